This design comes from an exercise in tuning for small area and a short achievable clock period on the open sky130 flow, not from production work.
Function was checked by simulation only, so behaviour that the tests miss may differ from the original.
The runs stand in the order in which they began. Some may have run side by side, so a run need not build on the results above it, and the first need not be the original design.
Not every run is shown, and edits may drop behaviour that the tests do not exercise.
Power and IR drop assume default switching activity.

File: run.sh
#!/bin/bash
# synth_recipe.tcl (not shown) runs the flow's synth.tcl, then flattens the netlist and writes it again
# the make line also repeats each setting of config.mk as NAME=value (left out here)
make -C /OpenROAD-flow-scripts/flow DESIGN_CONFIG=/design/flow/config.mk WORK_HOME=/design/flow/orfs CLKGATE_MAP_FILE= SYNTH_SCRIPT=/design/flow/synth_recipe.tcl finish
File: config.mk
export PLATFORM = sky130hd
export DESIGN_NAME = adc_capture_top
export DESIGN_NICKNAME = adc_capture_top
export VERILOG_FILES = /design/flow/design.v
export SDC_FILE = /design/flow/constraint.sdc
export NUM_CORES = 4
export LEC_CHECK = 0
export CAP_MARGIN = 20
export CORE_MARGIN = 2
export CORE_UTILIZATION = 50
export PLACE_DENSITY = 0.6
export SLEW_MARGIN = 20
export SYNTH_MEMORY_MAX_BITS = 16384
File: constraint.sdc
create_clock -name core_clock -period 14.0 [get_ports {clk}]
set_input_delay 2.8000 -clock core_clock [delete_from_list [all_inputs] [get_ports {clk}]]
set_output_delay 2.8000 -clock core_clock [all_outputs]
set_load 0.01 [all_outputs]
File: design.v
`timescale 1ns/1ps
`default_nettype none
package capture_pkg;
	typedef struct packed {
		logic [12-1:0] a0;  
		logic [12-1:0] a1;  
		logic [12-1:0] b0;  
		logic [12-1:0] b1;  
	} adc_frame_t;
	typedef struct packed {
		logic [3:0] tag;  
		logic [12-1:0] value;
	} sample_word_t;
	typedef enum logic [1:0] {
		SLOT_A0,  
		SLOT_A1,
		SLOT_B0,
		SLOT_B1
	} slot_t;
endpackage
`default_nettype wire
`timescale 1ns/1ps
`default_nettype none
package psram_pkg;
	typedef logic [25-1:0] addr_t;  
	typedef struct packed {
		logic valid;  
		addr_t addr;  
	} write_req_t;
	typedef enum logic {
		CAPTURING,  
		HALTED  
	} writer_state_t;
endpackage
`default_nettype wire
`timescale 1ns/1ps
`default_nettype none
module sample_packer (
	input  logic clk,
	input  logic reset,
	input  logic ad_strobe,  
	input  logic psram_ready,  
	input  capture_pkg::adc_frame_t ad_frame,
	input  logic [12-1:0] iest,  
	input  logic pwm,
	output capture_pkg::sample_word_t word,
	output logic we
);
	capture_pkg::slot_t slot;  
	capture_pkg::adc_frame_t frame_q;  
	logic [7:0] iest_q;  
	logic pwm_q;  
	logic take;  
	assign take = ad_strobe & psram_ready;
	always_ff @(posedge clk) begin
		if (take) begin
			frame_q <= ad_frame;
			iest_q <= iest[7:0];
			pwm_q <= pwm;
		end
	end
	always_ff @(posedge clk) begin
		if (reset) begin
			slot <= capture_pkg::SLOT_A0;
		end else begin
			case (slot)
				capture_pkg::SLOT_A0: slot <= take ? capture_pkg::SLOT_A1 : capture_pkg::SLOT_A0;
				capture_pkg::SLOT_A1: slot <= capture_pkg::SLOT_B0;
				capture_pkg::SLOT_B0: slot <= capture_pkg::SLOT_B1;
				default: slot <= capture_pkg::SLOT_A0;  
			endcase
		end
	end
	always_comb begin
		case (slot)
			capture_pkg::SLOT_A0: begin
				word.tag = iest[11:8];  
				word.value = ad_frame.a0;
			end
			capture_pkg::SLOT_A1: begin
				word.tag = iest_q[7:4];
				word.value = frame_q.a1;
			end
			capture_pkg::SLOT_B0: begin
				word.tag = iest_q[3:0];
				word.value = frame_q.b0;
			end
			default: begin
				word.tag = {3'b000, pwm_q};  
				word.value = frame_q.b1;
			end
		endcase
	end
	assign we = take | (slot != capture_pkg::SLOT_A0);  
endmodule
`default_nettype wire
`timescale 1ns/1ps
`default_nettype none
module sample_fifo (
	input  logic clk,
	input  logic reset,
	input  logic we,  
	input  capture_pkg::sample_word_t word,
	input  logic re,  
	output logic [16-1:0] q,  
	output logic empty,
	output logic almost_empty,  
	output logic overflow  
);
	logic [16-1:0] mem [512];
	logic [9:0] wr_ptr;  
	logic [9:0] rd_ptr;
	logic [9:0] level;  
	logic full;
	logic push;
	logic pop;
	assign full = level == 512;
	assign push = we & ~full;  
	assign pop = re & ~empty;
	assign empty = wr_ptr == rd_ptr;  
	assign almost_empty = level < 8;
	assign q = mem[rd_ptr[9-1:0]];
	always_ff @(posedge clk) begin
		if (push) begin
			mem[wr_ptr[9-1:0]] <= word;
		end
	end
	always_ff @(posedge clk) begin
		if (reset) begin
			wr_ptr <= '0;
			rd_ptr <= '0;
			level <= '0;
			overflow <= 1'b0;
		end else begin
			if (push) begin
				wr_ptr <= wr_ptr + 1'b1;
			end
			if (pop) begin
				rd_ptr <= rd_ptr + 1'b1;
			end
			case ({push, pop})
				2'b10: level <= level + 1'b1;
				2'b01: level <= level - 1'b1;
				default: level <= level;  
			endcase
			if (we && full) begin
				overflow <= 1'b1;  
			end
		end
	end
endmodule
`default_nettype wire
`timescale 1ns/1ps
`default_nettype none
module burst_writer (
	input  logic clk,
	input  logic reset,
	input  logic almost_empty,  
	input  logic awready,  
	input  logic pwm,
	input  logic halt,  
	output psram_pkg::write_req_t awreq,
	output psram_pkg::addr_t base_addr
);
	psram_pkg::writer_state_t state;
	psram_pkg::writer_state_t state_next;
	psram_pkg::addr_t addr;  
	logic valid;
	logic pwm_d;
	logic pwm_rise;
	logic wrap_hit;  
	assign pwm_rise = pwm & ~pwm_d;
	assign wrap_hit = halt && (addr == base_addr);
	assign state_next = wrap_hit ? psram_pkg::HALTED : state;  
	assign awreq.valid = valid;
	assign awreq.addr = addr;
	always_ff @(posedge clk) begin
		if (reset) begin
			state <= psram_pkg::CAPTURING;
			valid <= 1'b0;
			addr <= '0;
			base_addr <= '0;
			pwm_d <= 1'b0;
		end else begin
			state <= state_next;
			valid <= (state_next == psram_pkg::CAPTURING) && !almost_empty;
			if (valid && awready) begin
				addr <= addr + psram_pkg::addr_t'(16);  
			end
			if (pwm_rise && !halt) begin
				base_addr <= addr - psram_pkg::addr_t'(1024);
			end
			pwm_d <= pwm;
		end
	end
endmodule
`default_nettype wire
`timescale 1ns/1ps
`default_nettype none
module adc_capture_top (
	input  logic clk,
	input  logic reset,
	input  logic ad_strobe,
	input  logic psram_ready,
	input  logic [4*12-1:0] ad_frame,  
	input  logic [12-1:0] iest,
	input  logic pwm,
	input  logic halt,
	input  logic wready,  
	output logic [16-1:0] wdata,
	input  logic awready,
	output logic [25:0] awreq,  
	output logic [25-1:0] base_addr,
	output logic overflow
);
	capture_pkg::sample_word_t word;  
	logic we;
	logic almost_empty;  
	sample_packer sample_packer_i (
		.clk(clk),
		.reset(reset),
		.ad_strobe(ad_strobe),
		.psram_ready(psram_ready),
		.ad_frame(ad_frame),
		.iest(iest),
		.pwm(pwm),
		.word(word),
		.we(we)
	);
	sample_fifo sample_fifo_i (
		.clk(clk),
		.reset(reset),
		.we(we),
		.word(word),
		.re(wready),
		.q(wdata),
		.empty(),  
		.almost_empty(almost_empty),
		.overflow(overflow)
	);
	burst_writer burst_writer_i (
		.clk(clk),
		.reset(reset),
		.almost_empty(almost_empty),
		.awready(awready),
		.pwm(pwm),
		.halt(halt),
		.awreq(awreq),
		.base_addr(base_addr)
	);
endmodule
`default_nettype wire
==> reports/qor.yml, run 1 <==
wl_mm: 932.0
min_path_type: "reg -> reg"
dpl_worst_slack_ps: 4299
vias: 161100
first_pass_iters: 7
synthDistinctLibCells: 80
fin_setup_tns_ps: 0
gr-total-overflow: 0
cp_slowest_stage_delay_ps: 1150
fin_skew_ps: 82.77
cts_made_buffers: 824
grt_pass1_vias: 158900
core.rowCount: 294
critPathTopFamily: "buffers and inverters"
fin_nets: 15420
grtUsageMet1_pct: 40.49
hold_end: "burst_writer_i.state$_SDFF_PP0_"
start_util_pct: 50.11
crit_slowest_cell: "dfxtp_4"
arrival_ps: 8090
yosysTopAreaCell: "edfxtp_1"
worstSetupEndpointType: "primary output"
netlist_instances: 14390
finalHoldViolCount: 0
rr_worst_depth: 15
drc_errors: 0
min-delay-start: "burst_writer_i.state$_SDFF_PP0_"
cap_violations: 0
relSlewSlack_pct: 6.140
io_buffers: 127
start_kind: "register"
synth-edff-count: 8237
cts-root-buf: "clkbuf_16"
post_cts.repair.setup_buffers: 0
ctsHtreeMaxLevel: 6
syn2layout_area_growth_pct: 12.87
path_buf_inv: 4
max_slew.worst_pin.slew_ps: 1408
top_usage_layer: "met2"
dieHeight_um: 805.2
cp_common_cell: "buf_4"
powerDensity_nw_per_um2: 170.3
via_per_inst: 6.537
synth.area.top_cells: "edfxtp_1, mux4_2, mux2i_1"
grt_max_degree: 200
die_w_um: 805.2
ios: 136
ys_seq_area_share_pct: 77.61
r2r_slack_ps: 8530
design.core.area_sq_um: 640400
ys_warn_count: 3
period_needed_ps: 10890
hpwl_mm: 546.9
insertion_delay_ps: 1200
wire_per_inst_um: 37.82
final_max_slew_viol_count: 0
hold_buffers: 0
die_area_sq_um: 648300
met2_usage_pct: 44.33
holdPathStages: 2
initialDrtViolationCount: 25200
path_clk_slew_ps: 60
setup_viol: 0
syn_avg_cell_area_sq_um: 22.30
whs_ps: 470.6
final_layout_size_suffix_gt1_share_pct: 27.66
critPathMaxFanout: 64
synth_seq_cells: 8324
antenna_found_initial: 90
criticalPathCategory: "reg -> out"
placed_area_sq_um: 336200
clkSinkCount: 8324
synth_flop_cell: "edfxtp_1"
cts.repair.resized: 0
placed_cells: 23080
ant_nets: 0
layoutNonFillerInstCount: 24640
worst_r2r_endpoint: "sample_fifo_i.level[6]$_SDFFE_PP0P_"
netlist_area_sq_um: 320900
crit_required_ps: 11200
rsz0062_at_grt: "no"
grt_usage_pct: 28.37
status: "no timing/DRC/antenna violations"
path_cells: "buf_12 -> buf_4 -> buf_4 -> mux4_2 -> mux2_2 -> o22ai_1 -> a221oi_1 -> o31ai_1 -> nand4_1 -> clkdlybuf4s50_1"
worstReg2RegStart: "sample_fifo_i.level[5]$_SDFFE_PP0P_"
place_congestion: 0.8498
max_freq_mhz: 91.81
grt_pass1_wl_mm: 1283
cts_buffer_depth: 4
irDropWorstVdd_v: 0.0001550
p_leak_nw: 110.6
synth_top_area_share_pct: 77.07
fin_crit_sh_pct: 77.80
setup_ws_ps: 3108
ys_async_sr_fraction_pct: 0
final_cell_area_sq_um: 362300
cts_tree: "done"
use_met3_pct: 5.246
[metal layers]
layer  wire [um]  part of all wire, %  up-vias
met1      356300                   38    86900
met4       39820                  4.3       26
met3       96080                   10     1548
li1            -                    -    62740
met2      439600                   47     9852
met5         172                0.018        -
[registers in the layout, summed over array words and instances (netlist names), named ones only]
name	count
sample_packer_i.frame_q	36
burst_writer_i.state	1
sample_fifo_i.overflow	1
sample_fifo_i.rd_ptr	10
burst_writer_i.base_addr	21
burst_writer_i.pwm_d	1
sample_fifo_i.mem	8192
sample_fifo_i.wr_ptr	10
sample_fifo_i.level	10
burst_writer_i.valid	1
burst_writer_i.addr	21
sample_packer_i.pwm_q	1
sample_packer_i.slot	2
sample_packer_i.iest_q	8
[cells in the mapped netlist (25+ instances only)]
master / instances
o21ai_0: 164
nor2b_1: 25
o211ai_1: 42
buf_6: 109
xor2_1: 34
o221ai_1: 67
a22oi_1: 53
buf_2: 178
o22ai_1: 165
a221oi_1: 63
a211oi_1: 41
mux2_2: 115
buf_4: 178
inv_1: 26
dfxtp_1: 87
nor4_1: 37
xnor2_1: 48
buf_1: 58
a21oi_1: 181
nand3_1: 66
nand2_1: 403
mux2i_1: 423
nor3_1: 33
nand4_1: 30
edfxtp_1: 8237
clkbuf_1: 344
mux4_2: 2114
a31oi_1: 46
nor2_1: 755
[how the worst max path moves through the flow]
stage | startpoint | slack (ps) | cells past startpoint | to
after floorplan | ad_frame[36] | -5590 | 2 | sample_fifo_i.mem[0][0]$_DFFE_PP_
after global placement | register | 4350 | 10 | wdata[3]
after detailed placement | register | 4300 | 10 | wdata[3]
after CTS | register | 2990 | 10 | wdata[3]
after global routing | register | 2900 | 10 | wdata[3]
final | register | 3110 | 10 | wdata[3]
[power by group]
| group | switching (mW) | total, mW | internal (mW) |
|---|---|---|---|
| logic | 6.72 | 11.4 | 4.68 |
| clock network | 9.38 | 21.3 | 11.9 |
| registers | 0.100 | 29.0 | 28.9 |
| total | 16.2 | 61.7 | 45.5 |
[per-stage QoR]
step / total power, mW / util [%]
after floorplan: 38.64 / -
after global placement: 40.73 / 52.46
after detailed placement: 40.98 / 52.49
after CTS: 62.05 / 56.51
after global routing: 63.51 / 56.55
final: 61.70 / 56.56
[area by class of cell]
type | count | area (sq um)
clock inverters | 476 | 4110
clock buffers | 1033 | 21620
fillers | 46460 | 278200
multi-input cells | 5175 | 67870
well taps | 8584 | 10740
flip-flops and latches | 8324 | 249100
diodes | 38 | 95.09
repair buffers | 980 | 8584
inverters | 29 | 121.4
[cells in the final DEF, fill, tap and decap left out, drive strengths merged, types with 25 or more instances in the layout]
cell and n:
a211oi 41, clkinv 378, clkbuf 1033, a22oi 53
nand3 66, nand4 30, xnor2 48, o21ai 166
edfxtp 8237, mux4 2114, dfxtp 87, nor2b 25
nand2 403, o221ai 67, clkdlybuf4s50 126, nor4 37
a31oi 46, xor2 34, mux2i 423, o211ai 42
bufinv 55, inv 55, diode 38, o22ai 165
buf 854, mux2 115, nor3 33, a221oi 64
a21oi 181, nor2 755
[worst min-delay path: stages (launching register included)]
cell and delay [ps]:
dfxtp_1 310, a41oi_1 50, nor2_1 70
[cells by family (layout without fill, tap and decap cells)]
logic type | after synthesis | count (layout) | synth area share [%]
xor+xnor | 82 | 82 | 0.2238
fa+ha+maj | 16 | 16 | 0.06237
flops | 8324 | 8324 | 77.61
buf+inv | 901 | 2518 | 1.610
compound gates | 972 | 972 | 2.040
other cells | 1 | 46 | 0.001168
mux | 2652 | 2652 | 16.56
simple gates | 1445 | 1445 | 1.895
==> run 2: changes to the inputs <==
--- a/design.v
+++ b/design.v
@@ -107,36 +107,54 @@
 	output logic almost_empty,  
 	output logic overflow  
 );
-	logic [16-1:0] mem [512];
-	logic [9:0] wr_ptr;  
-	logic [9:0] rd_ptr;
+	logic [9-1:0] wr_ptr;  
+	logic [9-1:0] rn_ptr;  
 	logic [9:0] level;  
+	logic phase;  
+	logic [16-1:0] head;
 	logic full;
 	logic push;
 	logic pop;
-	assign full = level == 512;
+	logic lvl_ge2;
+	logic [512-1:0] ws;  
+	logic [512-1:0] wt;  
+	logic [512-1:0] rsn;  
+	logic [16-1:0] wx;  
+	logic [512-1:0][16-1:0] mq;
+	logic [16-1:0] rd_n;  
+	logic [16-1:0] rd_word;  
+	assign full = level[9];
+	assign empty = level == '0;
+	assign lvl_ge2 = |level[9:1];
 	assign push = we & ~full;  
 	assign pop = re & ~empty;
-	assign empty = wr_ptr == rd_ptr;  
 	assign almost_empty = level < 8;
-	assign q = mem[rd_ptr[9-1:0]];
-	always_ff @(posedge clk) begin
-		if (push) begin
-			mem[wr_ptr[9-1:0]] <= word;
+	assign q = head;
+	assign wx = word ^ {16{phase}};
+	fifo_wdec wdec_i (.ptr(wr_ptr), .en(push), .s(ws), .t(wt));
+	genvar r;
+	generate
+		for (r = 0; r < 512; r++) begin : row
+			fifo_word word_i (.clk(clk), .s(ws[r]), .t(wt[r]), .x(wx), .q(mq[r]));
 		end
-	end
+	endgenerate
+	fifo_rdec rdec_i (.ptr(rn_ptr), .sn(rsn));
+	fifo_rtree rtree_i (.d(mq), .sn(rsn), .y(rd_n));
+	assign rd_word = rd_n ^ {16{~phase}};
 	always_ff @(posedge clk) begin
 		if (reset) begin
 			wr_ptr <= '0;
-			rd_ptr <= '0;
+			rn_ptr <= 9'(1);
 			level <= '0;
 			overflow <= 1'b0;
+			phase <= 1'b0;
 		end else begin
+			phase <= ~phase;
 			if (push) begin
 				wr_ptr <= wr_ptr + 1'b1;
 			end
 			if (pop) begin
-				rd_ptr <= rd_ptr + 1'b1;
+				rn_ptr <= rn_ptr + 1'b1;
 			end
 			case ({push, pop})
 				2'b10: level <= level + 1'b1;
@@ -148,6 +166,171 @@
 			end
 		end
 	end
+	always_ff @(posedge clk) begin
+		if (pop && lvl_ge2) begin
+			head <= rd_word;
+		end else if (empty || pop) begin
+			head <= word;  
+		end
+	end
+endmodule
+module fifo_word (
+	input  logic clk,
+	input  logic s,  
+	input  logic t,
+	input  logic [16-1:0] x,
+	output logic [16-1:0] q
+);
+	genvar b;
+	generate
+		for (b = 0; b < 16; b++) begin : bit_
+			fifo_bit bit_i (.clk(clk), .s(s), .t(t), .x(x[b]), .q(q[b]));
+		end
+	endgenerate
+endmodule
+module fifo_bit (
+	input  logic clk,
+	input  logic s,
+	input  logic t,
+	input  logic x,
+	output logic q
+);
+	always_ff @(posedge clk) begin
+		q <= ~((q | s) & (x | t));
+	end
+endmodule
+module fifo_wdec (
+	input  logic [9-1:0] ptr,
+	input  logic en,
+	output logic [512-1:0] s,
+	output logic [512-1:0] t
+);
+	logic [7:0] pa;
+	logic [7:0] pb;
+	logic [7:0] pc;
+	assign pa = {8{en}} & (8'd1 << ptr[2:0]);
+	assign pb = 8'd1 << ptr[5:3];
+	assign pc = 8'd1 << ptr[8:6];
+	genvar i;
+	generate
+		for (i = 0; i < 512; i++) begin : r
+			dec_st st_i (.a(pa[i % 8]), .b(pb[(i / 8) % 8]), .c(pc[i / 64]), .s(s[i]), .t(t[i]));
+		end
+	endgenerate
+endmodule
+module dec_st (
+	input  logic a,
+	input  logic b,
+	input  logic c,
+	output logic s,
+	output logic t
+);
+	rt_nand3 t_i (.a(a), .b(b), .c(c), .y(t));
+	rt_inv s_i (.a(t), .y(s));
+endmodule
+module fifo_rdec (
+	input  logic [9-1:0] ptr,
+	output logic [512-1:0] sn
+);
+	logic [7:0] pa;
+	logic [7:0] pb;
+	logic [7:0] pc;
+	assign pa = 8'd1 << ptr[2:0];
+	assign pb = 8'd1 << ptr[5:3];
+	assign pc = 8'd1 << ptr[8:6];
+	genvar i;
+	generate
+		for (i = 0; i < 512; i++) begin : r
+			rt_nand3 sn_i (.a(pa[i % 8]), .b(pb[(i / 8) % 8]), .c(pc[i / 64]), .y(sn[i]));
+		end
+	endgenerate
+endmodule
+module fifo_rtree (
+	input  logic [512-1:0][16-1:0] d,
+	input  logic [512-1:0] sn,
+	output logic [16-1:0] y
+);
+	genvar b;
+	generate
+		for (b = 0; b < 16; b++) begin : bit_
+			logic [512-1:0] db;
+			logic [255:0] l1;  
+			logic [127:0] l2;  
+			logic [31:0] l3;  
+			logic [15:0] l4;  
+			logic [3:0] l5;  
+			logic [1:0] l6;  
+			genvar i;
+			for (i = 0; i < 512; i++) begin : col
+				assign db[i] = d[i][b];
+			end
+			for (i = 0; i < 256; i++) begin : g1
+				rt_o22ai o_i (.a(db[2*i]), .sa(sn[2*i]), .b(db[2*i+1]), .sb(sn[2*i+1]), .y(l1[i]));
+			end
+			for (i = 0; i < 128; i++) begin : g2
+				rt_nor2 n_i (.a(l1[2*i]), .b(l1[2*i+1]), .y(l2[i]));
+			end
+			for (i = 0; i < 32; i++) begin : g3
+				rt_nand4 n_i (.a(l2[4*i]), .b(l2[4*i+1]), .c(l2[4*i+2]), .d(l2[4*i+3]), .y(l3[i]));
+			end
+			for (i = 0; i < 16; i++) begin : g4
+				rt_nor2 n_i (.a(l3[2*i]), .b(l3[2*i+1]), .y(l4[i]));
+			end
+			for (i = 0; i < 4; i++) begin : g5
+				rt_nand4 n_i (.a(l4[4*i]), .b(l4[4*i+1]), .c(l4[4*i+2]), .d(l4[4*i+3]), .y(l5[i]));
+			end
+			for (i = 0; i < 2; i++) begin : g6
+				rt_nor2 n_i (.a(l5[2*i]), .b(l5[2*i+1]), .y(l6[i]));
+			end
+			rt_nand2 n7_i (.a(l6[0]), .b(l6[1]), .y(y[b]));
+		end
+	endgenerate
+endmodule
+module rt_o22ai (
+	input  logic a,
+	input  logic sa,
+	input  logic b,
+	input  logic sb,
+	output logic y
+);
+	assign y = ~((a | sa) & (b | sb));
+endmodule
+module rt_nor2 (
+	input  logic a,
+	input  logic b,
+	output logic y
+);
+	assign y = ~(a | b);
+endmodule
+module rt_nand2 (
+	input  logic a,
+	input  logic b,
+	output logic y
+);
+	assign y = ~(a & b);
+endmodule
+module rt_inv (
+	input  logic a,
+	output logic y
+);
+	assign y = ~a;
+endmodule
+module rt_nand4 (
+	input  logic a,
+	input  logic b,
+	input  logic c,
+	input  logic d,
+	output logic y
+);
+	assign y = ~(a & b & c & d);
+endmodule
+module rt_nand3 (
+	input  logic a,
+	input  logic b,
+	input  logic c,
+	output logic y
+);
+	assign y = ~(a & b & c);
 endmodule
 `default_nettype wire
 `timescale 1ns/1ps
--- a/config.mk
+++ b/config.mk
@@ -10,4 +10,5 @@
 export CORE_UTILIZATION = 50
 export PLACE_DENSITY = 0.6
 export SLEW_MARGIN = 20
+export SYNTH_HIERARCHICAL = 1
 export SYNTH_MEMORY_MAX_BITS = 16384
==> run 2 against run 1 <==
Effect of this change:
- combinational power is 42% lower
- clock power up 5%
- register-to-register slack worse by 1700 ps
- maximum frequency is 46% higher
- still clean
- largest cell class unchanged
- non-clock buffer count fell by 573
- die area decreased by 16%
- critical endpoint is now sample_fifo_i.row[497].word_i.bit_[10].bit_i.q$_DFF_P_
- final area down 15%
==> reports/qor.yml, run 2 <==
status: "no timing/DRC/antenna violations"  # unchanged
ant_nets: 0  # unchanged
final_cell_area_sq_um: 308200  # was 362300 sq um
final_cell_mix: "o22ai_1, dfxtp_1, nor2_1, nand3_1, clkbuf_16"  # was edfxtp_1, mux4_2, clkbuf_16, buf_4, nor2_1
die_w_um: 735.9  # was 805.2 um
min_path_type: "reg -> reg"  # unchanged
p_leak_nw: 121.7  # was 110.6 nW
placed_area_sq_um: 280700  # was 336200 sq um
ios: 136  # unchanged
post_cts.repair.setup_buffers: 0  # unchanged
wire_per_inst_um: 30.81  # was 37.82 um
period_needed_ps: 7468  # was 10890 ps
pwr-share-clk_pct: 42.3  # was 34.6%
grt_max_degree: 144  # was 200
final_layout_size_suffix_gt1_share_pct: 6.104  # was 27.66%
mostFrequentLayoutCell: "o22ai_1"  # was edfxtp_1
crit_start: "ad_strobe"
fill_cells: 46260  # was 46460
cts.repair.resized: 0  # unchanged
fin_skew_ps: 57.30  # was 82.77 ps
ctsHtreeMaxLevel: 6  # unchanged
initialDrtViolationCount: 32340  # was 25200
syn2layout_area_growth_pct: 15.06  # was 12.87%
core.rowCount: 268  # was 294
fin_crit_sh_pct: 53.34  # was 77.80%
first_pass_iters: 8  # was 7
grt_usage_pct: 36.93  # was 28.37%
cp_common_cell: "buf_4"  # unchanged
worstSetupEndpointType: "register"  # was primary output
antenna_found_initial: 47  # was 90
design.core.area_sq_um: 533200  # was 640400 sq um
powerDensity_nw_per_um2: 172.2  # was 170.3 nW/um^2
path_clk_slew_ps: 60  # about the same
clkSinkCount: 8330  # was 8324
die_area_sq_um: 541600  # was 648300 sq um
ff_latch_area_sq_um: 167400  # was 249100 sq um
largest_reg_flops: 8192  # unchanged
cts_tree: "done"  # unchanged
ys_warn_count: 10  # was 3
gr-total-overflow: 0  # unchanged
grt_pass1_wl_mm: 1533  # was 1283 mm
crit_slowest_cell: "buf_4"  # was dfxtp_4
max_slew.worst_pin.slew_ps: 1223  # was 1408 ps
cts-root-buf: "clkbuf_16"  # unchanged
wl_mm: 1065  # was 932.0 mm
worstReg2RegStart: "sample_fifo_i.rn_ptr[2]$_SDFFE_PP0P_"  # was sample_fifo_i.level[5]$_SDFFE_PP0P_
insertion_delay_ps: 1170  # was 1200 ps
finalHoldViolCount: 0  # unchanged
crit_required_ps: 15000  # was 11200 ps
cap_violations: 0  # unchanged
multi_input_area_sq_um: 98600  # was 67870 sq um
cts_made_buffers: 814  # was 824
rsz0062_at_grt: "no"  # unchanged
relSlewSlack_pct: 18.19  # was 6.140%
vias: 248700  # was 161100
arrival_ps: 8460  # was 8090 ps
fin_nets: 26930  # was 15420
critPathMaxFanout: 46  # was 64
cts_buffer_depth: 4  # unchanged
start_kind: "primary input"  # was register
hpwl_mm: 627.1  # was 546.9 mm
drc_errors: 0  # unchanged
p_comb_share_pct: 12.4  # was 18.5%
p_int_mw: 38.12  # was 45.50 mW
place_congestion: 0.9253  # was 0.8498
min-delay-start: "burst_writer_i.state$_SDFF_PP0_"  # unchanged
p_sw_share_pct: 28.19  # was 26.25%
dieHeight_um: 735.9  # was 805.2 um
grt_pass1_vias: 227900  # was 158900
netlist_instances: 25680  # was 14390
via_per_inst: 7.197  # was 6.537
max_freq_mhz: 133.9  # was 91.81 MHz
hold_buffers: 0  # unchanged
fin_setup_tns_ps: 0  # unchanged
final_max_slew_viol_count: 0  # unchanged
irDropWorstVdd_v: 0.0001912  # was 0.0001550 V
netlist_area_sq_um: 267900  # was 320900 sq um
io_buffers: 127  # unchanged
whs_ps: 432.5  # was 470.6 ps
p_switching_mw: 14.96  # was 16.20 mW
path_cells: "clkdlybuf4s50_1 -> and2_4 -> or2b_1 -> nor2b_1 -> buf_4 -> and4bb_4 -> buf_4 -> nand3_1 -> inv_1 -> o22ai_1"  # was buf_12 -> buf_4 -> buf_4 -> mux4_2 -> mux2_2 -> o22ai_1 -> a221oi_1 -> o31ai_1 -> nand4_1 -> clkdlybuf4s50_1
cp_slowest_stage_delay_ps: 1030  # was 1150 ps
syn_avg_cell_area_sq_um: 10.43  # was 22.30 sq um
start_util_pct: 50.24  # was 50.11%
criticalPathCategory: "in -> reg"  # was reg -> out
setup_viol: 0  # unchanged
seqPwrFrac_pct: 45.3  # was 47.0%
## run 2: through the flow
step	power (mW)	util [%]	instances	setup WS [ps]
2_1_floorplan	28.25	-	25690	-7168
4_1_cts	52.94	57.80	34540	6473
3_5_place_dp	30.89	52.65	33060	5246
3_3_place_gp	30.85	52.65	33060	5273
6_report	53.08	57.81	34560	6532
5_1_grt	54.12	57.80	34540	6575
## run 2: path summary, 6_finish.rpt
path,endpoint,slack [ps],cells past startpoint
max,sample_fifo_i.row[497].word_i.bit_[10].bit_i.q$_DFF_P_,6530,10
min,burst_writer_i.valid$_SDFF_PP0_,430,1
max reg2reg,sample_fifo_i.head[8]$_DFFE_PP_,6840,13
min reg2reg,burst_writer_i.valid$_SDFF_PP0_,430,1
## run 2: power groups by stage
stage / clock network [mW] / logic (mW) / registers, mW
floorplan: 0 / 3.69 / 24.6
global placement: 0 / 6.28 / 24.6
detailed placement: 0 / 6.31 / 24.6
CTS: 22.6 / 6.31 / 24.1
global route: 23.6 / 6.50 / 24.1
finish: 22.4 / 6.59 / 24.1
## run 2: routing by layer
metal  global-route usage, %  part of all wire, %  routed length, um  up-vias
li1                        -                    -                  -   108400
met1                   51.66                   41             437900   123900
met2                   54.01                   43             454400    13720
met3                   8.190                   11             114300     2632
met4                   17.85                  5.4              57930       20
met5                       0                0.013                135        -
## run 2: area by class of cell
class	instances	share of cell area [%]
Sequential cell	8330	54.31
Multi-Input combinational cell	16760	31.99
Clock buffer	1221	7.871
Tap cell	7020	2.850
Timing Repair Buffer	407	1.269
Clock inverter	265	1.043
Inverter	539	0.6564
Antenna cell	16	0.01299
## run 2: worst max-delay path: cells and delay by family
| kind | cells | cell delay (ps) |
|---|---|---|
| compound gates | 1 | 190 |
| buf+inv | 4 | 2580 |
| simple gates | 5 | 2750 |
==> run 3: changes to the inputs <==
--- a/design.v
+++ b/design.v
@@ -108,7 +108,6 @@
 	output logic overflow  
 );
 	logic [9-1:0] wr_ptr;  
-	logic [9-1:0] rn_ptr;  
 	logic [9:0] level;  
 	logic phase;  
 	logic [16-1:0] head;
@@ -116,6 +115,14 @@
 	logic push;
 	logic pop;
 	logic lvl_ge2;
+	logic push_s;
+	logic [16-1:0] word_s;
+	logic [7:0] wa;  
+	logic [7:0] wb;
+	logic [7:0] wc;
+	logic [7:0] ra;
+	logic [7:0] rb;
+	logic [7:0] rc;
 	logic [512-1:0] ws;  
 	logic [512-1:0] wt;  
 	logic [512-1:0] rsn;  
@@ -130,31 +137,47 @@
 	assign pop = re & ~empty;
 	assign almost_empty = level < 8;
 	assign q = head;
-	assign wx = word ^ {16{phase}};
-	fifo_wdec wdec_i (.ptr(wr_ptr), .en(push), .s(ws), .t(wt));
+	assign wx = word_s ^ {16{phase}};
+	fifo_wdec wdec_i (.pa(wa), .pb(wb), .pc(wc), .s(ws), .t(wt));
 	genvar r;
 	generate
 		for (r = 0; r < 512; r++) begin : row
 			fifo_word word_i (.clk(clk), .s(ws[r]), .t(wt[r]), .x(wx), .q(mq[r]));
 		end
 	endgenerate
-	fifo_rdec rdec_i (.ptr(rn_ptr), .sn(rsn));
+	fifo_rdec rdec_i (.pa(ra), .pb(rb), .pc(rc), .sn(rsn));
 	fifo_rtree rtree_i (.d(mq), .sn(rsn), .y(rd_n));
-	assign rd_word = rd_n ^ {16{~phase}};
+	assign rd_word = (push_s && level == 9'(2)) ? word_s : (rd_n ^ {16{~phase}});
 	always_ff @(posedge clk) begin
 		if (reset) begin
 			wr_ptr <= '0;
-			rn_ptr <= 9'(1);
 			level <= '0;
 			overflow <= 1'b0;
 			phase <= 1'b0;
+			push_s <= 1'b0;
+			wa <= '0;
+			wb <= 8'd1;
+			wc <= 8'd1;
+			ra <= 8'd2;
+			rb <= 8'd1;
+			rc <= 8'd1;
 		end else begin
 			phase <= ~phase;
+			push_s <= push;
+			wa <= push ? (8'd1 << wr_ptr[2:0]) : 8'd0;
+			wb <= 8'd1 << wr_ptr[5:3];
+			wc <= 8'd1 << wr_ptr[8:6];
 			if (push) begin
 				wr_ptr <= wr_ptr + 1'b1;
 			end
 			if (pop) begin
-				rn_ptr <= rn_ptr + 1'b1;
+				ra <= {ra[6:0], ra[7]};
+				if (ra[7]) begin
+					rb <= {rb[6:0], rb[7]};
+					if (rb[7]) begin
+						rc <= {rc[6:0], rc[7]};
+					end
+				end
 			end
 			case ({push, pop})
 				2'b10: level <= level + 1'b1;
@@ -167,6 +190,9 @@
 		end
 	end
 	always_ff @(posedge clk) begin
+		word_s <= word;
+	end
+	always_ff @(posedge clk) begin
 		if (pop && lvl_ge2) begin
 			head <= rd_word;
 		end else if (empty || pop) begin
@@ -200,17 +226,12 @@
 	end
 endmodule
 module fifo_wdec (
-	input  logic [9-1:0] ptr,
-	input  logic en,
+	input  logic [7:0] pa,
+	input  logic [7:0] pb,
+	input  logic [7:0] pc,
 	output logic [512-1:0] s,
 	output logic [512-1:0] t
 );
-	logic [7:0] pa;
-	logic [7:0] pb;
-	logic [7:0] pc;
-	assign pa = {8{en}} & (8'd1 << ptr[2:0]);
-	assign pb = 8'd1 << ptr[5:3];
-	assign pc = 8'd1 << ptr[8:6];
 	genvar i;
 	generate
 		for (i = 0; i < 512; i++) begin : r
@@ -229,15 +250,11 @@
 	rt_inv s_i (.a(t), .y(s));
 endmodule
 module fifo_rdec (
-	input  logic [9-1:0] ptr,
+	input  logic [7:0] pa,
+	input  logic [7:0] pb,
+	input  logic [7:0] pc,
 	output logic [512-1:0] sn
 );
-	logic [7:0] pa;
-	logic [7:0] pb;
-	logic [7:0] pc;
-	assign pa = 8'd1 << ptr[2:0];
-	assign pb = 8'd1 << ptr[5:3];
-	assign pc = 8'd1 << ptr[8:6];
 	genvar i;
 	generate
 		for (i = 0; i < 512; i++) begin : r
--- a/config.mk
+++ b/config.mk
@@ -7,8 +7,10 @@
 export LEC_CHECK = 0
 export CAP_MARGIN = 20
 export CORE_MARGIN = 2
-export CORE_UTILIZATION = 50
-export PLACE_DENSITY = 0.6
+export CORE_UTILIZATION = 60
+export CTS_CLUSTER_DIAMETER = 100
+export CTS_CLUSTER_SIZE = 25
+export PLACE_DENSITY = 0.7
+export SETUP_SLACK_MARGIN = 5
 export SLEW_MARGIN = 20
 export SYNTH_HIERARCHICAL = 1
-export SYNTH_MEMORY_MAX_BITS = 16384
==> run 3 against run 2 <==
Effect of this change:
- critical path depth increased by 4
- critical path type is now reg -> reg
- largest cell class unchanged
- synthesized cell count is 0.42% higher
- global-route usage is 4.7 points higher
- largest power group unchanged
- cell count down 6.0%
- first-iteration DRC count is 12% higher
- sequential cell count up 56
==> reports/qor.yml, run 3 <==
netlist_area_sq_um: 269000  # was 267900 sq um
worst_r2r_endpoint: "sample_fifo_i.head[11]$_DFFE_PP_"  # was sample_fifo_i.head[8]$_DFFE_PP_
critPathMaxFanout: 23  # was 46
synth.area.top_cells: "dfxtp_1, o22ai_1, nor2_1"
insertion_delay_ps: 1060  # was 1170 ps
grt_max_degree: 147  # was 144
cts_buffer_depth: 4  # unchanged
wl_mm: 1004  # was 1065 mm
antenna_found_initial: 38  # was 47
yosysTopAreaCell: "dfxtp_1"
hold_end: "burst_writer_i.valid$_SDFF_PP0_"  # unchanged
whs_ps: 444.7  # was 432.5 ps
hpwl_mm: 607.2  # was 627.1 mm
grt_pass1_wl_mm: 1457  # was 1533 mm
p_sw_share_pct: 28.19  # about the same
seqPwrFrac_pct: 57.8  # was 45.3%
first_pass_iters: 10  # was 8
synth_seq_cells: 8386
final_max_slew_viol_count: 0  # unchanged
criticalPathCategory: "reg -> reg"  # was in -> reg
final_layout_size_suffix_gt1_share_pct: 2.816  # was 6.104%
grt_usage_pct: 41.61  # was 36.93%
worstReg2RegStart: "sample_fifo_i.ra[0]$_SDFFE_PP0N_"  # was sample_fifo_i.rn_ptr[2]$_SDFFE_PP0P_
post_cts.repair.setup_buffers: 0  # unchanged
synth_top_area_share_pct: 61.95
p_comb_share_pct: 12.7  # was 12.4%
design.core.area_sq_um: 446000  # was 533200 sq um
fin_skew_ps: 51.33  # was 57.30 ps
start_kind: "register"  # was primary input
fin_setup_tns_ps: 0  # unchanged
ys_seq_area_share_pct: 62.63
mostFrequentLayoutCell: "o22ai_1"  # unchanged
netlist_top_cells_count: "o22ai_1, dfxtp_1, nor2_1"
p_int_mw: 30.10  # was 38.12 mW
dieHeight_um: 673.6  # was 735.9 um
fill_cells: 36500  # was 46260
place_congestion: 0.9482  # was 0.9253
rsz0062_at_grt: "no"  # unchanged
netlist_instances: 25790  # was 25680
worstSetupEndpointType: "register"  # unchanged
arrival_ps: 6930  # was 8460 ps
ant_nets: 0  # unchanged
final_cell_mix: "o22ai_1, dfxtp_1, nor2_1, nand3_1, nand4_1"  # was o22ai_1, dfxtp_1, nor2_1, nand3_1, clkbuf_16
period_needed_ps: 6139  # was 7468 ps
status: "no timing/DRC/antenna violations"  # unchanged
synth.most_common_cell: "o22ai_1"
drc_errors: 0  # unchanged
via_per_inst: 7.608  # was 7.197
start_util_pct: 60.32  # was 50.24%
cts.repair.resized: 0  # unchanged
max_freq_mhz: 162.9  # was 133.9 MHz
cts_made_buffers: 373  # was 814
syn2layout_area_growth_pct: 7.757  # was 15.06%
fin_crit_sh_pct: 43.85  # was 53.34%
wire_per_inst_um: 30.92  # was 30.81 um
max_slew.worst_pin.slew_ps: 1265  # was 1223 ps
hold_buffers: 0  # unchanged
ctsHtreeMaxLevel: 5  # was 6
min_path_type: "reg -> reg"  # unchanged
ios: 136  # unchanged
crit_required_ps: 14790  # was 15000 ps
powerDensity_nw_per_um2: 144.6  # was 172.2 nW/um^2
relSlewSlack_pct: 15.65  # was 18.19%
pwr-share-clk_pct: 29.5  # was 42.3%
cts_tree: "done"  # unchanged
min-delay-start: "burst_writer_i.state$_SDFF_PP0_"  # unchanged
cts-root-buf: "clkbuf_16"  # unchanged
initialDrtViolationCount: 36290  # was 32340
fin_nets: 26570  # was 26930
clkSinkCount: 8386  # was 8330
holdPathStages: 1  # unchanged
p_switching_mw: 11.82  # was 14.96 mW
io_buffers: 127  # unchanged
rr_worst_depth: 14  # was 13
r2r_slack_ps: 7860  # was 6840 ps
core.rowCount: 245  # was 268
gr-total-overflow: 0  # unchanged
irDropWorstVdd_v: 0.0001359  # was 0.0001912 V
ys_warn_count: 10  # unchanged
finalHoldViolCount: 0  # unchanged
grt_pass1_vias: 222800  # was 227900
die_area_sq_um: 453800  # was 541600 sq um
setup_viol: 0  # unchanged
synthDistinctLibCells: 67
largest_reg_flops: 8192  # unchanged
syn_avg_cell_area_sq_um: 10.43  # about the same
utilization_pct: 65.00  # was 57.81%
ys_async_sr_fraction_pct: 0
path_clk_slew_ps: 100  # was 60 ps
cap_violations: 0  # unchanged
final_cell_area_sq_um: 289900  # was 308200 sq um
synth-edff-count: 61
die_w_um: 673.6  # was 735.9 um
vias: 247000  # was 248700
p_leak_nw: 107.1  # was 121.7 nW
synth_flop_cell: "dfxtp_1"
placed_area_sq_um: 280100  # was 280700 sq um
==> run 3: worst max-delay path, stage by stage (launching register included) <==
cell and delay, ps:
dfxtp_4 600, buf_4 490, buf_4 430, nand3_1 630, o22ai_1 200, nor2_1 200, nand4_1 260, nor2_1 600
nand4_1 730, nor2_1 800, nand2_1 370, xor2_1 210, nor2_1 60, a21oi_1 140, o21ai_1 70
==> run 3: worst max-delay path by stage <==
stage	from	endpoint	slack (ps)	cells past startpoint
2_1_floorplan	sample_fifo_i.phase$_SDFF_PP0_	sample_fifo_i.row[0].word_i.bit_[10].bit_i.q$_DFF_P_	1540	5
3_3_place_gp	ad_strobe	sample_fifo_i.level[4]$_SDFFE_PP0P_	6780	16
3_5_place_dp	ad_strobe	sample_fifo_i.level[8]$_SDFFE_PP0P_	6910	16
4_1_cts	psram_ready	sample_fifo_i.level[8]$_SDFFE_PP0P_	8000	16
5_1_grt	psram_ready	sample_fifo_i.level[8]$_SDFFE_PP0P_	7590	16
6_report	sample_fifo_i.ra[0]$_SDFFE_PP0N_	sample_fifo_i.head[11]$_DFFE_PP_	7860	14
==> run 3: per-layer routing <==
metal	up-vias	track usage, %	routed length (um)
met2	15380	60.07	422700
li1	107100	-	-
met3	3057	8.727	115300
met4	30	25.61	74610
met1	121500	57.22	391400
met5	-	0	193
==> run 3: layout make-up <==
cell class                      instances  area (sq um)  area share (%)
Timing Repair Buffer                  383          3476           1.199
Multi-Input combinational cell      16800         98480           33.97
Clock inverter                          9         71.32         0.02460
Clock buffer                          406          9713           3.351
Tap cell                             5928          7417           2.559
Inverter                              538          2019          0.6966
Antenna cell                           20         50.05         0.01726
Sequential cell                      8386        168700           58.18
==> run 3: kinds of logic (layout without fill, tap and decap cells) <==
| group | Yosys count | after routing | share of synthesized area (%) |
|---|---|---|---|
| DFF | 8386 | 8386 | 62.63 |
| xor gates and xnor gates | 90 | 90 | 0.2930 |
| other | 1 | 28 | 0.001394 |
| AOI/OAI and AO/OA | 12440 | 12440 | 28.94 |
| buffers and inverters | 609 | 1336 | 0.8981 |
| muxes | 33 | 33 | 0.1228 |
| adders and majority gates | 16 | 16 | 0.07441 |
| and+or+nand+nor | 4219 | 4219 | 7.045 |
==> run 3: Yosys stat by module (local to each module, per instance), a selection <==
module | cell area, sq um | flip-flops and latches | cells inside
rt_nand2 | 3.754 | 0 | 1
rt_nor2 | 3.754 | 0 | 1
rt_nand4 | 6.256 | 0 | 1
burst_writer | 2420 | 45 | 274
rt_nand3 | 5.005 | 0 | 1
rt_o22ai | 6.256 | 0 | 1
sample_fifo | 4370 | 102 | 462
fifo_bit | 26.28 | 1 | 2
sample_packer | 1891 | 47 | 110
rt_inv | 3.754 | 0 | 1
==> run 3: through the flow <==
step                setup WS (ps)  total power [mW]  std cells
detailed placement           6913             29.88      32040
CTS                          7998             41.67      32450
finish                       7861             41.91      32470
global route                 7593             42.72      32450
global placement             6780             29.83      32030
floorplan                    1543             27.69      25800
==> run 3: power by group through the flow <==
stage | Combinational (mW) | Clock (mW) | Sequential (mW)
after floorplan | 2.94 | 0 | 24.8
after global placement | 5.04 | 0 | 24.8
after detailed placement | 5.09 | 0 | 24.8
after CTS | 5.10 | 12.3 | 24.2
after global routing | 5.29 | 13.2 | 24.3
final | 5.31 | 12.4 | 24.2
==> run 4: changes to the inputs <==
--- a/design.v
+++ b/design.v
@@ -108,21 +108,27 @@
 	output logic overflow  
 );
 	logic [9-1:0] wr_ptr;  
+	logic [9-1:0] wr_ptr_p1;
 	logic [9:0] level;  
+	logic [9:0] level_p1;
+	logic [9:0] level_m1;
+	logic lvl0;  
+	logic lvl1;  
+	logic lvl2;  
+	logic lvl3;
 	logic phase;  
 	logic [16-1:0] head;
 	logic full;
 	logic push;
 	logic pop;
-	logic lvl_ge2;
+	logic inc;
+	logic dec;
 	logic push_s;
 	logic [16-1:0] word_s;
-	logic [7:0] wa;  
-	logic [7:0] wb;
-	logic [7:0] wc;
-	logic [7:0] ra;
-	logic [7:0] rb;
-	logic [7:0] rc;
+	logic [15:0] wa;  
+	logic [31:0] wb;
+	logic [15:0] ra;
+	logic [31:0] rb;
 	logic [512-1:0] ws;  
 	logic [512-1:0] wt;  
 	logic [512-1:0] rsn;  
@@ -131,59 +137,67 @@
 	logic [16-1:0] rd_n;  
 	logic [16-1:0] rd_word;  
 	assign full = level[9];
-	assign empty = level == '0;
-	assign lvl_ge2 = |level[9:1];
+	assign empty = lvl0;
 	assign push = we & ~full;  
-	assign pop = re & ~empty;
+	assign pop = re & ~lvl0;
+	assign inc = push & ~pop;
+	assign dec = pop & ~push;
 	assign almost_empty = level < 8;
+	assign lvl3 = level == (9+1)'(3);
 	assign q = head;
+	fifo_inc #(.W(9)) wr_inc_i (.a(wr_ptr), .y(wr_ptr_p1));
+	fifo_inc #(.W(9+1)) lvl_inc_i (.a(level), .y(level_p1));
+	fifo_dec #(.W(9+1)) lvl_dec_i (.a(level), .y(level_m1));
 	assign wx = word_s ^ {16{phase}};
-	fifo_wdec wdec_i (.pa(wa), .pb(wb), .pc(wc), .s(ws), .t(wt));
+	fifo_wdec wdec_i (.pa(wa), .pb(wb), .s(ws), .t(wt));
 	genvar r;
 	generate
 		for (r = 0; r < 512; r++) begin : row
 			fifo_word word_i (.clk(clk), .s(ws[r]), .t(wt[r]), .x(wx), .q(mq[r]));
 		end
 	endgenerate
-	fifo_rdec rdec_i (.pa(ra), .pb(rb), .pc(rc), .sn(rsn));
+	fifo_rdec rdec_i (.pa(ra), .pb(rb), .sn(rsn));
 	fifo_rtree rtree_i (.d(mq), .sn(rsn), .y(rd_n));
-	assign rd_word = (push_s && level == 9'(2)) ? word_s : (rd_n ^ {16{~phase}});
+	assign rd_word = (push_s && lvl2) ? word_s : (rd_n ^ {16{~phase}});
 	always_ff @(posedge clk) begin
 		if (reset) begin
 			wr_ptr <= '0;
 			level <= '0;
+			lvl0 <= 1'b1;
+			lvl1 <= 1'b0;
+			lvl2 <= 1'b0;
 			overflow <= 1'b0;
 			phase <= 1'b0;
 			push_s <= 1'b0;
 			wa <= '0;
-			wb <= 8'd1;
-			wc <= 8'd1;
-			ra <= 8'd2;
-			rb <= 8'd1;
-			rc <= 8'd1;
+			wb <= 32'd1;
+			ra <= 16'd2;
+			rb <= 32'd1;
 		end else begin
 			phase <= ~phase;
 			push_s <= push;
-			wa <= push ? (8'd1 << wr_ptr[2:0]) : 8'd0;
-			wb <= 8'd1 << wr_ptr[5:3];
-			wc <= 8'd1 << wr_ptr[8:6];
+			wa <= push ? (16'd1 << wr_ptr[3:0]) : 16'd0;
+			wb <= 32'd1 << wr_ptr[8:4];
 			if (push) begin
-				wr_ptr <= wr_ptr + 1'b1;
+				wr_ptr <= wr_ptr_p1;
 			end
 			if (pop) begin
-				ra <= {ra[6:0], ra[7]};
-				if (ra[7]) begin
-					rb <= {rb[6:0], rb[7]};
-					if (rb[7]) begin
-						rc <= {rc[6:0], rc[7]};
-					end
+				ra <= {ra[14:0], ra[15]};
+				if (ra[15]) begin
+					rb <= {rb[30:0], rb[31]};
 				end
 			end
-			case ({push, pop})
-				2'b10: level <= level + 1'b1;
-				2'b01: level <= level - 1'b1;
-				default: level <= level;  
-			endcase
+			if (inc) begin
+				level <= level_p1;
+				lvl0 <= 1'b0;
+				lvl1 <= lvl0;
+				lvl2 <= lvl1;
+			end else if (dec) begin
+				level <= level_m1;
+				lvl0 <= lvl1;
+				lvl1 <= lvl2;
+				lvl2 <= lvl3;
+			end
 			if (we && full) begin
 				overflow <= 1'b1;  
 			end
@@ -193,13 +207,29 @@
 		word_s <= word;
 	end
 	always_ff @(posedge clk) begin
-		if (pop && lvl_ge2) begin
+		if (pop && !lvl1) begin
 			head <= rd_word;
-		end else if (empty || pop) begin
+		end else if (lvl0 || pop) begin
 			head <= word;  
 		end
 	end
 endmodule
+module fifo_inc #(
+	parameter int W = 1
+) (
+	input  logic [W-1:0] a,
+	output logic [W-1:0] y
+);
+	assign y = a + 1'b1;
+endmodule
+module fifo_dec #(
+	parameter int W = 1
+) (
+	input  logic [W-1:0] a,
+	output logic [W-1:0] y
+);
+	assign y = a - 1'b1;
+endmodule
 module fifo_word (
 	input  logic clk,
 	input  logic s,  
@@ -226,39 +256,36 @@
 	end
 endmodule
 module fifo_wdec (
-	input  logic [7:0] pa,
-	input  logic [7:0] pb,
-	input  logic [7:0] pc,
+	input  logic [15:0] pa,
+	input  logic [31:0] pb,
 	output logic [512-1:0] s,
 	output logic [512-1:0] t
 );
 	genvar i;
 	generate
 		for (i = 0; i < 512; i++) begin : r
-			dec_st st_i (.a(pa[i % 8]), .b(pb[(i / 8) % 8]), .c(pc[i / 64]), .s(s[i]), .t(t[i]));
+			dec_st st_i (.a(pa[i % 16]), .b(pb[i / 16]), .s(s[i]), .t(t[i]));
 		end
 	endgenerate
 endmodule
 module dec_st (
 	input  logic a,
 	input  logic b,
-	input  logic c,
 	output logic s,
 	output logic t
 );
-	rt_nand3 t_i (.a(a), .b(b), .c(c), .y(t));
+	rt_nand2 t_i (.a(a), .b(b), .y(t));
 	rt_inv s_i (.a(t), .y(s));
 endmodule
 module fifo_rdec (
-	input  logic [7:0] pa,
-	input  logic [7:0] pb,
-	input  logic [7:0] pc,
+	input  logic [15:0] pa,
+	input  logic [31:0] pb,
 	output logic [512-1:0] sn
 );
 	genvar i;
 	generate
 		for (i = 0; i < 512; i++) begin : r
-			rt_nand3 sn_i (.a(pa[i % 8]), .b(pb[(i / 8) % 8]), .c(pc[i / 64]), .y(sn[i]));
+			rt_nand2 sn_i (.a(pa[i % 16]), .b(pb[i / 16]), .y(sn[i]));
 		end
 	endgenerate
 endmodule
@@ -341,14 +368,6 @@
 );
 	assign y = ~(a & b & c & d);
 endmodule
-module rt_nand3 (
-	input  logic a,
-	input  logic b,
-	input  logic c,
-	output logic y
-);
-	assign y = ~(a & b & c);
-endmodule
 `default_nettype wire
 `timescale 1ns/1ps
 `default_nettype none
@@ -369,9 +388,11 @@
 	logic pwm_d;
 	logic pwm_rise;
 	logic wrap_hit;  
+	psram_pkg::addr_t addr_next_burst;
 	assign pwm_rise = pwm & ~pwm_d;
 	assign wrap_hit = halt && (addr == base_addr);
 	assign state_next = wrap_hit ? psram_pkg::HALTED : state;  
+	burst_addr_inc addr_inc_i (.a(addr), .y(addr_next_burst));
 	assign awreq.valid = valid;
 	assign awreq.addr = addr;
 	always_ff @(posedge clk) begin
@@ -385,7 +406,7 @@
 			state <= state_next;
 			valid <= (state_next == psram_pkg::CAPTURING) && !almost_empty;
 			if (valid && awready) begin
-				addr <= addr + psram_pkg::addr_t'(16);  
+				addr <= addr_next_burst;  
 			end
 			if (pwm_rise && !halt) begin
 				base_addr <= addr - psram_pkg::addr_t'(1024);
@@ -394,6 +415,12 @@
 		end
 	end
 endmodule
+module burst_addr_inc (
+	input  psram_pkg::addr_t a,
+	output psram_pkg::addr_t y
+);
+	assign y = a + psram_pkg::addr_t'(16);
+endmodule
 `default_nettype wire
 `timescale 1ns/1ps
 `default_nettype none
==> flow/run.sh (new file) <==
#!/bin/bash
# The standard layout, with two changes to how it is made:
#  - port buffers are buf_4 cells instead of the delay buffer the default picks
#  - timing repair aims for more setup slack than the period needs, so the
#    paths get sized for a shorter period than the one the design is built at
set -euo pipefail
bash standard.sh \
	"SETUP_SLACK_MARGIN=9.4" \
	"BUFFER_PORTS_ARGS=-buffer_cell sky130_fd_sc_hd__buf_4" \
	finish > standard.log 2>&1
==> standard.sh (new file) <==
#!/bin/bash
# synth_recipe.tcl (not shown) runs the flow's synth.tcl, then flattens the netlist and writes it again
# the make line also repeats each setting of config.mk as NAME=value (left out here)
make -C /OpenROAD-flow-scripts/flow DESIGN_CONFIG=/design/flow/config.mk WORK_HOME=/design/flow/orfs CLKGATE_MAP_FILE= SYNTH_SCRIPT=/design/flow/synth_recipe.tcl "${@:-finish}"
--- a/config.mk
+++ b/config.mk
@@ -11,6 +11,5 @@
 export CTS_CLUSTER_DIAMETER = 100
 export CTS_CLUSTER_SIZE = 25
 export PLACE_DENSITY = 0.7
-export SETUP_SLACK_MARGIN = 5
 export SLEW_MARGIN = 20
 export SYNTH_HIERARCHICAL = 1
removed: run.sh
==> run 4 against run 3 <==
Effect of this change:
- still clean on timing, DRC and antenna
- non-clock buffer count fell by 21
- global-route usage rose by 0.74 points
- synthesized cell count is 1.0% higher
- clock skew shrank 2.3 ps
- sequential share of layout area increased by 0.16 points
- via count rose by 0.21%
- hold slack better by 2.4 ps
- largest cell class unchanged
- highest routed layer unchanged
==> reports/qor.yml, run 4 <==
insertion_delay_ps: 1060  # about the same
synth_adder_area_share_pct: 0.05103  # was 0.07441%
via_per_inst: 7.552  # was 7.608
synth-xor-area-share_pct: 0.3475  # was 0.2930%
core.rowCount: 246  # was 245
arrival_ps: 5870  # was 6930 ps
final_cell_area_sq_um: 291100  # was 289900 sq um
syn2layout_area_growth_pct: 7.915  # was 7.757%
crit_slowest_cell: "nand4_1"  # was nor2_1
synth_comb_area_leader: "compound AO/OA/AOI/OAI gates"  # unchanged
die_area_sq_um: 454900  # was 453800 sq um
path_clk_slew_ps: 100  # about the same
final_max_slew_viol_count: 0  # unchanged
ios: 136  # unchanged
irDropWorstVdd_v: 0.0001224  # was 0.0001359 V
dieHeight_um: 674.5  # was 673.6 um
period_needed_ps: 4944  # was 6139 ps
final_layout_size_suffix_gt1_share_pct: 3.840  # was 2.816%
grt_pass1_wl_mm: 1471  # was 1457 mm
synth.area.top_cells: "dfxtp_1, o22ai_1, nor2_1"  # unchanged
cp_slowest_stage_delay_ps: 730  # was 800 ps
syn_avg_cell_area_sq_um: 10.35  # was 10.43 sq um
ctsHtreeMaxLevel: 5  # unchanged
finalHoldViolCount: 0  # unchanged
final_cell_mix: "o22ai_1, dfxtp_1, nor2_1, nand2_1, nand4_1"  # was o22ai_1, dfxtp_1, nor2_1, nand3_1, nand4_1
drc_errors: 0  # unchanged
vias: 247600  # was 247000
synthDistinctLibCells: 58  # was 67
status: "no timing/DRC/antenna violations"  # unchanged
yosysTopAreaCell: "dfxtp_1"  # unchanged
gr-total-overflow: 0  # unchanged
crit_required_ps: 14920  # was 14790 ps
synth_top_area_share_pct: 62.23  # was 61.95%
wl_mm: 1022  # was 1004 mm
setup_viol: 0  # unchanged
ys_warn_count: 10  # unchanged
max_freq_mhz: 202.3  # was 162.9 MHz
first_pass_iters: 8  # was 10
ys_seq_area_share_pct: 62.91  # was 62.63%
cts_tree: "done"  # unchanged
start_kind: "register"  # unchanged
placed_area_sq_um: 280200  # was 280100 sq um
fin_crit_sh_pct: 35.32  # was 43.85%
wire_per_inst_um: 31.19  # was 30.92 um
cp_common_cell: "nor2_1"  # unchanged
die_w_um: 674.5  # was 673.6 um
netlist_top_cells_count: "o22ai_1, dfxtp_1, nor2_1"  # unchanged
hpwl_mm: 632.3  # was 607.2 mm
synth.most_common_cell: "o22ai_1"  # unchanged
criticalPathCategory: "reg -> reg"  # unchanged
path_cells: "buf_4 -> buf_4 -> nand2_1 -> o22ai_1 -> nor2_1 -> nand4_1 -> nor2_1 -> nand4_1 -> nor2_1 -> nand2_1 -> xnor2_1 -> mux2i_1 -> a21oi_1"  # was buf_4 -> buf_4 -> nand3_1 -> o22ai_1 -> nor2_1 -> nand4_1 -> nor2_1 -> nand4_1 -> nor2_1 -> nand2_1 -> xor2_1 -> nor2_1 -> a21oi_1 -> o21ai_1
start_util_pct: 60.19  # was 60.32%
io_buffers: 135  # was 127
design.core.area_sq_um: 448200  # was 446000 sq um
cts-root-buf: "clkbuf_16"  # unchanged
netlist_area_sq_um: 269700  # was 269000 sq um
synth-compound-area-share_pct: 28.85  # was 28.94%
largest_reg_flops: 8192  # unchanged
grt_usage_pct: 42.35  # was 41.61%
worstSetupEndpointType: "register"  # unchanged
fin_nets: 26810  # was 26570
synth_seq_cells: 8445  # was 8386
initialDrtViolationCount: 36760  # was 36290
synth_simple_gate_area_share_pct: 6.770  # was 7.045%
cts_made_buffers: 375  # was 373
antenna_found_initial: 72  # was 38
cts_buffer_depth: 4  # unchanged
fin_setup_tns_ps: 0  # unchanged
grt_pass1_vias: 220000  # was 222800
netlist_instances: 26050  # was 25790
r2r_slack_ps: 9060  # was 7860 ps
synthMuxAreaShare_pct: 0.1944  # was 0.1228%
critPathMaxFanout: 16  # was 23
ys_async_sr_fraction_pct: 0  # unchanged
grt_max_degree: 170  # was 147
relSlewSlack_pct: 11.82  # was 15.65%
fin_skew_ps: 49.07  # was 51.33 ps
min_path_type: "reg -> reg"  # unchanged
synth_flop_cell: "dfxtp_1"  # unchanged
powerDensity_nw_per_um2: 143.3  # was 144.6 nW/um^2
max_slew.worst_pin.slew_ps: 1323  # was 1265 ps
mostFrequentLayoutCell: "o22ai_1"  # unchanged
p_leak_nw: 108.6  # was 107.1 nW
clkSinkCount: 8445  # was 8386
cap_violations: 0  # unchanged
ant_nets: 0  # unchanged
synth-edff-count: 61  # unchanged
place_congestion: 0.9631  # was 0.9482
rsz0062_at_grt: "yes"  # was no
[run 4: per-layer routing]
layer	vias up	global-route usage [%]	share of wire, %
met5	-	0	0.044
met4	51	27.60	7.6
met3	3153	10.38	12
met2	15980	60.27	42
met1	121500	57.38	38
li1	106900	-	-
[run 4: through the flow]
stage	cells	util, %	worst slack [ps]	total power, mW	hold WS [ps]
floorplan	26050	-	6611	27.47	406.3
global placement	32300	62.52	8144	29.52	429.4
detailed placement	32300	62.53	8119	29.57	437.5
CTS	32720	64.82	9072	41.46	450.7
global route	32730	64.92	9170	42.47	456.2
finish	32780	64.95	9056	41.72	447.0
[run 4: worst max-delay path, delay by kind of cell (launching register included)]
| family | cells | cell delay (ps) |
|---|---|---|
| AOI/OAI and AO/OA | 2 | 340 |
| xor gates and xnor gates | 1 | 360 |
| buffers and inverters | 2 | 640 |
| DFF | 1 | 510 |
| muxes | 1 | 140 |
| and+or+nand+nor | 7 | 2780 |
[run 4: layout make-up]
| cell class | count | area (sq um) |
|---|---|---|
| sequential | 8445 | 169800 |
| inverter | 546 | 2049 |
| fill | 36760 | 157100 |
| tap | 5952 | 7447 |
| multi-input combinational | 17000 | 98610 |
| clock buffer | 406 | 9734 |
| antenna | 59 | 147.6 |
| timing repair buffer | 362 | 3120 |
| clock inverter | 13 | 132.6 |
[run 4: cells by family after synthesis]
logic type / Yosys count
xor gates and xnor gates: 107
muxes: 51
adders and majority gates: 11
buffers and inverters: 611
and+or+nand+nor: 4381
DFF: 8445
AOI/OAI and AO/OA: 12450
[run 4: final timing paths]
| kind | from | to | cells after the start |
|---|---|---|---|
| max | sample_fifo_i.ra[4]$_SDFFE_PP0P_ | sample_fifo_i.head[4]$_DFFE_PP_ | 13 |
| min | sample_fifo_i.row[486].word_i.bit_[12].bit_i.q$_DFF_P_ | sample_fifo_i.row[486].word_i.bit_[12].bit_i.q$_DFF_P_ | 1 |
| max reg2reg | sample_fifo_i.ra[4]$_SDFFE_PP0P_ | sample_fifo_i.head[4]$_DFFE_PP_ | 13 |
| min reg2reg | sample_fifo_i.row[486].word_i.bit_[12].bit_i.q$_DFF_P_ | sample_fifo_i.row[486].word_i.bit_[12].bit_i.q$_DFF_P_ | 1 |
[run 4: where the power goes]
| group | total (mW) | internal (mW) | switching, mW |
|---|---|---|---|
| clock network | 12.5 | 4.97 | 7.48 |
| registers | 24.4 | 24.2 | 0.193 |
| logic | 4.87 | 1.04 | 3.83 |
[run 4: timing repair]
item | 4_1_cts | 5_1_grt
hold endpoints to repair | 0 | 0
resized for setup | 142 | 106
setup buffers | 0 | 0
setup endpoints to repair | 50 | 155
pin swaps | 22 | 30
hold buffers | 0 | 0
[run 4: per-module statistics from Yosys, one instance, submodules excluded, a selection]
module | copies in the design | flip-flops and latches | cells inside
rt_nand2 | 1040 | 0 | 1
sample_fifo | 1 | 153 | 573
rt_nand4 | 576 | 0 | 1
fifo_bit | 8192 | 1 | 2
rt_inv | 512 | 0 | 1
burst_writer | 1 | 53 | 305
rt_o22ai | 4096 | 0 | 1
burst_addr_inc | 1 | 0 | 56
sample_packer | 1 | 47 | 110
rt_nor2 | 2336 | 0 | 1
==> run 5: changes to the inputs <==
--- a/design.v
+++ b/design.v
@@ -118,6 +118,7 @@
 	logic lvl3;
 	logic phase;  
 	logic [16-1:0] head;
+	logic [16-1:0] head_d;
 	logic full;
 	logic push;
 	logic pop;
@@ -206,11 +207,30 @@
 	always_ff @(posedge clk) begin
 		word_s <= word;
 	end
+	fifo_head_next head_next_i (
+		.pop(pop), .lvl0(lvl0), .lvl1(lvl1), .rd_word(rd_word), .word(word), .head(head),
+		.head_d(head_d)
+	);
 	always_ff @(posedge clk) begin
+		head <= head_d;
+	end
+endmodule
+module fifo_head_next (
+	input  logic pop,
+	input  logic lvl0,
+	input  logic lvl1,
+	input  logic [16-1:0] rd_word,
+	input  logic [16-1:0] word,
+	input  logic [16-1:0] head,
+	output logic [16-1:0] head_d
+);
+	always_comb begin
 		if (pop && !lvl1) begin
-			head <= rd_word;
+			head_d = rd_word;
 		end else if (lvl0 || pop) begin
-			head <= word;  
+			head_d = word;  
+		end else begin
+			head_d = head;
 		end
 	end
 endmodule
--- a/config.mk
+++ b/config.mk
@@ -7,9 +7,9 @@
 export LEC_CHECK = 0
 export CAP_MARGIN = 20
 export CORE_MARGIN = 2
-export CORE_UTILIZATION = 60
+export CORE_UTILIZATION = 70
 export CTS_CLUSTER_DIAMETER = 100
 export CTS_CLUSTER_SIZE = 25
-export PLACE_DENSITY = 0.7
+export PLACE_DENSITY = 0.8
 export SLEW_MARGIN = 20
 export SYNTH_HIERARCHICAL = 1
==> run 5 against run 4 <==
Effect of this change:
- sequential cell count stayed put
- sequential power hardly changed
- critical path depth stayed put
- clock power hardly changed
- synthesized area hardly changed
- utilization is 10 points higher
- count of clock-buffer cells in the layout is 1 lower
- clock skew is 13 ps lower
- cell count is 2.5% lower
- first-iteration DRC count is 7.8% higher
- routed wire length is 2.7% lower
- largest power group unchanged
==> reports/qor.yml, run 5 <==
crit_required_ps: 14960  # was 14920 ps
start_kind: "register"  # unchanged
cts_buffer_depth: 4  # unchanged
synth_top_area_share_pct: 62.29  # was 62.23%
ys_seq_area_share_pct: 62.80  # was 62.91%
cp_common_cell: "nor2_1"  # unchanged
ys_warn_count: 11  # was 10
grt_usage_pct: 47.96  # was 42.35%
hpwl_mm: 600.6  # was 632.3 mm
grtUsageMet1_pct: 62.51  # was 57.38%
holdPathStages: 1  # unchanged
synth.most_common_cell: "o22ai_1"  # unchanged
min-delay-start: "burst_writer_i.state$_SDFF_PP0_"  # was sample_fifo_i.row[486].word_i.bit_[12].bit_i.q$_DFF_P_
clkSinkCount: 8445  # unchanged
worstSetupEndpointType: "register"  # unchanged
ios: 136  # unchanged
mostFrequentLayoutCell: "o22ai_1"  # unchanged
finalHoldViolCount: 0  # unchanged
min_path_type: "reg -> reg"  # unchanged
cap_violations: 0  # unchanged
p_leak_nw: 108.2  # was 108.6 nW
synth-compound-area-share_pct: 28.82  # was 28.85%
critPathMaxFanout: 18  # was 16
start_util_pct: 70.15  # was 60.19%
cts_tree: "done"  # unchanged
largest_reg_flops: 8192  # unchanged
fin_skew_ps: 35.81  # was 49.07 ps
relSlewSlack_pct: 8.809  # was 11.82%
initialDrtViolationCount: 39610  # was 36760
antenna_found_initial: 67  # was 72
yosysTopAreaCell: "dfxtp_1"  # unchanged
design.core.area_sq_um: 384800  # was 448200 sq um
fin_nets: 26810  # about the same
grt_pass1_vias: 226700  # was 220000
ctsHtreeMaxLevel: 5  # unchanged
die_area_sq_um: 390600  # was 454900 sq um
insertion_delay_ps: 1050  # was 1060 ps
criticalPathCategory: "reg -> reg"  # unchanged
die_w_um: 625.0  # was 674.5 um
final_cell_mix: "o22ai_1, dfxtp_1, nor2_1, nand2_1, nand4_1"  # unchanged
path_clk_slew_ps: 100  # about the same
grt_max_degree: 177  # was 170
via_per_inst: 7.913  # was 7.552
synth-xor-area-share_pct: 0.3472  # was 0.3475%
max_slew.worst_pin.slew_ps: 1363  # was 1323 ps
use_met3_pct: 15.12  # was 10.38%
powerDensity_nw_per_um2: 143.6  # was 143.3 nW/um^2
crit_slowest_cell: "nand4_1"  # unchanged
layoutNonFillerInstCount: 31950  # was 32780
netlist_area_sq_um: 269900  # was 269700 sq um
irDropWorstVdd_v: 0.0001935  # was 0.0001224 V
top_usage_layer: "met2"  # unchanged
netlist_instances: 26090  # was 26050
wire_per_inst_um: 31.14  # was 31.19 um
setup_viol: 0  # unchanged
core.rowCount: 228  # was 246
synth_flop_cell: "dfxtp_1"  # unchanged
worstReg2RegStart: "sample_fifo_i.ra[4]$_SDFFE_PP0P_"  # unchanged
wl_mm: 994.8  # was 1022 mm
gr-total-overflow: 0  # unchanged
path_cells: "buf_4 -> nand2_1 -> o22ai_1 -> nor2_1 -> nand4_1 -> nor2_1 -> nand4_1 -> nor2_1 -> nand2_1 -> xor2_1 -> o21ai_0 -> mux2i_1 -> mux2i_1"  # was buf_4 -> buf_4 -> nand2_1 -> o22ai_1 -> nor2_1 -> nand4_1 -> nor2_1 -> nand4_1 -> nor2_1 -> nand2_1 -> xnor2_1 -> mux2i_1 -> a21oi_1
max_freq_mhz: 200.3  # was 202.3 MHz
status: "no timing/DRC/antenna violations"  # unchanged
synthMuxAreaShare_pct: 0.3129  # was 0.1944%
dieHeight_um: 625.0  # was 674.5 um
syn2layout_area_growth_pct: 7.375  # was 7.915%
cp_slowest_stage_delay_ps: 750  # was 730 ps
synth_simple_gate_area_share_pct: 6.757  # was 6.770%
fin_setup_tns_ps: 0  # unchanged
hold_end: "burst_writer_i.valid$_SDFF_PP0_"  # was sample_fifo_i.row[486].word_i.bit_[12].bit_i.q$_DFF_P_
rsz0062_at_grt: "yes"  # unchanged
met2_usage_pct: 66.46  # was 60.27%
worst_r2r_endpoint: "sample_fifo_i.head[8]$_DFF_P_"  # was sample_fifo_i.head[4]$_DFFE_PP_
synth_adder_area_share_pct: 0.05099  # was 0.05103%
final_max_slew_viol_count: 0  # unchanged
arrival_ps: 5950  # was 5870 ps
placed_cells: 31410  # was 32300
fin_crit_sh_pct: 35.67  # was 35.32%
synth.area.top_cells: "dfxtp_1, o22ai_1, nor2_1"  # unchanged
final_layout_size_suffix_gt1_share_pct: 3.672  # was 3.840%
synthDistinctLibCells: 56  # was 58
synth_seq_cells: 8445  # unchanged
r2r_slack_ps: 9010  # was 9060 ps
period_needed_ps: 4994  # was 4944 ps
synth_comb_area_leader: "compound AO/OA/AOI/OAI gates"  # unchanged
first_pass_iters: 9  # was 8
place_congestion: 0.9947  # was 0.9631
io_buffers: 135  # unchanged
ant_nets: 0  # unchanged
rr_worst_depth: 13  # unchanged
vias: 252800  # was 247600
cts_made_buffers: 375  # unchanged
cts-root-buf: "clkbuf_16"  # unchanged
grt_pass1_wl_mm: 1441  # was 1471 mm
drc_errors: 0  # unchanged
ys_async_sr_fraction_pct: 0  # unchanged
syn_avg_cell_area_sq_um: 10.35  # about the same
netlist_top_cells_count: "o22ai_1, dfxtp_1, nor2_1"  # unchanged
synth-edff-count: 45  # was 61
whs_ps: 436.6  # was 447.0 ps
-- run 5: changes by cell type after synthesis, moves of 16 or more --
cell and delta:
mux2i_1 +32, a21oi_1 -16, xnor2_1 -16, dfxtp_1 +16
edfxtp_1 -16, xor2_1 +16, nand2_1 +16, o21ai_0 +17
nor2_1 -16
-- run 5: area by class of cell --
class	instances	area [sq um]
Timing Repair Buffer	335	2925
Clock inverter	13	125.1
Antenna cell	118	295.3
Fill cell	27390	94980
Clock buffer	405	9762
Tap cell	5060	6331
Sequential cell	8445	169700
Inverter	546	2051
Multi-Input combinational cell	17030	98670
-- run 5: cell families (layout without fill, tap and decap cells) --
| family | count (synthesis) | in the layout |
|---|---|---|
| AO/OA/AOI/OAI | 12450 | 12450 |
| AND/OR/NAND/NOR | 4379 | 4379 |
| adder cells (fa/ha/maj) | 11 | 11 |
| other | 0 | 118 |
| flip-flops | 8445 | 8445 |
| multiplexers | 83 | 83 |
| XOR/XNOR | 107 | 108 |
| buffers and inverters | 617 | 1299 |
-- run 5: per-layer routing --
layer / vias up / part of all wire, %
met5: - / 0.054
met4: 44 / 8.8
met3: 4358 / 14
met2: 19340 / 41
met1: 122100 / 36
li1: 107000 / -
-- run 5: critical path: cells and delay by family (launching register included) --
family / cells / cell delay, ps
compound gates: 2 / 410
mux: 2 / 240
buf+inv: 1 / 430
flops: 1 / 600
xor+xnor: 1 / 150
simple gates: 7 / 3030
-- run 5: Yosys stat by module, one instance, submodules excluded, excerpt --
module / flops+latches / copies in the design / cells
sample_packer: 47 / 1 / 110
burst_writer: 53 / 1 / 305
rt_nand2: 0 / 1040 / 1
burst_addr_inc: 0 / 1 / 56
rt_nand4: 0 / 576 / 1
rt_o22ai: 0 / 4096 / 1
fifo_head_next: 0 / 1 / 54
sample_fifo: 153 / 1 / 555
rt_nor2: 0 / 2336 / 1
rt_inv: 0 / 512 / 1
fifo_bit: 1 / 8192 / 2
-- run 5: worst max-delay path by stage --
stage | startpoint | to | slack (ps) | cells after the start
finish | sample_fifo_i.ra[4]$_SDFFE_PP0P_ | sample_fifo_i.head[8]$_DFF_P_ | 9010 | 13
CTS | sample_fifo_i.ra[13]$_SDFFE_PP0P_ | sample_fifo_i.head[6]$_DFF_P_ | 9250 | 14
global placement | ad_strobe | sample_fifo_i.lvl2$_SDFFE_PP0P_ | 7910 | 8
global route | sample_fifo_i.ra[11]$_SDFFE_PP0P_ | sample_fifo_i.head[6]$_DFF_P_ | 9390 | 14
detailed placement | ad_strobe | sample_fifo_i.lvl2$_SDFFE_PP0P_ | 7890 | 8
floorplan | sample_fifo_i.phase$_SDFF_PP0_ | sample_fifo_i.row[0].word_i.bit_[10].bit_i.q$_DFF_P_ | 6800 | 4
-- run 5: power breakdown --
group | internal [mW] | switching (mW) | leakage [nW] | total (mW)
registers | 24.2 | 0.260 | 71.2 | 24.5
clock network | 4.98 | 7.38 | 4.86 | 12.4
logic | 1.07 | 3.74 | 32.1 | 4.81
total | 30.2 | 11.4 | 108 | 41.6
-- run 5: through the flow --
stage / power [mW] / util [%] / area (sq um) / setup WS, ps
after global placement: 29.40 / 72.52 / 279100 / 7912
after detailed placement: 29.46 / 72.53 / 279100 / 7888
after CTS: 41.16 / 75.14 / 289200 / 9253
after floorplan: 27.52 / - / 270300 / 6803
final: 41.63 / 75.32 / 289900 / 9006
after global routing: 42.29 / 75.24 / 289600 / 9394
-- run 5: repair_timing --
item | CTS | global route
hold buffers | 0 | 0
cloned | 0 | 1
endpoints found under the setup margin | 221 | 154
pin swaps | 4 | 21
gates resized for setup | 77 | 95
setup buffers | 0 | 1
==> run 6: changes to the inputs <==
--- a/design.v
+++ b/design.v
@@ -128,7 +128,7 @@
 	logic [16-1:0] word_s;
 	logic [15:0] wa;  
 	logic [31:0] wb;
-	logic [15:0] ra;
+	logic [3:0][15:0] ra;
 	logic [31:0] rb;
 	logic [512-1:0] ws;  
 	logic [512-1:0] wt;  
@@ -172,7 +172,7 @@
 			push_s <= 1'b0;
 			wa <= '0;
 			wb <= 32'd1;
-			ra <= 16'd2;
+			ra <= {4{16'd2}};
 			rb <= 32'd1;
 		end else begin
 			phase <= ~phase;
@@ -183,8 +183,10 @@
 				wr_ptr <= wr_ptr_p1;
 			end
 			if (pop) begin
-				ra <= {ra[14:0], ra[15]};
-				if (ra[15]) begin
+				for (int k = 0; k < 4; k++) begin
+					ra[k] <= {ra[k][14:0], ra[k][15]};
+				end
+				if (ra[0][15]) begin
 					rb <= {rb[30:0], rb[31]};
 				end
 			end
@@ -298,14 +300,14 @@
 	rt_inv s_i (.a(t), .y(s));
 endmodule
 module fifo_rdec (
-	input  logic [15:0] pa,
+	input  logic [3:0][15:0] pa,
 	input  logic [31:0] pb,
 	output logic [512-1:0] sn
 );
 	genvar i;
 	generate
 		for (i = 0; i < 512; i++) begin : r
-			rt_nand2 sn_i (.a(pa[i % 16]), .b(pb[i / 16]), .y(sn[i]));
+			rt_nand2 sn_i (.a(pa[i / 128][i % 16]), .b(pb[i / 16]), .y(sn[i]));
 		end
 	endgenerate
 endmodule
--- a/flow/run.sh
+++ b/flow/run.sh
@@ -5,6 +5,6 @@
 #    paths get sized for a shorter period than the one the design is built at
 set -euo pipefail
 bash standard.sh \
-	"SETUP_SLACK_MARGIN=9.4" \
+	"SETUP_SLACK_MARGIN=9.8" \
 	"BUFFER_PORTS_ARGS=-buffer_cell sky130_fd_sc_hd__buf_4" \
 	finish > standard.log 2>&1
==> run 6 against run 5 <==
Effect of this change:
- die area rose by 0.60%
- cell count rose by 1.2%
- total power rose by 0.47%
- largest power group unchanged
==> reports/qor.yml, run 6 <==
status: "no timing/DRC/antenna violations"  # unchanged
final_cell_mix: "o22ai_1, dfxtp_1, nor2_1, nand2_1, nand4_1"  # unchanged
die_area_sq_um: 393000  # was 390600 sq um
relSlewSlack_pct: 14.97  # was 8.809%
rr_worst_depth: 13  # unchanged
min-delay-start: "sample_fifo_i.row[506].word_i.bit_[8].bit_i.q$_DFF_P_"  # was burst_writer_i.state$_SDFF_PP0_
worstSetupEndpointType: "register"  # unchanged
ys_seq_area_share_pct: 62.77  # was 62.80%
worst_r2r_endpoint: "sample_fifo_i.head[6]$_DFF_P_"  # was sample_fifo_i.head[8]$_DFF_P_
rsz0062_at_grt: "yes"  # unchanged
synth_flop_cell: "dfxtp_1"  # unchanged
hold_buffers: 0  # unchanged
finalHoldViolCount: 0  # unchanged
mostFrequentLayoutCell: "o22ai_1"  # unchanged
min_path_type: "reg -> reg"  # unchanged
criticalPathCategory: "reg -> reg"  # unchanged
worstReg2RegStart: "sample_fifo_i.ra[26]$_SDFFE_PP0P_"  # was sample_fifo_i.ra[4]$_SDFFE_PP0P_
utilization_pct: 76.20  # was 75.32%
grt_max_degree: 146  # was 177
wire_per_inst_um: 30.95  # was 31.14 um
fill_cells: 27110  # was 27390
gr-total-overflow: 0  # unchanged
vias: 253700  # was 252800
cts_tree: "done"  # unchanged
cts-root-buf: "clkbuf_16"  # unchanged
insertion_delay_ps: 1080  # was 1050 ps
layoutNonFillerInstCount: 32340  # was 31950
start_util_pct: 70.36  # was 70.15%
path_clk_slew_ps: 100  # about the same
placed_cells: 31760  # was 31410
irDropWorstVdd_v: 0.0001564  # was 0.0001935 V
ys_async_sr_fraction_pct: 0  # unchanged
grt_pass1_wl_mm: 1448  # was 1441 mm
grt_usage_pct: 47.98  # was 47.96%
ctsHtreeMaxLevel: 5  # unchanged
fin_nets: 27140  # was 26810
io_buffers: 135  # unchanged
syn_avg_cell_area_sq_um: 10.33  # was 10.35 sq um
grt_pass1_vias: 225300  # was 226700
r2r_slack_ps: 9410  # was 9010 ps
crit_start: "sample_fifo_i.ra[26]$_SDFFE_PP0P_"  # was sample_fifo_i.ra[4]$_SDFFE_PP0P_
final_layout_size_suffix_gt1_share_pct: 5.348  # was 3.672%
synth_top_area_share_pct: 62.28  # was 62.29%
start_kind: "register"  # unchanged
drc_errors: 0  # unchanged
wl_mm: 1001  # was 994.8 mm
final_cell_area_sq_um: 294100  # was 289900 sq um
synth.area.top_cells: "dfxtp_1, o22ai_1, nor2_1"  # unchanged
core.rowCount: 228  # unchanged
syn2layout_area_growth_pct: 8.307  # was 7.375%
netlist_top_cells_count: "o22ai_1, dfxtp_1, nor2_1"  # unchanged
fin_skew_ps: 41.70  # was 35.81 ps
cap_violations: 0  # unchanged
design.core.area_sq_um: 386000  # was 384800 sq um
period_needed_ps: 4595  # was 4994 ps
fin_setup_tns_ps: 0  # unchanged
hpwl_mm: 613.4  # was 600.6 mm
critPathCapture: "sample_fifo_i.head[6]$_DFF_P_"  # was sample_fifo_i.head[8]$_DFF_P_
netlist_area_sq_um: 271600  # was 269900 sq um
final_max_slew_viol_count: 0  # unchanged
dieHeight_um: 626.9  # was 625.0 um
ios: 136  # unchanged
powerDensity_nw_per_um2: 142.2  # was 143.6 nW/um^2
holdPathStages: 1  # unchanged
synthDistinctLibCells: 58  # was 56
yosysTopAreaCell: "dfxtp_1"  # unchanged
via_per_inst: 7.844  # was 7.913
largest_reg_flops: 8192  # unchanged
whs_ps: 446.5  # was 436.6 ps
cts_made_buffers: 377  # was 375
arrival_ps: 5550  # was 5950 ps
setup_viol: 0  # unchanged
fin_crit_sh_pct: 32.82  # was 35.67%
ant_nets: 0  # unchanged
crit_required_ps: 14960  # about the same
cts_buffer_depth: 4  # unchanged
clkSinkCount: 8493  # was 8445
ys_warn_count: 11  # unchanged
p_leak_nw: 111.5  # was 108.2 nW
synth.most_common_cell: "o22ai_1"  # unchanged
placed_area_sq_um: 281000  # was 279100 sq um
synth_seq_cells: 8493  # was 8445
die_w_um: 626.9  # was 625.0 um
place_congestion: 0.9908  # was 0.9947
initialDrtViolationCount: 39430  # was 39610
max_slew.worst_pin.slew_ps: 1275  # was 1363 ps
antenna_found_initial: 42  # was 67
synth-edff-count: 45  # unchanged
first_pass_iters: 10  # was 9
max_freq_mhz: 217.6  # was 200.3 MHz
netlist_instances: 26300  # was 26090
critPathMaxFanout: 16  # was 18
[run 6: cells by family after synthesis]
logic type	count (synthesis)	synth area share, %
adder cells (fa/ha/maj)	11	0.05068
AO/OA/AOI/OAI	12490	28.73
flip-flops	8493	62.77
XOR/XNOR	107	0.3451
buffers and inverters	632	0.9325
multiplexers	83	0.3110
AND/OR/NAND/NOR	4478	6.855
[run 6: worst min-delay path by stage]
stage	to	slack, ps
6_report	sample_fifo_i.row[506].word_i.bit_[8].bit_i.q$_DFF_P_	450
5_1_grt	sample_fifo_i.row[381].word_i.bit_[15].bit_i.q$_DFF_P_	460
4_1_cts	burst_writer_i.valid$_SDFF_PP0_	440
3_5_place_dp	sample_fifo_i.row[147].word_i.bit_[13].bit_i.q$_DFF_P_	440
3_3_place_gp	burst_writer_i.valid$_SDFF_PP0_	420
2_1_floorplan	burst_writer_i.valid$_SDFF_PP0_	410
[run 6: area by class of cell]
cell class	count	area [sq um]	share of cell area [%]
Antenna cell	71	177.7	0.06041
Clock buffer	395	9714	3.303
Clock inverter	15	176.4	0.05998
Inverter	546	2053	0.6981
Multi-Input combinational cell	17170	100600	34.22
Sequential cell	8493	170700	58.05
Tap cell	5175	6475	2.201
Timing Repair Buffer	473	4154	1.412
[run 6: stage by stage]
| step | power [mW] | worst slack, ps |
|---|---|---|
| finish | 41.83 | 9405 |
| global route | 42.50 | 9589 |
| CTS | 41.39 | 9648 |
| detailed placement | 29.61 | 7968 |
| global placement | 29.54 | 7983 |
| floorplan | 27.69 | 6803 |
[run 6: what timing repair did]
action | CTS | global route
gates cloned | 0 | 1
setup buffers | 51 | 44
pin swaps | 10 | 39
resized for setup | 423 | 335
endpoints found under the setup margin | 892 | 533
endpoints found under the hold margin | 0 | 0
[run 6: metal layers]
layer	routed length [um]	GRT usage (%)
met5	296	0
met4	87520	36.58
met3	139000	13.21
met2	414900	66.80
met1	359200	63.40
[run 6: worst max-delay path, stage by stage (launching register included)]
cell and delay, ps:
dfxtp_1 600, buf_4 370, nand2_1 490, o22ai_1 220
nor2_1 300, nand4_1 130, nor2_1 870, nand4_1 390
nor2_1 180, nand2_1 220, xor2_1 210, o21ai_0 190
mux2i_1 110, mux2i_1 210
[run 6: power breakdown]
group	internal (mW)	total [mW]	switching (mW)
logic	1.10	4.92	3.82
registers	24.3	24.5	0.171
clock network	4.97	12.4	7.43
total	30.4	41.8	11.4
[run 6: Yosys stat by module, one instance, submodules excluded, excerpt]
module          cells inside  times used  flip-flops and latches
burst_addr_inc            56           1                       0
burst_writer             305           1                      53
fifo_head_next            54           1                       0
rt_inv                     1         512                       0
rt_nand4                   1         576                       0
rt_nor2                    1        2336                       0
rt_o22ai                   1        4096                       0
sample_fifo              762           1                     201
sample_packer            110           1                      47
==> run 7: changes to the inputs <==
--- a/design.v
+++ b/design.v
@@ -47,16 +47,21 @@
 	output logic we
 );
 	capture_pkg::slot_t slot;  
-	capture_pkg::adc_frame_t frame_q;  
-	logic [7:0] iest_q;  
-	logic pwm_q;  
+	logic idle;
 	logic take;  
+	capture_pkg::sample_word_t r1;
+	capture_pkg::sample_word_t r2;
+	logic [12:0] r3;  
+	assign idle = slot == capture_pkg::SLOT_A0;
 	assign take = ad_strobe & psram_ready;
 	always_ff @(posedge clk) begin
-		if (take) begin
-			frame_q <= ad_frame;
-			iest_q <= iest[7:0];
-			pwm_q <= pwm;
+		r3 <= {pwm, ad_frame.b1};
+		if (idle) begin
+			r1 <= {iest[7:4], ad_frame.a1};
+			r2 <= {iest[3:0], ad_frame.b0};
+		end else begin
+			r1 <= r2;
+			r2 <= {3'b000, r3};
 		end
 	end
 	always_ff @(posedge clk) begin
@@ -72,26 +77,14 @@
 		end
 	end
 	always_comb begin
-		case (slot)
-			capture_pkg::SLOT_A0: begin
-				word.tag = iest[11:8];  
-				word.value = ad_frame.a0;
-			end
-			capture_pkg::SLOT_A1: begin
-				word.tag = iest_q[7:4];
-				word.value = frame_q.a1;
-			end
-			capture_pkg::SLOT_B0: begin
-				word.tag = iest_q[3:0];
-				word.value = frame_q.b0;
-			end
-			default: begin
-				word.tag = {3'b000, pwm_q};  
-				word.value = frame_q.b1;
-			end
-		endcase
+		if (idle) begin
+			word.tag = iest[11:8];  
+			word.value = ad_frame.a0;
+		end else begin
+			word = r1;
+		end
 	end
-	assign we = take | (slot != capture_pkg::SLOT_A0);  
+	assign we = take | ~idle;  
 endmodule
 `default_nettype wire
 `timescale 1ns/1ps
@@ -128,6 +121,8 @@
 	logic [16-1:0] word_s;
 	logic [15:0] wa;  
 	logic [31:0] wb;
+	logic [31:0] wbg;  
+	logic [9:0] level_d;
 	logic [3:0][15:0] ra;
 	logic [31:0] rb;
 	logic [512-1:0] ws;  
@@ -136,7 +131,9 @@
 	logic [16-1:0] wx;  
 	logic [512-1:0][16-1:0] mq;
 	logic [16-1:0] rd_n;  
-	logic [16-1:0] rd_word;  
+	logic byp;  
+	logic sel_rd;  
+	logic [16-1:0] head_alt;  
 	assign full = level[9];
 	assign empty = lvl0;
 	assign push = we & ~full;  
@@ -149,8 +146,13 @@
 	fifo_inc #(.W(9)) wr_inc_i (.a(wr_ptr), .y(wr_ptr_p1));
 	fifo_inc #(.W(9+1)) lvl_inc_i (.a(level), .y(level_p1));
 	fifo_dec #(.W(9+1)) lvl_dec_i (.a(level), .y(level_m1));
+	fifo_lvl_next lvl_next_i (
+		.push(push), .pop(pop), .level(level), .level_p1(level_p1), .level_m1(level_m1),
+		.level_d(level_d)
+	);
 	assign wx = word_s ^ {16{phase}};
-	fifo_wdec wdec_i (.pa(wa), .pb(wb), .s(ws), .t(wt));
+	assign wbg = wb & {32{push_s}};
+	fifo_wdec wdec_i (.pa(wa), .pb(wbg), .s(ws), .t(wt));
 	genvar r;
 	generate
 		for (r = 0; r < 512; r++) begin : row
@@ -159,7 +161,7 @@
 	endgenerate
 	fifo_rdec rdec_i (.pa(ra), .pb(rb), .sn(rsn));
 	fifo_rtree rtree_i (.d(mq), .sn(rsn), .y(rd_n));
-	assign rd_word = (push_s && lvl2) ? word_s : (rd_n ^ {16{~phase}});
+	assign byp = push_s & lvl2;
 	always_ff @(posedge clk) begin
 		if (reset) begin
 			wr_ptr <= '0;
@@ -170,14 +172,14 @@
 			overflow <= 1'b0;
 			phase <= 1'b0;
 			push_s <= 1'b0;
-			wa <= '0;
+			wa <= 16'd1;
 			wb <= 32'd1;
 			ra <= {4{16'd2}};
 			rb <= 32'd1;
 		end else begin
 			phase <= ~phase;
 			push_s <= push;
-			wa <= push ? (16'd1 << wr_ptr[3:0]) : 16'd0;
+			wa <= 16'd1 << wr_ptr[3:0];
 			wb <= 32'd1 << wr_ptr[8:4];
 			if (push) begin
 				wr_ptr <= wr_ptr_p1;
@@ -190,13 +192,12 @@
 					rb <= {rb[30:0], rb[31]};
 				end
 			end
+			level <= level_d;
 			if (inc) begin
-				level <= level_p1;
 				lvl0 <= 1'b0;
 				lvl1 <= lvl0;
 				lvl2 <= lvl1;
 			end else if (dec) begin
-				level <= level_m1;
 				lvl0 <= lvl1;
 				lvl1 <= lvl2;
 				lvl2 <= lvl3;
@@ -210,8 +211,11 @@
 		word_s <= word;
 	end
 	fifo_head_next head_next_i (
-		.pop(pop), .lvl0(lvl0), .lvl1(lvl1), .rd_word(rd_word), .word(word), .head(head),
-		.head_d(head_d)
+		.pop(pop), .lvl0(lvl0), .lvl1(lvl1), .byp(byp), .word_s(word_s), .word(word),
+		.head(head), .sel_rd(sel_rd), .head_alt(head_alt)
+	);
+	fifo_head_mux head_mux_i (
+		.rd_n(rd_n), .phase(phase), .sel_rd(sel_rd), .head_alt(head_alt), .head_d(head_d)
 	);
 	always_ff @(posedge clk) begin
 		head <= head_d;
@@ -221,21 +225,43 @@
 	input  logic pop,
 	input  logic lvl0,
 	input  logic lvl1,
-	input  logic [16-1:0] rd_word,
+	input  logic byp,
+	input  logic [16-1:0] word_s,
 	input  logic [16-1:0] word,
 	input  logic [16-1:0] head,
-	output logic [16-1:0] head_d
+	output logic sel_rd,
+	output logic [16-1:0] head_alt
 );
+	assign sel_rd = pop & ~lvl1 & ~byp;
 	always_comb begin
 		if (pop && !lvl1) begin
-			head_d = rd_word;
+			head_alt = word_s;  
 		end else if (lvl0 || pop) begin
-			head_d = word;  
+			head_alt = word;  
 		end else begin
-			head_d = head;
+			head_alt = head;
 		end
 	end
 endmodule
+module fifo_head_mux (
+	input  logic [16-1:0] rd_n,
+	input  logic phase,
+	input  logic sel_rd,
+	input  logic [16-1:0] head_alt,
+	output logic [16-1:0] head_d
+);
+	assign head_d = sel_rd ? (rd_n ^ {16{~phase}}) : head_alt;
+endmodule
+module fifo_lvl_next (
+	input  logic push,
+	input  logic pop,
+	input  logic [9:0] level,
+	input  logic [9:0] level_p1,
+	input  logic [9:0] level_m1,
+	output logic [9:0] level_d
+);
+	assign level_d = push ? (pop ? level : level_p1) : (pop ? level_m1 : level);
+endmodule
 module fifo_inc #(
 	parameter int W = 1
 ) (
==> run 7 against run 6 <==
Effect of this change:
- still clean
- critical endpoint is now sample_fifo_i.head[13]$_DFF_P_
- sequential cell count unchanged
- global-route usage increased by 0.063 points
- routed wire length about the same
- synthesized cell count increased by 0.13%
- largest power group unchanged
- worst setup slack improved by 85 ps
- highest routed layer unchanged
==> reports/qor.yml, run 7 <==
gr-total-overflow: 0  # unchanged
grt_usage_pct: 48.04  # was 47.98%
cap_violations: 0  # unchanged
cts_made_buffers: 377  # unchanged
critPathMaxFanout: 18  # was 16
fin_skew_ps: 29.88  # was 41.70 ps
die_area_sq_um: 393500  # was 393000 sq um
synth.most_common_cell: "o22ai_1"  # unchanged
cts-root-buf: "clkbuf_16"  # unchanged
mostFrequentLayoutCell: "o22ai_1"  # unchanged
cts_tree: "done"  # unchanged
r2r_slack_ps: 9490  # was 9410 ps
ys_warn_count: 11  # unchanged
ys_async_sr_fraction_pct: 0  # unchanged
wl_mm: 1002  # was 1001 mm
initialDrtViolationCount: 40430  # was 39430
worst_r2r_endpoint: "sample_fifo_i.head[13]$_DFF_P_"  # was sample_fifo_i.head[6]$_DFF_P_
rsz0062_at_grt: "yes"  # unchanged
path_cells: "nand2_2 -> o22ai_1 -> nor2_1 -> nand4_1 -> nor2_1 -> nand4_1 -> nor2_1 -> nand2_1 -> xnor2_1 -> mux2_2"  # was buf_4 -> nand2_1 -> o22ai_1 -> nor2_1 -> nand4_1 -> nor2_1 -> nand4_1 -> nor2_1 -> nand2_1 -> xor2_1 -> o21ai_0 -> mux2i_1 -> mux2i_1
powerDensity_nw_per_um2: 140.6  # was 142.2 nW/um^2
final_cell_mix: "o22ai_1, dfxtp_1, nor2_1, nand2_1, nand4_1"  # unchanged
synth_top_area_share_pct: 62.52  # was 62.28%
dpl_worst_slack_ps: 8255  # was 7968 ps
period_needed_ps: 4510  # was 4595 ps
netlist_area_sq_um: 271900  # was 271600 sq um
synth.area.top_cells: "dfxtp_1, o22ai_1, nor2_1"  # unchanged
start_util_pct: 70.40  # was 70.36%
dieHeight_um: 627.3  # was 626.9 um
worstSetupEndpointType: "register"  # unchanged
syn_avg_cell_area_sq_um: 10.33  # about the same
grt_pass1_wl_mm: 1455  # was 1448 mm
p_leak_nw: 109.7  # was 111.5 nW
first_pass_iters: 7  # was 10
crit_required_ps: 14940  # was 14960 ps
criticalPathCategory: "reg -> reg"  # unchanged
drc_errors: 0  # unchanged
fin_setup_tns_ps: 0  # unchanged
ys_seq_area_share_pct: 62.52  # was 62.77%
synth_flop_cell: "dfxtp_1"  # unchanged
critPathCapture: "sample_fifo_i.head[13]$_DFF_P_"  # was sample_fifo_i.head[6]$_DFF_P_
vias: 255300  # was 253700
die_w_um: 627.3  # was 626.9 um
setup_viol: 0  # unchanged
relSlewSlack_pct: 7.683  # was 14.97%
insertion_delay_ps: 1050  # was 1080 ps
largest_reg_flops: 8192  # unchanged
via_per_inst: 7.883  # was 7.844
design.core.area_sq_um: 386300  # was 386000 sq um
setup_ws_ps: 9490  # was 9405 ps
max_freq_mhz: 221.7  # was 217.6 MHz
cp_slowest_stage_delay_ps: 940  # was 870 ps
cp_common_cell: "nor2_1"  # unchanged
synth-edff-count: 0  # was 45
core.rowCount: 228  # unchanged
max_slew.worst_pin.slew_ps: 1385  # was 1275 ps
cts_buffer_depth: 4  # unchanged
cp_num_cells: 10  # was 13
start_kind: "register"  # unchanged
netlist_top_cells_count: "o22ai_1, dfxtp_1, nor2_1"  # unchanged
yosysTopAreaCell: "dfxtp_1"  # unchanged
synthDistinctLibCells: 58  # unchanged
synth_seq_cells: 8493  # unchanged
grt_pass1_vias: 228300  # was 225300
clkSinkCount: 8493  # unchanged
rr_worst_depth: 10  # was 13
syn2layout_area_growth_pct: 7.788  # was 8.307%
arrival_ps: 5450  # was 5550 ps
critPathTopFamily: "simple AND/OR/NAND/NOR gates"  # unchanged
finalHoldViolCount: 0  # unchanged
total_power_mw: 41.21  # was 41.83 mW
place_congestion: 1.055  # was 0.9908
path_clk_slew_ps: 110  # was 100 ps
ios: 136  # unchanged
path_buf_inv: 0  # was 1
final_max_slew_viol_count: 0  # unchanged
hpwl_mm: 614.4  # was 613.4 mm
crit_slowest_cell: "nor2_1"  # unchanged
crit_start: "sample_fifo_i.rb[4]$_SDFFE_PP0P_"  # was sample_fifo_i.ra[26]$_SDFFE_PP0P_
fin_crit_sh_pct: 32.21  # was 32.82%
ant_nets: 0  # unchanged
wire_per_inst_um: 30.93  # was 30.95 um
min_path_type: "reg -> reg"  # unchanged
antenna_found_initial: 62  # was 42
whs_ps: 445.8  # was 446.5 ps
fin_nets: 27150  # was 27140
io_buffers: 135  # unchanged
grt_max_degree: 174  # was 146
final_layout_size_suffix_gt1_share_pct: 4.425  # was 5.348%
ctsHtreeMaxLevel: 5  # unchanged
status: "no timing/DRC/antenna violations"  # unchanged
worstReg2RegStart: "sample_fifo_i.rb[4]$_SDFFE_PP0P_"  # was sample_fifo_i.ra[26]$_SDFFE_PP0P_
netlist_instances: 26330  # was 26300
irDropWorstVdd_v: 0.0001604  # was 0.0001564 V
run 7: changes by cell type in the layout (fill, tap and decap cells not counted), moves of 17 or more:
cell      before   now
and2_1         2    33
diode_2       71   115
mux2_4         0    40
nand2_2      213    80
edfxtp_1      45     0
nand2_1     1031  1249
dfxtp_1     8336  8393
nand2_4      121    19
xnor2_1       49    66
buf_4        366   326
nor2_2        60    36
dfxtp_2       63    38
run 7: final cells by class:
| class | instances | area (sq um) |
|---|---|---|
| Tap cell | 5175 | 6475 |
| Antenna cell | 115 | 287.8 |
| Inverter | 534 | 2034 |
| Multi-Input combinational cell | 17220 | 100200 |
| Timing Repair Buffer | 445 | 3990 |
| Fill cell | 27430 | 93150 |
| Clock buffer | 394 | 9711 |
| Clock inverter | 10 | 87.58 |
| Sequential cell | 8493 | 170300 |
run 7: cells by family (layout without fill, tap and decap cells):
family,count (synthesis),in the layout,share of synthesized area [%]
XOR/XNOR,108,111,0.3478
buffers and inverters,622,1383,0.9524
AO/OA/AOI/OAI,12460,12460,28.61
flip-flops,8493,8493,62.52
other,0,115,0
adder cells (fa/ha/maj),10,10,0.04601
multiplexers,138,138,0.5917
AND/OR/NAND/NOR,4496,4497,6.923
run 7: per-stage QoR:
stage	utilization, %	instance area (sq um)	cells
after floorplan	-	272300	26330
after detailed placement	72.82	281300	31790
after CTS	75.63	292100	32250
final	75.88	293100	32390
after global routing	75.82	292900	32290
after global placement	72.80	281200	31790
run 7: per-layer routing:
layer  vias up  track usage [%]  routed length, um
met5         -           0.5309                326
met4        42            31.73              77150
met3      4026            16.28             148700
met2     19700            66.66             412500
met1    123700            63.53             362900
li1     107900                -                  -
run 7: Yosys stat by module (local to each module, per instance), a selection:
module | times used | cell area [sq um] | flops+latches | cells
burst_writer | 1 | 2440 | 53 | 305
fifo_bit | 8192 | 26.28 | 1 | 2
fifo_head_mux | 1 | 364.1 | 0 | 36
fifo_head_next | 1 | 560.5 | 0 | 55
fifo_lvl_next | 1 | 386.6 | 0 | 36
rt_nand2 | 1040 | 3.754 | 0 | 1
rt_nand4 | 576 | 6.256 | 0 | 1
rt_nor2 | 2336 | 3.754 | 0 | 1
rt_o22ai | 4096 | 6.256 | 0 | 1
sample_fifo | 1 | 6455 | 201 | 721
sample_packer | 1 | 1792 | 47 | 111
run 7: what timing repair did:
| item | CTS | global route |
|---|---|---|
| setup endpoints to repair | 983 | 621 |
| pin swaps | 4 | 22 |
| hold buffers | 0 | 0 |
| cloned | 2 | 2 |
| hold endpoints to repair | 0 | 0 |
| gates resized for setup | 241 | 152 |
| setup buffers | 52 | 18 |
run 7: how the worst min path moves through the flow:
stage,startpoint,cells past startpoint,slack [ps],to
global route,sample_fifo_i.row[395].word_i.bit_[10].bit_i.q$_DFF_P_,1,460,sample_fifo_i.row[395].word_i.bit_[10].bit_i.q$_DFF_P_
detailed placement,burst_writer_i.state$_SDFF_PP0_,1,430,burst_writer_i.valid$_SDFF_PP0_
global placement,burst_writer_i.state$_SDFF_PP0_,1,430,burst_writer_i.valid$_SDFF_PP0_
CTS,burst_writer_i.state$_SDFF_PP0_,1,440,burst_writer_i.valid$_SDFF_PP0_
finish,burst_writer_i.state$_SDFF_PP0_,1,450,burst_writer_i.valid$_SDFF_PP0_
floorplan,burst_writer_i.state$_SDFF_PP0_,1,410,burst_writer_i.valid$_SDFF_PP0_
run 7: power breakdown:
part           internal, mW  switching (mW)  leakage, nW
sequential             24.3           0.274         71.6
clock                  4.96            7.42         4.82
combinational         0.992            3.26         33.3
==> run 8: changes to the inputs <==
--- a/config.mk
+++ b/config.mk
@@ -7,9 +7,9 @@
 export LEC_CHECK = 0
 export CAP_MARGIN = 20
 export CORE_MARGIN = 2
-export CORE_UTILIZATION = 70
+export CORE_UTILIZATION = 60
 export CTS_CLUSTER_DIAMETER = 100
 export CTS_CLUSTER_SIZE = 25
-export PLACE_DENSITY = 0.8
+export PLACE_DENSITY = 0.7
 export SLEW_MARGIN = 20
 export SYNTH_HIERARCHICAL = 1
==> run 8 against run 7 <==
Effect of this change:
- now fails the layout checks on max-capacitance violations, max-slew violations
- cell count grew 2.4%
- utilization decreased by 11 points
- synthesized area is the same
- die area rose by 17%
- total power grew 0.53%
- combinational power up 0.9%
- count of clock-buffer cells in the layout increased by 5
- clock skew up 11 ps
- routed wire length increased by 0.88%
- first-iteration DRC count shrank 14%
- synthesized cell count unchanged
- critical path type unchanged
- highest routed layer unchanged
==> reports/qor.yml, run 8 <==
status: "failed layout checks"  # was no timing/DRC/antenna violations
so_faults: "max-capacitance violations, max-slew violations"
antenna_found_initial: 55  # was 62
p_comb_share_pct: 10.4  # was 10.3%
relSlewSlack_pct: -1.110  # was 7.683%
p_sw_share_pct: 26.75  # was 26.57%
fin_skew_ps: 41.26  # was 29.88 ps
ys_async_sr_fraction_pct: 0  # unchanged
drc_errors: 0  # unchanged
syn_avg_cell_area_sq_um: 10.33  # unchanged
synth_top_area_share_pct: 62.52  # unchanged
crit_required_ps: 14950  # was 14940 ps
rsz0062_at_grt: "yes"  # unchanged
place_congestion: 0.9827  # was 1.055
io_buffers: 135  # unchanged
cts_made_buffers: 378  # was 377
grt_usage_pct: 41.26  # was 48.04%
ios: 136  # unchanged
critPathTopFamily: "simple AND/OR/NAND/NOR gates"  # unchanged
synth-edff-count: 0  # unchanged
synth_flop_cell: "dfxtp_1"  # unchanged
p_leak_nw: 109.8  # was 109.7 nW
start_util_pct: 60.18  # was 70.40%
r2r_slack_ps: 9480  # was 9490 ps
path_buf_inv: 0  # unchanged
cts_tree: "done"  # unchanged
wl_mm: 1010  # was 1002 mm
pwr-share-clk_pct: 30.3  # was 30.0%
largest_reg_flops: 8192  # unchanged
design.core.area_sq_um: 451800  # was 386300 sq um
first_pass_iters: 10  # was 7
die_w_um: 677.2  # was 627.3 um
worstReg2RegStart: "sample_fifo_i.ra[41]$_SDFFE_PP0P_"  # was sample_fifo_i.rb[4]$_SDFFE_PP0P_
hold_end: "burst_writer_i.valid$_SDFF_PP0_"  # unchanged
hpwl_mm: 615.8  # was 614.4 mm
p_switching_mw: 11.08  # was 10.95 mW
grt_max_degree: 163  # was 174
min_path_type: "reg -> reg"  # unchanged
path_cells: "nand2_2 -> o22ai_1 -> nor2_1 -> nand4_1 -> nor2_1 -> nand4_1 -> nor2_2 -> nand2_1 -> xnor2_1 -> mux2_2"  # was nand2_2 -> o22ai_1 -> nor2_1 -> nand4_1 -> nor2_1 -> nand4_1 -> nor2_1 -> nand2_1 -> xnor2_1 -> mux2_2
arrival_ps: 5480  # was 5450 ps
use_met3_pct: 10.98  # was 16.28%
fin_nets: 27160  # was 27150
top_usage_layer: "met2"  # unchanged
mostFrequentLayoutCell: "o22ai_1"  # unchanged
max_slew.worst_pin.slew_ps: 1517  # was 1385 ps
initialDrtViolationCount: 34770  # was 40430
setup_viol: 0  # unchanged
netlist_area_sq_um: 271900  # unchanged
powerDensity_nw_per_um2: 140.7  # was 140.6 nW/um^2
cts_buffer_depth: 4  # unchanged
min-delay-start: "burst_writer_i.state$_SDFF_PP0_"  # unchanged
synth_seq_cells: 8493  # unchanged
rr_worst_depth: 10  # unchanged
syn2layout_area_growth_pct: 8.250  # was 7.788%
fin_setup_tns_ps: 0  # unchanged
ctsHtreeMaxLevel: 5  # unchanged
netlist_instances: 26330  # unchanged
holdPathStages: 1  # unchanged
die_area_sq_um: 458600  # was 393500 sq um
worst_r2r_endpoint: "sample_fifo_i.head[4]$_DFF_P_"  # was sample_fifo_i.head[13]$_DFF_P_
synth.most_common_cell: "o22ai_1"  # unchanged
start_kind: "register"  # unchanged
met2_usage_pct: 58.88  # was 66.66%
cp_slowest_stage_delay_ps: 810  # was 940 ps
criticalPathCategory: "reg -> reg"  # unchanged
max_freq_mhz: 221.1  # was 221.7 MHz
dieHeight_um: 677.2  # was 627.3 um
insertion_delay_ps: 1060  # was 1050 ps
ys_seq_area_share_pct: 62.52  # unchanged
vias: 248900  # was 255300
critPathMaxFanout: 16  # was 18
total_power_mw: 41.43  # was 41.21 mW
cts-root-buf: "clkbuf_16"  # unchanged
ant_nets: 0  # unchanged
p_int_mw: 30.35  # was 30.26 mW
clkSinkCount: 8493  # unchanged
synthDistinctLibCells: 58  # unchanged
gr-total-overflow: 0  # unchanged
ys_warn_count: 11  # unchanged
period_needed_ps: 4524  # was 4510 ps
fin_crit_sh_pct: 32.31  # was 32.21%
final_max_slew_viol_count: 35  # was 0
netlist_top_cells_count: "o22ai_1, dfxtp_1, nor2_1"  # unchanged
grtUsageMet1_pct: 56.34  # was 63.53%
finalHoldViolCount: 0  # unchanged
crit_slowest_cell: "dfxtp_1"  # was nor2_1
via_per_inst: 7.502  # was 7.883
yosysTopAreaCell: "dfxtp_1"  # unchanged
grt_pass1_wl_mm: 1463  # was 1455 mm
seqPwrFrac_pct: 59.3  # was 59.6%
path_clk_slew_ps: 100  # was 110 ps
grt_pass1_vias: 222900  # was 228300
synth.area.top_cells: "dfxtp_1, o22ai_1, nor2_1"  # unchanged
final_layout_size_suffix_gt1_share_pct: 4.644  # was 4.425%
core.rowCount: 247  # was 228
crit_start: "sample_fifo_i.ra[41]$_SDFFE_PP0P_"  # was sample_fifo_i.rb[4]$_SDFFE_PP0P_
irDropWorstVdd_v: 0.0001786  # was 0.0001604 V
cap_violations: 1  # was 0
final_cell_mix: "o22ai_1, dfxtp_1, nor2_1, nand2_1, nand4_1"  # unchanged
hold_buffers: 0  # unchanged
worstSetupEndpointType: "register"  # unchanged
wire_per_inst_um: 30.46  # was 30.93 um
run 8: how the worst max path moves through the flow:
stage                                                      endpoint  slack (ps)  cells past startpoint
2_1_floorplan  sample_fifo_i.row[0].word_i.bit_[10].bit_i.q$_DFF_P_        6710                      4
3_3_place_gp                          sample_fifo_i.head[7]$_DFF_P_        8210                      6
3_5_place_dp                          sample_fifo_i.head[4]$_DFF_P_        8150                      6
4_1_cts                                                    wdata[0]        9540                      1
5_1_grt                                                   wdata[11]        9530                      1
6_report                              sample_fifo_i.head[4]$_DFF_P_        9480                     10
run 8: kinds of logic (layout without fill, tap and decap cells):
group	Yosys count	in the layout	synth area share [%]
compound gates	12460	12460	28.61
flops	8493	8493	62.52
simple gates	4496	4497	6.923
buf+inv	622	1402	0.9524
mux	138	138	0.5917
xor+xnor	108	110	0.3478
fa+ha+maj	10	10	0.04601
other cells	0	84	0
run 8: worst reg2reg max path, stage by stage, from the launching register on:
cell and delay (ps):
dfxtp_1 810, nand2_2 620, o22ai_1 180, nor2_1 120
nand4_1 240, nor2_1 640, nand4_1 740, nor2_2 530
nand2_1 110, xnor2_1 140, mux2_2 280
run 8: power groups by stage:
stage	combinational (mW)	sequential (mW)	clock, mW
floorplan	2.39	25.0	0
global placement	4.00	25.1	0
detailed placement	4.04	25.1	0
CTS	4.11	24.6	12.5
global route	4.28	24.6	13.4
finish	4.29	24.6	12.6
run 8: timing repair:
action                                  4_1_cts  5_1_grt
setup buffers                                53       37
pin swaps                                     5       15
endpoints found under the setup margin      498      253
gates cloned                                  4        1
gates resized for setup                     289      122
run 8: cell type report:
cell class                 count  area, sq um
inverter                     534         2021
clock inverter                11        132.6
fill                       36850       157500
timing repair buffer         457         4096
tap                         5976         7477
clock buffer                 399         9857
timing repair inverter         1        8.758
multi-input combinational  17220       100300
sequential                  8493       170300
antenna                       84        210.2
run 8: per-stage QoR:
step	std cells	utilization, %	area [sq um]	worst slack, ps	hold WS, ps
3_3_place_gp	32580	62.46	282200	8206	427.4
5_1_grt	33110	65.12	294200	9531	456.1
4_1_cts	33050	64.95	293500	9538	430.3
3_5_place_dp	32580	62.47	282300	8149	422.7
2_1_floorplan	26330	-	272300	6710	406.3
6_report	33170	65.15	294400	9476	426.8
run 8: layer usage:
| metal | routed length [um] | share of wire [%] | vias to the layer above |
|---|---|---|---|
| met3 | 123100 | 12 | 2965 |
| met4 | 68270 | 6.8 | 32 |
| li1 | - | - | 107800 |
| met1 | 394200 | 39 | 122400 |
| met5 | 344 | 0.034 | - |
| met2 | 424500 | 42 | 15590 |
run 8: Yosys stat by module, one instance, submodules excluded, a selection:
module | cells inside | times used | cell area [sq um] | flip-flops and latches
fifo_head_next | 55 | 1 | 560.5 | 0
rt_nor2 | 1 | 2336 | 3.754 | 0
rt_o22ai | 1 | 4096 | 6.256 | 0
rt_inv | 1 | 512 | 3.754 | 0
fifo_bit | 2 | 8192 | 26.28 | 1
rt_nand4 | 1 | 576 | 6.256 | 0
sample_packer | 111 | 1 | 1792 | 47

==> afterwards: timing with drivers on the ports <==
How much do the figures lean on ideal ports? The routed layouts below were timed once more, with nothing changed but the port constraints. Step 1 assumes that a clkbuf_16 drives the clock port and a buf_2 every other input. Step 2 adds t to the input delays and takes it off the output delays; t is the mean of the earliest and latest rising clock arrival at the registers after step 1. Input paths then give back, and output paths get back, about the clock's delay inside the block. Slacks: ideal ports / drivers / drivers and shift; pairs: ideal ports / drivers.
| run | t (ns) | setup slack, ns | hold slack, ns | worst setup path after step 2 | worst data-port slew with drivers (ns) |
|---|---|---|---|---|---|
| run 1 | 1.288 | 3.108 / 2.975 / 4.263 | 0.471 / 0.471 / 0.471 | register to output | 0.07 |
| run 2 | 1.272 | 6.532 / 6.618 / 5.346 | 0.433 / 0.433 / 0.433 | input to register | 0.07 |
| run 3 | 1.155 | 7.861 / 7.861 / 6.868 | 0.445 / 0.445 / 0.445 | input to register | 0.08 |
| run 4 | 1.190 | 9.056 / 8.928 / 8.457 | 0.447 / 0.447 / 0.447 | input to register | 0.32 |
| run 5 | 1.159 | 9.006 / 9.006 / 8.560 | 0.437 / 0.437 / 0.437 | input to register | 0.35 |
| run 6 | 1.169 | 9.405 / 9.405 / 8.715 | 0.446 / 0.446 / 0.446 | input to register | 0.09 |
| run 7 | 1.170 | 9.490 / 9.416 / 8.663 | 0.446 / 0.446 / 0.446 | input to register | 0.22 |
| run 8 | 1.188 | 9.476 / 9.405 / 8.807 | 0.427 / 0.427 / 0.427 | input to register | 0.33 |
For run 2, which loses most, drivers alone change the setup slack by +0.086 ns; drivers and shift together by -1.186 ns.
